From an optimization exercise on the open Yosys and OpenROAD flow, aimed at small area, a short achievable clock period and few clock cycles; shortcuts taken in it are not production practice. Where RTL was checked, it was by simulation tests only, not by an equivalence proof against the original. Runs are listed by start time; runs that overlapped did not see each other's results, and the first one shown may already differ from the original design. The series may have gaps, and a smaller design here may also do less where the tests do not look. The RTL of run 2 was laid out without a check of its function.

<file path="design/flow/design.v">
`default_nettype none
package hsvb_pkg;
    localparam int HUE_BINS   = 10;
    localparam int SAT_BINS   = 10;
    localparam int VAL_BINS   = 10;
    localparam int TOTAL_BINS = HUE_BINS * SAT_BINS + VAL_BINS;
    localparam int BIN_W      = $clog2(TOTAL_BINS);
    localparam int CNT_W      = 17;
    localparam int REF_W      = 16;
    localparam int MAX_PIXELS = 65536;
    localparam int HUE_SPAN   = 360;
    localparam int UNIT_SPAN  = 255;
    localparam int SUM_W      = 24;
    localparam int DIST_W     = 17;
    localparam int PROD_W     = CNT_W + REF_W;
    localparam int ROOT_W     = 16;
    localparam int CFG_IDX_W  = 2;
    localparam logic [CFG_IDX_W-1:0] CFG_SAT_THR = 2'd0;
    localparam logic [CFG_IDX_W-1:0] CFG_VAL_THR = 2'd1;
    typedef enum logic [3:0] {
        ST_IDLE,
        ST_PIX_RD,
        ST_PIX_WR,
        ST_FIN_START,
        ST_BIN_RD,
        ST_BIN_MUL,
        ST_UNIT_GO,
        ST_UNIT_WAIT,
        ST_EMIT
    } hsvb_state_t;
    typedef enum logic [1:0] {
        U_IDLE,
        U_DIV,
        U_SQRT
    } hsvb_uphase_t;
endpackage
`default_nettype wire
`default_nettype none
import hsvb_pkg::*;
module hsvb_binpick
(
    input  wire logic [8:0]       hue,
    input  wire logic [7:0]       sat,
    input  wire logic [7:0]       bri,
    input  wire logic [7:0]       sat_thr,
    input  wire logic [7:0]       val_thr,
    output      logic [BIN_W-1:0] bin
);
    logic [4:0] hd;
    logic [4:0] sd;
    logic [4:0] vd;
    always_comb
    begin
        hd = '0;
        for (int k = 1; k < HUE_BINS; k++)
        begin
            if (14'(hue) * 14'(HUE_BINS) >= 14'(HUE_SPAN * k))
                hd = hd + 5'd1;
        end
        sd = '0;
        for (int k = 1; k < SAT_BINS; k++)
        begin
            if (14'(sat) * 14'(SAT_BINS) >= 14'(UNIT_SPAN * k))
                sd = sd + 5'd1;
        end
        vd = '0;
        for (int k = 1; k < VAL_BINS; k++)
        begin
            if (14'(bri) * 14'(VAL_BINS) >= 14'(UNIT_SPAN * k))
                vd = vd + 5'd1;
        end
        if (sat < sat_thr || bri < val_thr)
            bin = BIN_W'(HUE_BINS * SAT_BINS) + BIN_W'(vd);
        else
            bin = BIN_W'(BIN_W'(sd) * BIN_W'(HUE_BINS)) + BIN_W'(hd);
    end
endmodule
`default_nettype wire
`default_nettype none
import hsvb_pkg::*;
module hsvb_divsqrt
(
    input  wire logic              clk,
    input  wire logic              rst_n,
    input  wire logic              start,
    input  wire logic [PROD_W-1:0] num,
    input  wire logic [CNT_W-1:0]  den,
    output logic                   done,
    output logic [ROOT_W-1:0]      root
);
    localparam int DVD_W = PROD_W + 16;
    hsvb_pkg::hsvb_uphase_t      phase_reg;
    hsvb_pkg::hsvb_uphase_t      phase_next;
    logic [5:0]        step_reg, step_next;
    logic [DVD_W-1:0]  dvd_reg, dvd_next;
    logic [CNT_W:0]    rem_reg, rem_next;
    logic [31:0]       quo_reg, quo_next;
    logic [CNT_W:0]    srem_reg, srem_next;
    logic [ROOT_W-1:0] root_reg, root_next;
    logic              done_reg, done_next;
    logic [CNT_W:0] dt;
    logic           dge;
    logic [CNT_W+1:0] st;
    logic [CNT_W+1:0] trial;
    logic           sge;
    always_comb
    begin
        dt    = {rem_reg[CNT_W-1:0], dvd_reg[DVD_W-1]};
        dge   = dt >= {1'b0, den};
        st    = {srem_reg[CNT_W-1:0], quo_reg[31:30]};
        trial = {1'b0, root_reg, 2'b01};
        sge   = st >= trial;
        phase_next = phase_reg;
        step_next  = step_reg;
        dvd_next   = dvd_reg;
        rem_next   = rem_reg;
        quo_next   = quo_reg;
        srem_next  = srem_reg;
        root_next  = root_reg;
        done_next  = 1'b0;
        unique case (phase_reg)
            U_IDLE:
            begin
                if (start)
                begin
                    phase_next = U_DIV;
                    step_next  = 6'(DVD_W - 1);
                    dvd_next   = {num, 16'd0};
                    rem_next   = '0;
                    quo_next   = '0;
                end
            end
            U_DIV:
            begin
                rem_next = dge ? (dt - {1'b0, den}) : dt;
                quo_next = {quo_reg[30:0], dge};
                dvd_next = {dvd_reg[DVD_W-2:0], 1'b0};
                step_next = step_reg - 6'd1;
                if (step_reg == 6'd0)
                begin
                    phase_next = U_SQRT;
                    step_next  = 6'(ROOT_W - 1);
                    srem_next  = '0;
                    root_next  = '0;
                end
            end
            U_SQRT:
            begin
                srem_next = sge ? (CNT_W+1)'(st - trial) : (CNT_W+1)'(st);
                root_next = {root_reg[ROOT_W-2:0], sge};
                quo_next  = {quo_reg[29:0], 2'b00};
                step_next = step_reg - 6'd1;
                if (step_reg == 6'd0)
                begin
                    phase_next = U_IDLE;
                    done_next  = 1'b1;
                end
            end
            default:
                phase_next = U_IDLE;
        endcase
    end
    always_ff @(posedge clk or negedge rst_n)
    begin
        if (!rst_n)
        begin
            phase_reg <= U_IDLE;
            done_reg  <= 1'b0;
        end
        else
        begin
            phase_reg <= phase_next;
            done_reg  <= done_next;
        end
    end
    always_ff @(posedge clk)
    begin
        step_reg <= step_next;
        dvd_reg  <= dvd_next;
        rem_reg  <= rem_next;
        quo_reg  <= quo_next;
        srem_reg <= srem_next;
        root_reg <= root_next;
    end
    assign done = done_reg;
    assign root = root_reg;
endmodule
`default_nettype wire
`default_nettype none
import hsvb_pkg::*;
module hsv_histogram_bhattacharyya
(
    input  wire logic                 clk,
    input  wire logic                 rst_n,
    input  wire logic                 pix_valid,
    output      logic                 pix_ready,
    input  wire logic                 pix_kind,
    input  wire logic [8:0]           pix_hue,
    input  wire logic [7:0]           pix_saturation,
    input  wire logic [7:0]           pix_brightness,
    input  wire logic [6:0]           pix_ref_index,
    input  wire logic [15:0]          pix_ref_fraction,
    input  wire logic                 pix_last_pixel,
    output      logic                 res_valid,
    input  wire logic                 res_ready,
    output      logic [16:0]          res_distance,
    output      logic                 res_empty_region,
    input  wire logic                 cfg_we,
    input  wire logic [CFG_IDX_W-1:0] cfg_index,
    input  wire logic [7:0]           cfg_wdata
);
    hsvb_pkg::hsvb_state_t state_reg;
    hsvb_pkg::hsvb_state_t state_next;
    logic [BIN_W-1:0]  bin_reg, bin_next;
    logic              last_reg, last_next;
    logic [CNT_W-1:0]  pix_cnt_reg, pix_cnt_next;
    logic [SUM_W-1:0]  sum_reg, sum_next;
    logic [PROD_W-1:0] prod_reg, prod_next;
    logic              out_valid_reg, out_valid_next;
    logic [DIST_W-1:0] out_dist_reg, out_dist_next;
    logic              out_empty_reg, out_empty_next;
    logic [7:0]        sth_reg, vth_reg;
    logic [TOTAL_BINS-1:0] cnt_vld_reg, cnt_vld_next;
    logic [CNT_W-1:0] count_mem [TOTAL_BINS];
    logic [REF_W-1:0] ref_mem   [TOTAL_BINS];
    logic [CNT_W-1:0] cnt_rd_reg;
    logic [REF_W-1:0] ref_rd_reg;
    logic             pix_acc;
    logic [CNT_W-1:0] cnt_eff;
    logic [CNT_W-1:0] cnt_inc;
    logic             cnt_we;
    logic             unit_start;
    logic             unit_done;
    logic [ROOT_W-1:0] unit_root;
    logic [BIN_W-1:0] pix_bin;
    hsvb_binpick u_pick (
        .hue     (pix_hue),
        .sat     (pix_saturation),
        .bri     (pix_brightness),
        .sat_thr (sth_reg),
        .val_thr (vth_reg),
        .bin     (pix_bin)
    );
    assign pix_ready = (state_reg == ST_IDLE);
    assign pix_acc   = pix_valid && pix_ready;
    assign cnt_eff   = cnt_vld_reg[bin_reg] ? cnt_rd_reg : '0;
    assign cnt_inc   = cnt_eff + CNT_W'(1);
    assign cnt_we    = (state_reg == ST_PIX_WR);
    assign unit_start = (state_reg == ST_UNIT_GO);
    hsvb_divsqrt u_unit (
        .clk   (clk),
        .rst_n (rst_n),
        .start (unit_start),
        .num   (prod_reg),
        .den   (pix_cnt_reg),
        .done  (unit_done),
        .root  (unit_root)
    );
    always_comb
    begin
        state_next     = state_reg;
        bin_next       = bin_reg;
        last_next      = last_reg;
        pix_cnt_next   = pix_cnt_reg;
        sum_next       = sum_reg;
        prod_next      = prod_reg;
        out_valid_next = out_valid_reg && !res_ready;
        out_dist_next  = out_dist_reg;
        out_empty_next = out_empty_reg;
        cnt_vld_next   = cnt_vld_reg;
        unique case (state_reg)
            ST_IDLE:
            begin
                if (pix_acc)
                begin
                    last_next = pix_last_pixel;
                    if (!pix_kind && pix_cnt_reg < CNT_W'(MAX_PIXELS))
                    begin
                        bin_next   = pix_bin;
                        state_next = ST_PIX_RD;
                    end
                    else if (pix_last_pixel)
                        state_next = ST_FIN_START;
                end
            end
            ST_PIX_RD:
                state_next = ST_PIX_WR;
            ST_PIX_WR:
            begin
                cnt_vld_next[bin_reg] = 1'b1;
                pix_cnt_next = pix_cnt_reg + CNT_W'(1);
                state_next   = last_reg ? ST_FIN_START : ST_IDLE;
            end
            ST_FIN_START:
            begin
                bin_next = '0;
                sum_next = '0;
                state_next = (pix_cnt_reg == '0) ? ST_EMIT : ST_BIN_RD;
            end
            ST_BIN_RD:
                state_next = ST_BIN_MUL;
            ST_BIN_MUL:
            begin
                prod_next  = PROD_W'(cnt_eff) * PROD_W'(ref_rd_reg);
                state_next = ST_UNIT_GO;
            end
            ST_UNIT_GO:
                state_next = ST_UNIT_WAIT;
            ST_UNIT_WAIT:
            begin
                if (unit_done)
                begin
                    sum_next = sum_reg + SUM_W'(unit_root);
                    if (bin_reg == BIN_W'(TOTAL_BINS - 1))
                        state_next = ST_EMIT;
                    else
                    begin
                        bin_next   = bin_reg + BIN_W'(1);
                        state_next = ST_BIN_RD;
                    end
                end
            end
            ST_EMIT:
            begin
                if (!out_valid_reg || res_ready)
                begin
                    out_valid_next = 1'b1;
                    out_empty_next = (pix_cnt_reg == '0);
                    if (pix_cnt_reg == '0 || sum_reg >= SUM_W'(65536))
                        out_dist_next = '0;
                    else
                        out_dist_next = DIST_W'(SUM_W'(65536) - sum_reg);
                    cnt_vld_next = '0;
                    pix_cnt_next = '0;
                    state_next   = ST_IDLE;
                end
            end
            default:
                state_next = ST_IDLE;
        endcase
    end
    always_ff @(posedge clk or negedge rst_n)
    begin
        if (!rst_n)
        begin
            state_reg     <= ST_IDLE;
            pix_cnt_reg   <= '0;
            out_valid_reg <= 1'b0;
            cnt_vld_reg   <= '0;
            sth_reg       <= 8'd26;
            vth_reg       <= 8'd51;
        end
        else
        begin
            state_reg     <= state_next;
            pix_cnt_reg   <= pix_cnt_next;
            out_valid_reg <= out_valid_next;
            cnt_vld_reg   <= cnt_vld_next;
            if (cfg_we)
            begin
                if (cfg_index == CFG_SAT_THR)
                    sth_reg <= cfg_wdata;
                else if (cfg_index == CFG_VAL_THR)
                    vth_reg <= cfg_wdata;
            end
        end
    end
    always_ff @(posedge clk)
    begin
        bin_reg       <= bin_next;
        last_reg      <= last_next;
        sum_reg       <= sum_next;
        prod_reg      <= prod_next;
        out_dist_reg  <= out_dist_next;
        out_empty_reg <= out_empty_next;
    end
    always_ff @(posedge clk)
    begin
        if (cnt_we)
            count_mem[bin_reg] <= cnt_inc;
        cnt_rd_reg <= count_mem[bin_reg];
    end
    always_ff @(posedge clk)
    begin
        if (pix_acc && pix_kind && pix_ref_index < BIN_W'(TOTAL_BINS))
            ref_mem[pix_ref_index] <= pix_ref_fraction;
        ref_rd_reg <= ref_mem[bin_reg];
    end
    assign res_valid        = out_valid_reg;
    assign res_distance     = out_dist_reg;
    assign res_empty_region = out_empty_reg;
endmodule
`default_nettype wire
</file>
<file path="design/flow/run.sh">
#!/bin/bash
# synth_recipe.tcl (not shown) runs the flow's synth.tcl, then flattens the netlist and writes it again
# the make line also repeats each setting of config.mk as NAME=value (left out here)
make -C /OpenROAD-flow-scripts/flow DESIGN_CONFIG=/design/flow/config.mk WORK_HOME=/design/flow/orfs CLKGATE_MAP_FILE= SYNTH_SCRIPT=/design/flow/synth_recipe.tcl finish
</file>
<file path="design/flow/config.mk">
export PLATFORM = sky130hd
export DESIGN_NAME = hsv_histogram_bhattacharyya
export DESIGN_NICKNAME = hsv_histogram_bhattacharyya
export VERILOG_FILES = /design/flow/design.v
export SDC_FILE = /design/flow/constraint.sdc
export NUM_CORES = 4
export LEC_CHECK = 0
export CAP_MARGIN = 20
export CELL_PAD_IN_SITES_DETAIL_PLACEMENT = 2
export CELL_PAD_IN_SITES_GLOBAL_PLACEMENT = 2
export CORE_MARGIN = 2
export CORE_UTILIZATION = 35
export PLACE_DENSITY = 0.5
export SLEW_MARGIN = 20
</file>
<file path="design/flow/constraint.sdc">
create_clock -name core_clock -period 12.0 [get_ports {clk}]
set_input_delay 2.4000 -clock core_clock [delete_from_list [all_inputs] [get_ports {clk}]]
set_output_delay 2.4000 -clock core_clock [all_outputs]
set_load 0.01 [all_outputs]
</file>
==> flow_summary.toml, run 1 <==
[global_route]
grt_pass1_wl_mm = 891
antenna_found_initial = 60
grt_start_max_net_pins = 94
grt_pass1_vias = 109000
grt_use_total_pct = 26.2
grt-ovfl-total = 0

[synthesis]
synth_edf_count = 3834
synth-compound-area-share_pct = 12.1
syn_nets = 11100
syn_inst = 10600
yosysTopAreaCell = "edfxtp_1"
ys_async_sr_fraction_pct = 3.76
synth_xor_area_share_pct = 1.00
ys_warn_count = 3
syn_area_um2 = 165000
ys_types = 99
syn_avg_cell_area_um2 = 15.6
synthSimpleGateAreaFrac_pct = 5.24
synth_flop_cell = "edfxtp_1"
synth_comb_area_leader = "compound AO/OA/AOI/OAI gates"
ys_seq_area_share_pct = 72.4
netlist_top_cells_area = "edfxtp_1, a22oi_1, fa_1"
yosys_register_bits = 4018
yosys.area_share.adder_pct = 4.59
synth.top_cell.area_share_pct = 69.7
synthMuxAreaShare_pct = 2.32

[timing]
worst_pin_slew_ps = 1260
fin_crit_sh_pct = 89.2
tns_ps = 0
relSlewSlack_pct = 15.6
max_freq_ghz = 0.0934
rsz0062_at_grt = "no"
finalSetupViolCount = 0
maxSlewViolCount = 0
skew_ps = 123
min_period_ps = 10710
hold_violations = 0

[clock_tree]
post_cts_resized = 0
cts_root_buf = "clkbuf_16"
numCtsBuffers = 454
clockBufferDepth = 4
tritoncts = "built"
clk_pin_slew_ps = 60
post-cts-setup-buffers = 0
clock_sinks = 4018
h-tree-depth = 5
clk_latency_ps = 1060
postCtsHoldBufs = 0

[worst_setup_path]
cp-end-kind = "register"
path_buf_inv = 5
crit_slowest_cell = "and2_1"
critPathMaxFanout = 79
critical_path.top_delay_family = "compound AO/OA/AOI/OAI gates"
cpPeakStageDelay_ps = 810
worstPathRequired_ps = 12730
critPathKind = "register to register"
arrival_ps = 11440
startpoint_type = "register"

[place]
place_area_um2 = 176000
dpl.hpwl_mm = 395
place.gp.congestion = 0.812
portBuffers = 84

[route]
drtIter0Drc = 10900
drt_pass1_iterations = 6
dr_total_vias = 104000
ant_nets = 0
drc_errors = 0
wl_mm = 640
via_per_inst = 5.88
wl_per_cell_um = 36.4

[outcome]
status = "no timing/DRC/antenna violations"

[cells_and_area]
mostFrequentLayoutCells = "edfxtp_1, a22oi_1, buf_4"
final_common_cell = "edfxtp_1"
largest_reg_flops = 1870
syn_to_final_growth_pct = 15.4
drive_above_1_share_pct = 14.0
design_area_um2 = 190000
n_fill_cell = 45300
nets = 11500

[die]
start_util_pct = 35.1
core_region_area_um2 = 470000
die_width_um = 691
die_y_um = 691
row_count = 252
die-area_um2 = 477000
num_io_pins = 85

[worst_hold_path]
hp-class = "register to register"

[job]
maxCapViolCount = 0
[final timing paths]
path	start	end	slack, ps	depth (start not counted)
max reg2reg	bin_reg[1]$_DFFE_PP_	prod_reg[31]$_DFFE_PP_	1290	32
max	bin_reg[1]$_DFFE_PP_	prod_reg[31]$_DFFE_PP_	1290	32
min	cnt_vld_reg[86]$_DFFE_PN0P_	cnt_vld_reg[86]$_DFFE_PN0P_	490	2
max in group asynchronous	rst_n	cnt_vld_reg[77]$_DFFE_PN0P_	9060	2
min reg2reg	cnt_vld_reg[86]$_DFFE_PN0P_	cnt_vld_reg[86]$_DFFE_PN0P_	490	2
min in group asynchronous	rst_n	sth_reg[2]$_DFFE_PN0P_	1450	1
[worst register-to-register path: cells and delay by family (launching register included)]
| family | cells | cell delay, ps |
|---|---|---|
| buffers and inverters | 5 | 740 |
| adder cells (fa/ha/maj) | 7 | 2740 |
| flip-flops | 1 | 620 |
| AND/OR/NAND/NOR | 8 | 3220 |
| AO/OA/AOI/OAI | 12 | 3140 |
[Yosys cell counts (all sizes together) (37+ instances only)]
cell type	instances
nor3	61
nand3	81
xor2	55
a21o	37
buf	171
edfxtp	3834
o21ai	204
dfrtp	144
a21oi	399
clkbuf	473
nand4	203
mux2	147
nand2	415
xnor2	120
nor2	661
nor2b	61
a221oi	326
a22oi	934
inv	361
and3	134
a31oi	188
ha	260
and2	63
mux2i	165
fa	215
o211ai	52
a22o	321
[layout make-up]
cell class	count	area, um^2	area share [%]
antenna	15	37.5	0.0197
multi-input combinational	5551	42700	22.4
sequential	4018	120000	62.8
timing repair buffer	604	5030	2.64
clock buffer	588	12000	6.32
clock inverter	235	1970	1.03
inverter	363	1370	0.717
tap	6223	7790	4.09
[routing by layer]
layer  wire, um  track usage [%]
met3      33000             2.61
met5         46                0
met1     293000             38.1
met4      13900             5.56
met2     301000             42.7
[metrics by stage]
stage	setup WS (ps)	instances	hold slack (ps)	util, %
floorplan	1960	10600	457	-
finish	1290	17600	492	40.5
CTS	864	17600	500	40.5
global route	613	17600	529	40.5
global placement	650	16800	472	37.5
detailed placement	757	16800	487	37.5
[kinds of logic after synthesis]
| group | after synthesis |
|---|---|
| flip-flops | 4018 |
| XOR/XNOR | 177 |
| multiplexers | 335 |
| buffers and inverters | 1007 |
| AND/OR/NAND/NOR | 1824 |
| adder cells (fa/ha/maj) | 477 |
| AO/OA/AOI/OAI | 2738 |
Testbench counts, summed over its fixed seeds: cycles 328,696.
Power of run 1 is not shown: the default activity estimate is doubtful for this run.
==> run 2: changes to the inputs <==
==> design/flow/design.v (replaced) <==
`default_nettype none
package hsvb_pkg;
    localparam int HUE_BINS   = 10;
    localparam int SAT_BINS   = 10;
    localparam int VAL_BINS   = 10;
    localparam int TOTAL_BINS = HUE_BINS * SAT_BINS + VAL_BINS;
    localparam int BIN_W      = $clog2(TOTAL_BINS);
    localparam int CNT_W      = 17;
    localparam int REF_W      = 16;
    localparam int SUM_W      = 24;
    localparam int DIST_W     = 17;
    localparam int PROD_W     = CNT_W + REF_W;
    localparam int ROOT_W     = 16;
    localparam int CFG_IDX_W  = 2;
    localparam logic [CFG_IDX_W-1:0] CFG_SAT_THR = 2'd0;
    localparam logic [CFG_IDX_W-1:0] CFG_VAL_THR = 2'd1;
endpackage
`default_nettype wire
`default_nettype none
import hsvb_pkg::*;
module hsvb_binpick
(
    input  wire logic [8:0] hue,
    input  wire logic [7:0] sat,
    input  wire logic [7:0] bri,
    input  wire logic [7:0] sat_thr,
    input  wire logic [7:0] val_thr,
    output      logic [9:1] hue_t,    
    output      logic [9:1] sat_t,    
    output      logic [9:1] bri_t,    
    output      logic       grey      
);
    always_comb
    begin
        for (int k = 1; k < 10; k++)
        begin
            hue_t[k] = hue >= 9'((360 * k + 9) / 10);
            sat_t[k] = sat >= 8'((255 * k + 9) / 10);
            bri_t[k] = bri >= 8'((255 * k + 9) / 10);
        end
        grey = (sat < sat_thr) || (bri < val_thr);
    end
endmodule
`default_nettype wire
`default_nettype none
import hsvb_pkg::*;
module hsvb_divsqrt
#(
    parameter int RW = ROOT_W
)
(
    input  wire logic [CNT_W-1:0]  den,       
    input  wire logic [CNT_W-1:0]  drem_i,    
    input  wire logic [1:0]        dbit_i,    
    input  wire logic [1:0]        qq_i,      
    input  wire logic [RW:0]       srem_i,    
    input  wire logic [RW-1:0]     root_i,    
    output      logic [CNT_W-1:0]  drem_o,
    output      logic [1:0]        qq_o,
    output      logic [RW:0]       srem_o,
    output      logic [RW-1:0]     root_o
);
    logic [CNT_W:0]   t0, t1;
    logic [CNT_W+1:0] d0, d1;
    logic [CNT_W-1:0] r0;
    logic             g0, g1;
    logic [RW+2:0]    st;
    logic [RW+3:0]    sd;
    logic             sg;
    always_comb
    begin
        t0 = {drem_i, dbit_i[1]};
        d0 = {1'b0, t0} - {2'b00, den};
        g0 = !d0[CNT_W+1];
        r0 = g0 ? CNT_W'(d0) : CNT_W'(t0);
        t1 = {r0, dbit_i[0]};
        d1 = {1'b0, t1} - {2'b00, den};
        g1 = !d1[CNT_W+1];
        drem_o = g1 ? CNT_W'(d1) : CNT_W'(t1);
        qq_o   = {g0, g1};
        st = {srem_i, qq_i};
        sd = {1'b0, st} - {2'b00, root_i, 2'b01};
        sg = !sd[RW+3];
        srem_o = sg ? (RW+1)'(sd) : (RW+1)'(st);
        if (RW > 1)
            root_o = {root_i[RW-2:0], sg};
        else
            root_o = sg;
    end
endmodule
`default_nettype wire
`default_nettype none
import hsvb_pkg::*;
module hsv_histogram_bhattacharyya
(
    input  wire logic                 clk,
    input  wire logic                 rst_n,
    input  wire logic                 pix_valid,
    output      logic                 pix_ready,
    input  wire logic                 pix_kind,
    input  wire logic [8:0]           pix_hue,
    input  wire logic [7:0]           pix_saturation,
    input  wire logic [7:0]           pix_brightness,
    input  wire logic [6:0]           pix_ref_index,
    input  wire logic [15:0]          pix_ref_fraction,
    input  wire logic                 pix_last_pixel,
    output      logic                 res_valid,
    input  wire logic                 res_ready,
    output      logic [16:0]          res_distance,
    output      logic                 res_empty_region,
    input  wire logic                 cfg_we,
    input  wire logic [CFG_IDX_W-1:0] cfg_index,
    input  wire logic [7:0]           cfg_wdata
);
    localparam int K  = 4;           
    localparam int NS = 16 / K;      
    localparam int NB = TOTAL_BINS;
    localparam logic [1:0] J_IDLE  = 2'd0;
    localparam logic [1:0] J_READ  = 2'd1;
    localparam logic [1:0] J_DRAIN = 2'd2;
    localparam logic [1:0] J_EMIT  = 2'd3;
    logic [7:0] sth_reg, vth_reg;
    logic       rdy_reg;
    logic       acc;
    logic       s1_v;
    logic       s1_kind, s1_last, s1_grey;
    logic [9:1] s1_ht, s1_st, s1_vt;
    logic [6:0] s1_idx;
    logic [REF_W-1:0] s1_frac;
    logic [9:1] in_ht, in_st, in_vt;
    logic       in_grey;
    hsvb_binpick u_pick (
        .hue     (pix_hue),
        .sat     (pix_saturation),
        .bri     (pix_brightness),
        .sat_thr (sth_reg),
        .val_thr (vth_reg),
        .hue_t   (in_ht),
        .sat_t   (in_st),
        .bri_t   (in_vt),
        .grey    (in_grey)
    );
    assign acc       = pix_valid && rdy_reg;
    assign pix_ready = rdy_reg;
    logic [CNT_W-1:0] cnt_mem [NB];
    logic [REF_W-1:0] ref_mem [NB];
    logic [NB-1:0]    nz_reg;        
    logic [CNT_W-1:0] npix_reg;
    logic [9:0]    h_oh, s_oh, v_oh;
    logic [NB-1:0] bin_oh;
    logic [NB-1:0] sel;
    logic [NB-1:0] fsel;             
    logic [NB-1:0] cnt_we;
    logic [NB-1:0] ref_we;
    logic          pw;
    logic          rw;
    logic [CNT_W-1:0] c_rd;
    logic [REF_W-1:0] r_rd;
    logic [CNT_W-1:0] c_inc;
    logic          close;
    logic [1:0]       jst_reg;
    logic             fpend_reg;
    logic [CNT_W-1:0] nf_reg;
    logic [SUM_W-1:0] sum_reg;
    logic             ej_reg;
    logic             go;
    logic [NB-1:0]    nz_rest;
    logic             rd_en;
    logic [$clog2(K+1)-1:0] ph_reg;
    logic             p0;
    logic             vf_reg;
    logic [CNT_W-1:0] cf_reg;
    logic [REF_W-1:0] rf_reg;
    logic             vm_reg;
    logic [PROD_W-1:0] xm_reg;
    logic [NS-1:0]    vd_reg;
    logic [CNT_W-1:0] drem_reg [NS];
    logic [1:0]       qq_reg   [NS];
    logic [ROOT_W-1:0] root_last;
    logic [ROOT_W:0]   srem_last;
    logic             vz_reg;
    logic [ROOT_W-1:0] rootz_reg;
    logic [CNT_W+1:0] zst, ztr;
    logic             zg;
    logic             pipe_busy;
    logic              out_valid_reg;
    logic [DIST_W-1:0] out_dist_reg;
    logic              out_empty_reg;
    logic              emit;
    always_comb
    begin
        for (int k = 0; k < 10; k++)
        begin
            h_oh[k] = (k == 0 || s1_ht[k == 0 ? 1 : k]) && (k == 9 || !s1_ht[k == 9 ? 9 : k + 1]);
            s_oh[k] = (k == 0 || s1_st[k == 0 ? 1 : k]) && (k == 9 || !s1_st[k == 9 ? 9 : k + 1]);
            v_oh[k] = (k == 0 || s1_vt[k == 0 ? 1 : k]) && (k == 9 || !s1_vt[k == 9 ? 9 : k + 1]);
        end
        for (int a = 0; a < 10; a++)
            for (int b = 0; b < 10; b++)
                bin_oh[a * 10 + b] = s_oh[a] && h_oh[b] && !s1_grey;
        for (int b = 0; b < 10; b++)
            bin_oh[100 + b] = v_oh[b] && s1_grey;
    end
    assign pw    = s1_v && !s1_kind && !npix_reg[CNT_W-1];
    assign rw    = s1_v && s1_kind;
    assign close = s1_v && s1_last;
    assign rd_en = (jst_reg == J_READ) && (!vf_reg || p0);
    always_comb
    begin
        logic seen;
        seen = 1'b0;
        for (int i = 0; i < NB; i++)
        begin
            fsel[i] = rd_en && nz_reg[i] && !seen;
            seen    = seen || nz_reg[i];
        end
    end
    always_comb
    begin
        for (int i = 0; i < NB; i++)
        begin
            sel[i]    = (pw && bin_oh[i] && nz_reg[i]) || fsel[i];
            cnt_we[i] = pw && bin_oh[i];
            ref_we[i] = rw && (s1_idx == 7'(i));
        end
        c_rd = '0;
        r_rd = '0;
        for (int i = 0; i < NB; i++)
        begin
            c_rd = c_rd | (cnt_mem[i] & {CNT_W{sel[i]}});
            r_rd = r_rd | (ref_mem[i] & {REF_W{fsel[i]}});
        end
        c_inc   = c_rd + CNT_W'(1);
        nz_rest = nz_reg & ~fsel;
    end
    always_ff @(posedge clk)
    begin
        for (int i = 0; i < NB; i++)
        begin
            if (cnt_we[i])
                cnt_mem[i] <= c_inc;
            if (ref_we[i])
                ref_mem[i] <= s1_frac;
        end
    end
    assign p0 = (ph_reg == '0);
    generate
        for (genvar g = 0; g < NS; g++)
        begin : g_st
            localparam int RW  = K * (g + 1) - 1;
            localparam int RWP = (g == 0) ? 1 : K * g - 1;
            localparam int DW  = (16 - 2 * K * g > 0) ? 16 - 2 * K * g : 0;
            localparam int DWR = (DW > 0) ? DW : 2;
            logic [RW:0]      srem_reg, srem_in, srem_out;
            logic [RW-1:0]    root_reg, root_in, root_out;
            logic [CNT_W-1:0] drem_in, drem_out;
            logic [1:0]       qq_in, qq_out;
            logic [DWR-1:0]   dv_reg, dv_in;
            if (g == 0)
            begin : g_first
                assign drem_in = p0 ? xm_reg[PROD_W-1:16] : drem_reg[g];
                assign dv_in   = p0 ? xm_reg[15:0]        : dv_reg;
                assign qq_in   = p0 ? 2'b00               : qq_reg[g];
                assign srem_in = p0 ? '0                  : srem_reg;
                assign root_in = p0 ? '0                  : root_reg;
            end
            else
            begin : g_next
                assign drem_in = p0 ? drem_reg[g-1] : drem_reg[g];
                assign qq_in   = p0 ? qq_reg[g-1]   : qq_reg[g];
                assign srem_in = p0 ? (RW+1)'(g_st[g-1].srem_reg) : srem_reg;
                assign root_in = p0 ? RW'(g_st[g-1].root_reg)     : root_reg;
                if (DW > 0)
                begin : g_dv
                    assign dv_in = p0 ? g_st[g-1].dv_reg[DWR+2*K-1:2*K] : dv_reg;
                end
                else
                begin : g_nodv
                    assign dv_in = '0;
                end
            end
            hsvb_divsqrt #(.RW(RW)) u_slot (
                .den    (nf_reg),
                .drem_i (drem_in),
                .dbit_i ((DW > 0) ? dv_in[DWR-1:DWR-2] : 2'b00),
                .qq_i   (qq_in),
                .srem_i (srem_in),
                .root_i (root_in),
                .drem_o (drem_out),
                .qq_o   (qq_out),
                .srem_o (srem_out),
                .root_o (root_out)
            );
            always_ff @(posedge clk)
            begin
                drem_reg[g] <= drem_out;
                qq_reg[g]   <= qq_out;
                srem_reg    <= srem_out;
                root_reg    <= root_out;
            end
            if (DW > 0)
            begin : g_dvr
                always_ff @(posedge clk)
                    dv_reg <= {dv_in[DWR-3:0], 2'b00};
            end
            else
            begin : g_dvz
                assign dv_reg = '0;
            end
            if (g == NS - 1)
            begin : g_last
                assign root_last = ROOT_W'(root_reg);
                assign srem_last = (ROOT_W+1)'(srem_reg);
            end
        end
    endgenerate
    always_comb
    begin
        zst = {srem_last, qq_reg[NS-1]};
        ztr = {root_last, 2'b01};
        zg  = zst >= ztr;
    end
    assign pipe_busy = vf_reg || vm_reg || (|vd_reg) || vz_reg;
    always_ff @(posedge clk)
    begin
        if (rd_en)
        begin
            cf_reg <= c_rd;
            rf_reg <= r_rd;
        end
        if (p0)
        begin
            xm_reg    <= PROD_W'(cf_reg) * PROD_W'(rf_reg);
            rootz_reg <= {root_last[ROOT_W-2:0], zg};
        end
    end
    always_ff @(posedge clk or negedge rst_n)
    begin
        if (!rst_n)
        begin
            ph_reg <= '0;
            vf_reg <= 1'b0;
            vm_reg <= 1'b0;
            vd_reg <= '0;
            vz_reg <= 1'b0;
        end
        else
        begin
            ph_reg <= (ph_reg == ($clog2(K+1))'(K - 1)) ? '0 : ph_reg + 1'b1;
            if (rd_en)
                vf_reg <= (|nz_reg) && (|r_rd);
            else if (p0)
                vf_reg <= 1'b0;
            if (p0)
            begin
                vm_reg <= vf_reg;
                vd_reg <= {vd_reg[NS-2:0], vm_reg};
                vz_reg <= vd_reg[NS-1];
            end
        end
    end
    assign go   = (fpend_reg || close) && (jst_reg == J_IDLE);
    assign emit = (jst_reg == J_EMIT) && (!out_valid_reg || res_ready);
    always_ff @(posedge clk or negedge rst_n)
    begin
        if (!rst_n)
        begin
            jst_reg   <= J_IDLE;
            fpend_reg <= 1'b0;
            npix_reg  <= '0;
            nz_reg    <= '0;
        end
        else
        begin
            fpend_reg <= (fpend_reg || close) && !go;
            if (go)
                npix_reg <= '0;
            else if (pw)
                npix_reg <= npix_reg + CNT_W'(1);
            nz_reg <= nz_rest | cnt_we;
            unique case (jst_reg)
                J_IDLE:
                    if (go)
                        jst_reg <= (npix_reg == '0 && !pw) ? J_EMIT : J_READ;
                J_READ:
                    if (nz_rest == '0)
                        jst_reg <= J_DRAIN;
                J_DRAIN:
                    if (!pipe_busy)
                        jst_reg <= J_EMIT;
                J_EMIT:
                    if (emit)
                        jst_reg <= J_IDLE;
                default:
                    jst_reg <= J_IDLE;
            endcase
        end
    end
    always_ff @(posedge clk)
    begin
        if (go)
        begin
            nf_reg  <= npix_reg + CNT_W'(pw);
            ej_reg  <= (npix_reg == '0 && !pw);
            sum_reg <= '0;
        end
        else if (p0 && vz_reg)
            sum_reg <= sum_reg + SUM_W'(rootz_reg);
    end
    always_ff @(posedge clk or negedge rst_n)
    begin
        if (!rst_n)
        begin
            rdy_reg       <= 1'b1;
            s1_v          <= 1'b0;
            out_valid_reg <= 1'b0;
            sth_reg       <= 8'd26;
            vth_reg       <= 8'd51;
        end
        else
        begin
            s1_v    <= acc;
            rdy_reg <= !(acc && pix_last_pixel) && !close
                       && !((fpend_reg || close) && !go)
                       && !(go && !(npix_reg == '0 && !pw))
                       && !(jst_reg == J_READ && nz_rest != '0);
            out_valid_reg <= (out_valid_reg && !res_ready) || emit;
            if (cfg_we)
            begin
                if (cfg_index == CFG_SAT_THR)
                    sth_reg <= cfg_wdata;
                else if (cfg_index == CFG_VAL_THR)
                    vth_reg <= cfg_wdata;
            end
        end
    end
    always_ff @(posedge clk)
    begin
        s1_kind <= pix_kind;
        s1_last <= pix_last_pixel;
        s1_ht   <= in_ht;
        s1_st   <= in_st;
        s1_vt   <= in_vt;
        s1_grey <= in_grey;
        s1_idx  <= pix_ref_index;
        s1_frac <= pix_ref_fraction;
        if (emit)
        begin
            out_empty_reg <= ej_reg;
            out_dist_reg  <= (ej_reg || sum_reg >= SUM_W'(65536)) ? '0
                             : DIST_W'(SUM_W'(65536) - sum_reg);
        end
    end
    assign res_valid        = out_valid_reg;
    assign res_distance     = out_dist_reg;
    assign res_empty_region = out_empty_reg;
endmodule
`default_nettype wire
--- a/design/flow/config.mk
+++ b/design/flow/config.mk
@@ -11,4 +11,6 @@
 export CORE_MARGIN = 2
-export CORE_UTILIZATION = 35
-export PLACE_DENSITY = 0.5
+export CORE_UTILIZATION = 50
+export CTS_BUF_LIST = sky130_fd_sc_hd__clkbuf_8 sky130_fd_sc_hd__clkbuf_4
+export PLACE_DENSITY = 0.62
+export SETUP_SLACK_MARGIN = 5
 export SLEW_MARGIN = 20
==> run 2 against run 1 <==
  * The run now fails in 4_1_cts
  * Synthesized cell count up 23%
  * Synthesized area up 8.3%
==> flow_summary.toml, run 2 <==
[outcome]
status = "stopped before the end"
failing_step = "4_1_cts"
firstError = "[ERROR DPL-0033] detailed placement checks failed during check placement."

[place]
place.gp.congestion = 1.15
portBuffers = 82
dpl.hpwl_mm = 853

[clock_tree]
clock_sinks = 4156
postCtsHoldBufs = 0
post_cts_resized = 649
clockBufferDepth = 4
post-cts-setup-buffers = 290
cts_root_buf = "clkbuf_8"
h-tree-depth = 6
numCtsBuffers = 700

[synthesis]
syn_area_um2 = 179000
ys_async_sr_fraction_pct = 3.83
syn_avg_cell_area_um2 = 13.8
synth.top_cell.area_share_pct = 62.9
yosysMostFrequentCell = "edfxtp_1"
synth_flop_cell = "edfxtp_1"
syn_nets = 13600
ys_seq_area_share_pct = 67.9
yosys_register_bits = 4156
netlist_top_cells_area = "edfxtp_1, nand2_1, dfxtp_1"
yosysTopAreaCell = "edfxtp_1"
ys_warn_count = 10
synth_common_cells = "edfxtp_1, nand2_1, a22oi_1"
ys_types = 112
syn_inst = 13000
synth_edf_count = 3748

[die]
die_width_um = 602
num_io_pins = 85
die_y_um = 602
start_util_pct = 50.3
row_count = 219
[run 2: cell types whose count changed after synthesis, sizes merged, moves of 122 or more]
| cell | previous run | this run |
|---|---|---|
| a22oi | 934 | 628 |
| nand3 | 81 | 360 |
| dfxtp | 33 | 249 |
| a222oi | 30 | 233 |
| mux2i | 165 | 37 |
| nor3 | 61 | 240 |
| a31oi | 188 | 34 |
| nor4 | 34 | 156 |
| nand2 | 415 | 1463 |
| inv | 361 | 493 |
[run 2: logic make-up after synthesis]
| group | synth area share, % |
|---|---|
| DFF | 67.9 |
| and+or+nand+nor | 10.4 |
| AOI/OAI and AO/OA | 12.4 |
| buffers and inverters | 2.52 |
| adders and majority gates | 4.78 |
| xor gates and xnor gates | 1.04 |
| muxes | 0.887 |
[run 2: worst min-delay path by stage]
stage,to,slack [ps],from,depth (start not counted)
after floorplan,g_st[0].dv_reg[4]$_DFF_P_,400,g_st[0].dv_reg[2]$_SDFF_PN0_,2
after detailed placement,g_st[0].dv_reg[5]$_DFF_P_,440,g_st[0].dv_reg[3]$_SDFF_PN0_,2
after global placement,g_st[0].dv_reg[7]$_DFF_P_,410,g_st[0].dv_reg[5]$_DFF_P_,2
[run 2: per-stage QoR]
stage | area, um^2 | setup slack (ps) | instances | utilization (%) | hold slack [ps]
global placement | 191000 | 2540 | 17900 | 53.8 | 407
floorplan | 179000 | 5000 | 13000 | - | 399
detailed placement | 192000 | 1480 | 17900 | 53.8 | 438
==> run 3: changes to the inputs <==
--- a/design/flow/design.v
+++ b/design/flow/design.v
@@ -121,2 +121,3 @@
     localparam logic [1:0] J_EMIT  = 2'd3;
+    localparam int DG = 16 / K;      
     logic [7:0] sth_reg, vth_reg;
@@ -144,20 +145,27 @@
     assign pix_ready = rdy_reg;
-    logic [CNT_W-1:0] cnt_mem [NB];
+    logic [REF_W-1:0] cnt_mem [NB];   
     logic [REF_W-1:0] ref_mem [NB];
-    logic [NB-1:0]    nz_reg;        
+    logic [NB-1:0]    nz_reg;         
     logic [CNT_W-1:0] npix_reg;
-    logic [9:0]    h_oh, s_oh, v_oh;
-    logic [NB-1:0] bin_oh;
+    logic [NB-1:0] bin2_oh;
+    logic          pw2;              
+    logic          cl2;              
+    logic          same2;
     logic [NB-1:0] sel;
     logic [NB-1:0] fsel;             
-    logic [NB-1:0] cnt_we;
     logic [NB-1:0] ref_we;
-    logic          pw;
-    logic          rw;
-    logic [CNT_W-1:0] c_rd;
+    logic [REF_W-1:0] c_rd;
     logic [REF_W-1:0] r_rd;
-    logic [CNT_W-1:0] c_inc;
-    logic          close;
+    logic          s2_pw, s2_fwd, s2_close, s2_grey;
+    logic [9:1]    s2_ht, s2_st, s2_vt;
+    logic [REF_W-1:0] s2_c;
+    logic [REF_W-1:0] inc_last;
+    logic [NB-1:0] bin3_oh;
+    logic [NB-1:0] cnt_we;
+    logic [REF_W-1:0] c_eff;
+    logic [REF_W-1:0] c_inc;
     logic [1:0]       jst_reg;
+    logic [1:0]       jst_next;
     logic             fpend_reg;
+    logic             fpend_next;
     logic [CNT_W-1:0] nf_reg;
@@ -166,2 +174,3 @@
     logic             go;
+    logic             go_empty;
     logic [NB-1:0]    nz_rest;
@@ -171,6 +180,12 @@
     logic             vf_reg;
-    logic [CNT_W-1:0] cf_reg;
+    logic             vf_eff;
+    logic [REF_W-1:0] cf_reg;
     logic [REF_W-1:0] rf_reg;
     logic             vm_reg;
-    logic [PROD_W-1:0] xm_reg;
+    logic [CNT_W-1:0] cm_reg, cm_in;
+    logic [REF_W-1:0] rm_reg, rm_in;
+    logic [CNT_W-1:0] am_reg, am_in;
+    logic [REF_W-1:0] lm_reg;
+    logic [CNT_W+DG-1:0] mt;
+    logic [PROD_W-1:0] xm;
     logic [NS-1:0]    vd_reg;
@@ -189,20 +204,32 @@
     logic              emit;
-    always_comb
-    begin
-        for (int k = 0; k < 10; k++)
-        begin
-            h_oh[k] = (k == 0 || s1_ht[k == 0 ? 1 : k]) && (k == 9 || !s1_ht[k == 9 ? 9 : k + 1]);
-            s_oh[k] = (k == 0 || s1_st[k == 0 ? 1 : k]) && (k == 9 || !s1_st[k == 9 ? 9 : k + 1]);
-            v_oh[k] = (k == 0 || s1_vt[k == 0 ? 1 : k]) && (k == 9 || !s1_vt[k == 9 ? 9 : k + 1]);
-        end
+    function automatic logic [NB-1:0] bin_onehot(input logic [9:1] ht, input logic [9:1] st,
+                                                 input logic [9:1] vt, input logic grey);
+        logic [9:0] h_oh, s_oh, v_oh;
+        logic [NB-1:0] oh;
+        h_oh[0] = !ht[1];
+        s_oh[0] = !st[1];
+        v_oh[0] = !vt[1];
+        for (int k = 1; k < 9; k++)
+        begin
+            h_oh[k] = ht[k] && !ht[k + 1];
+            s_oh[k] = st[k] && !st[k + 1];
+            v_oh[k] = vt[k] && !vt[k + 1];
+        end
+        h_oh[9] = ht[9];
+        s_oh[9] = st[9];
+        v_oh[9] = vt[9];
         for (int a = 0; a < 10; a++)
             for (int b = 0; b < 10; b++)
-                bin_oh[a * 10 + b] = s_oh[a] && h_oh[b] && !s1_grey;
+                oh[a * 10 + b] = s_oh[a] && h_oh[b] && !grey;
         for (int b = 0; b < 10; b++)
-            bin_oh[100 + b] = v_oh[b] && s1_grey;
-    end
-    assign pw    = s1_v && !s1_kind && !npix_reg[CNT_W-1];
-    assign rw    = s1_v && s1_kind;
-    assign close = s1_v && s1_last;
-    assign rd_en = (jst_reg == J_READ) && (!vf_reg || p0);
+            oh[100 + b] = v_oh[b] && grey;
+        bin_onehot = oh;
+    endfunction
+    assign bin2_oh = bin_onehot(s1_ht, s1_st, s1_vt, s1_grey);
+    assign pw2     = s1_v && !s1_kind && !npix_reg[CNT_W-1];
+    assign cl2     = s1_v && s1_last;
+    assign same2   = s2_pw && (s1_grey == s2_grey)
+                     && (s1_grey ? (s1_vt == s2_vt) : (s1_ht == s2_ht && s1_st == s2_st));
+    assign vf_eff = vf_reg && (rf_reg != '0);
+    assign rd_en  = (jst_reg == J_READ) && (!vf_eff || p0);
     always_comb
@@ -221,5 +248,4 @@
         begin
-            sel[i]    = (pw && bin_oh[i] && nz_reg[i]) || fsel[i];
-            cnt_we[i] = pw && bin_oh[i];
-            ref_we[i] = rw && (s1_idx == 7'(i));
+            sel[i]    = (pw2 && bin2_oh[i] && nz_reg[i]) || fsel[i];
+            ref_we[i] = s1_v && s1_kind && (s1_idx == 7'(i));
         end
@@ -229,8 +255,13 @@
         begin
-            c_rd = c_rd | (cnt_mem[i] & {CNT_W{sel[i]}});
+            c_rd = c_rd | (cnt_mem[i] & {REF_W{sel[i]}});
             r_rd = r_rd | (ref_mem[i] & {REF_W{fsel[i]}});
         end
-        c_inc   = c_rd + CNT_W'(1);
         nz_rest = nz_reg & ~fsel;
     end
+    assign bin3_oh = bin_onehot(s2_ht, s2_st, s2_vt, s2_grey);
+    assign c_eff   = s2_fwd ? inc_last : s2_c;
+    assign c_inc   = c_eff + REF_W'(1);
+    always_comb
+        for (int i = 0; i < NB; i++)
+            cnt_we[i] = s2_pw && bin3_oh[i];
     always_ff @(posedge clk)
@@ -244,4 +275,31 @@
         end
+        s2_c     <= c_rd;
+        s2_ht    <= s1_ht;
+        s2_st    <= s1_st;
+        s2_vt    <= s1_vt;
+        s2_grey  <= s1_grey;
+        s2_fwd   <= same2;
+        inc_last <= c_inc;
     end
     assign p0 = (ph_reg == '0);
+    always_comb
+    begin
+        cm_in = p0 ? {cf_reg == '0, cf_reg} : cm_reg;
+        rm_in = p0 ? rf_reg : rm_reg;
+        am_in = p0 ? '0 : am_reg;
+        mt    = (CNT_W+DG)'(am_in) + (CNT_W+DG)'(cm_in) * (CNT_W+DG)'(rm_in[DG-1:0]);
+        xm    = {am_reg, lm_reg};
+    end
+    always_ff @(posedge clk)
+    begin
+        if (rd_en)
+        begin
+            cf_reg <= c_rd;
+            rf_reg <= r_rd;
+        end
+        cm_reg <= cm_in;
+        rm_reg <= rm_in >> DG;
+        am_reg <= CNT_W'(mt >> DG);
+        lm_reg <= {mt[DG-1:0], lm_reg[REF_W-1:DG]};
+    end
     generate
@@ -250,3 +308,2 @@
             localparam int RW  = K * (g + 1) - 1;
-            localparam int RWP = (g == 0) ? 1 : K * g - 1;
             localparam int DW  = (16 - 2 * K * g > 0) ? 16 - 2 * K * g : 0;
@@ -260,7 +317,7 @@
             begin : g_first
-                assign drem_in = p0 ? xm_reg[PROD_W-1:16] : drem_reg[g];
-                assign dv_in   = p0 ? xm_reg[15:0]        : dv_reg;
-                assign qq_in   = p0 ? 2'b00               : qq_reg[g];
-                assign srem_in = p0 ? '0                  : srem_reg;
-                assign root_in = p0 ? '0                  : root_reg;
+                assign drem_in = p0 ? xm[PROD_W-1:16] : drem_reg[g];
+                assign dv_in   = p0 ? xm[15:0]        : dv_reg;
+                assign qq_in   = p0 ? 2'b00           : qq_reg[g];
+                assign srem_in = p0 ? '0              : srem_reg;
+                assign root_in = p0 ? '0              : root_reg;
             end
@@ -322,16 +379,6 @@
     end
-    assign pipe_busy = vf_reg || vm_reg || (|vd_reg) || vz_reg;
+    assign pipe_busy = vf_eff || vm_reg || (|vd_reg) || vz_reg;
     always_ff @(posedge clk)
-    begin
-        if (rd_en)
-        begin
-            cf_reg <= c_rd;
-            rf_reg <= r_rd;
-        end
         if (p0)
-        begin
-            xm_reg    <= PROD_W'(cf_reg) * PROD_W'(rf_reg);
             rootz_reg <= {root_last[ROOT_W-2:0], zg};
-        end
-    end
     always_ff @(posedge clk or negedge rst_n)
@@ -350,3 +397,3 @@
             if (rd_en)
-                vf_reg <= (|nz_reg) && (|r_rd);
+                vf_reg <= |nz_reg;
             else if (p0)
@@ -355,3 +402,3 @@
             begin
-                vm_reg <= vf_reg;
+                vm_reg <= vf_eff;
                 vd_reg <= {vd_reg[NS-2:0], vm_reg};
@@ -361,4 +408,26 @@
     end
-    assign go   = (fpend_reg || close) && (jst_reg == J_IDLE);
-    assign emit = (jst_reg == J_EMIT) && (!out_valid_reg || res_ready);
+    assign go       = (fpend_reg || s2_close) && (jst_reg == J_IDLE);
+    assign go_empty = (npix_reg == '0);
+    assign emit     = (jst_reg == J_EMIT) && (!out_valid_reg || res_ready);
+    assign fpend_next = (fpend_reg || s2_close) && !go;
+    always_comb
+    begin
+        jst_next = jst_reg;
+        unique case (jst_reg)
+            J_IDLE:
+                if (go)
+                    jst_next = go_empty ? J_EMIT : J_READ;
+            J_READ:
+                if (nz_rest == '0)
+                    jst_next = J_DRAIN;
+            J_DRAIN:
+                if (!pipe_busy)
+                    jst_next = J_EMIT;
+            J_EMIT:
+                if (emit)
+                    jst_next = J_IDLE;
+            default:
+                jst_next = J_IDLE;
+        endcase
+    end
     always_ff @(posedge clk or negedge rst_n)
@@ -371,2 +440,4 @@
             nz_reg    <= '0;
+            s2_pw     <= 1'b0;
+            s2_close  <= 1'b0;
         end
@@ -374,24 +445,11 @@
         begin
-            fpend_reg <= (fpend_reg || close) && !go;
+            jst_reg   <= jst_next;
+            fpend_reg <= fpend_next;
             if (go)
                 npix_reg <= '0;
-            else if (pw)
+            else if (pw2)
                 npix_reg <= npix_reg + CNT_W'(1);
-            nz_reg <= nz_rest | cnt_we;
-            unique case (jst_reg)
-                J_IDLE:
-                    if (go)
-                        jst_reg <= (npix_reg == '0 && !pw) ? J_EMIT : J_READ;
-                J_READ:
-                    if (nz_rest == '0)
-                        jst_reg <= J_DRAIN;
-                J_DRAIN:
-                    if (!pipe_busy)
-                        jst_reg <= J_EMIT;
-                J_EMIT:
-                    if (emit)
-                        jst_reg <= J_IDLE;
-                default:
-                    jst_reg <= J_IDLE;
-            endcase
+            nz_reg   <= nz_rest | cnt_we;
+            s2_pw    <= pw2;
+            s2_close <= cl2;
         end
@@ -402,4 +460,4 @@
         begin
-            nf_reg  <= npix_reg + CNT_W'(pw);
-            ej_reg  <= (npix_reg == '0 && !pw);
+            nf_reg  <= npix_reg;
+            ej_reg  <= go_empty;
             sum_reg <= '0;
@@ -422,6 +480,4 @@
             s1_v    <= acc;
-            rdy_reg <= !(acc && pix_last_pixel) && !close
-                       && !((fpend_reg || close) && !go)
-                       && !(go && !(npix_reg == '0 && !pw))
-                       && !(jst_reg == J_READ && nz_rest != '0);
+            rdy_reg <= !(acc && pix_last_pixel) && !cl2 && !s2_close && !fpend_next
+                       && (jst_next != J_READ);
             out_valid_reg <= (out_valid_reg && !res_ready) || emit;
==> design/flow/flow/run.sh (new file) <==
#!/bin/bash
set -euo pipefail
export SETUP_SLACK_MARGIN=${SETUP_SLACK_MARGIN:-7.5}
export TNS_END_PERCENT=${TNS_END_PERCENT:-20}
bash standard.sh > flow_make.log 2>&1
==> design/flow/standard.sh (new file) <==
#!/bin/bash
# synth_recipe.tcl (not shown) runs the flow's synth.tcl, then flattens the netlist and writes it again
# the make line also repeats each setting of config.mk as NAME=value (left out here)
make -C /OpenROAD-flow-scripts/flow DESIGN_CONFIG=/design/flow/config.mk WORK_HOME=/design/flow/orfs CLKGATE_MAP_FILE= SYNTH_SCRIPT=/design/flow/synth_recipe.tcl "${@:-finish}"
--- a/design/flow/config.mk
+++ b/design/flow/config.mk
@@ -14,3 +14,2 @@
 export PLACE_DENSITY = 0.62
-export SETUP_SLACK_MARGIN = 5
 export SLEW_MARGIN = 20
removed: design/flow/run.sh
==> run 3 against run 2 <==
  * The run fails in 3_5_place_dp
  * Synthesized area fell by 8.2%
  * Synthesized cell count down 16%
==> flow_summary.toml, run 3 <==
[outcome]
status = "stopped before the end"
failing_step = "3_5_place_dp"
firstError = "[ERROR DPL-0033] detailed placement checks failed during check placement."

[synthesis]
ys_async_sr_fraction_pct = 3.89
yosysTopAreaCell = "edfxtp_1"
netlist_top_cells_area = "edfxtp_1, dfxtp_1, a22oi_1"
ys_seq_area_share_pct = 72.9
ys_warn_count = 10
synth_common_cells = "edfxtp_1, nand2_1, a22oi_1"
synthSimpleGateAreaFrac_pct = 8.65
ys_types = 98
synth_flop_cell = "edfxtp_1"
synthMuxAreaShare_pct = 1.14
syn_avg_cell_area_um2 = 15.0
syn_nets = 11300
synth_xor_area_share_pct = 1.19
synth_comb_area_leader = "compound AO/OA/AOI/OAI gates"
synth_edf_count = 3604
syn_area_um2 = 164000
yosys_register_bits = 4137
synth-compound-area-share_pct = 11.8
yosysMostFrequentCell = "edfxtp_1"
yosys.area_share.adder_pct = 2.58
syn_inst = 11000
synth.top_cell.area_share_pct = 65.9

[die]
die_y_um = 577
row_count = 210
die_width_um = 577
num_io_pins = 85
start_util_pct = 50.2

[place]
dpl.hpwl_mm = 571
place.gp.congestion = 0.952
portBuffers = 82
-- run 3: changes by cell type after synthesis, sizes merged, moves of 76 or more --
| cell | delta |
|---|---|
| nand3 | -123 |
| o21ai | -103 |
| a32oi | -76 |
| edfxtp | -144 |
| dfxtp | +123 |
| ha | -82 |
| nor3 | -91 |
| fa | -162 |
| nand2 | -447 |
| clkbuf | -189 |
| inv | -243 |
-- run 3: worst max-delay path by stage --
stage	end	slack [ps]	cells after the start
floorplan	drem_reg[0][10]$_DFF_P_	5710	33
global placement	drem_reg[0][13]$_DFF_P_	3570	28
-- run 3: stage by stage --
step,worst slack (ps),instance area (um^2),hold WS [ps],std cells
2_1_floorplan,5710,165000,331,11000
3_3_place_gp,3570,175000,338,15400
-- run 3: kinds of logic after synthesis --
logic type / Yosys count
simple gates: 2891
xor+xnor: 223
mux: 171
fa+ha+maj: 307
flops: 4137
buf+inv: 727
compound gates: 2498
Testbench counts for the RTL of run 3, summed over its fixed seeds: cycles 33,964.
==> run 4: changes to the inputs <==
==> design/flow/run.sh (new file) <==
#!/bin/bash
# synth_recipe.tcl (not shown) runs the flow's synth.tcl, then flattens the netlist and writes it again
# the make line also repeats each setting of config.mk as NAME=value (left out here)
make -C /OpenROAD-flow-scripts/flow DESIGN_CONFIG=/design/flow/config.mk WORK_HOME=/design/flow/orfs CLKGATE_MAP_FILE= SYNTH_SCRIPT=/design/flow/synth_recipe.tcl finish
--- a/design/flow/config.mk
+++ b/design/flow/config.mk
@@ -11,5 +11,5 @@
 export CORE_MARGIN = 2
-export CORE_UTILIZATION = 50
-export CTS_BUF_LIST = sky130_fd_sc_hd__clkbuf_8 sky130_fd_sc_hd__clkbuf_4
-export PLACE_DENSITY = 0.62
+export CORE_UTILIZATION = 40
+export PLACE_DENSITY = 0.55
+export SETUP_SLACK_MARGIN = 5
 export SLEW_MARGIN = 20
removed: design/flow/flow/run.sh
removed: design/flow/standard.sh
==> run 4 against run 3 <==
  * The run now finishes clean
  * Synthesized area unchanged
  * Synthesized cell count is the same
==> flow_summary.toml, run 4 <==
[worst_setup_path]
startpoint_type = "register"
cpPeakStageDelay_ps = 880
crit_slowest_cell = "nor3_1"
critical_path.top_delay_family = "simple AND/OR/NAND/NOR gates"
critPathMaxFanout = 59
timing.critical_path.mode_cell = "buf_4"
path_buf_inv = 7
cp_cell_sequence = "inv_2 -> ha_4 -> nand2b_4 -> buf_12 -> buf_16 -> buf_6 -> nand2_1 -> buf_4 -> o211ai_1 -> buf_4 -> nor4_2 -> buf_4 -> a22oi_1 -> nand2_1 -> nor4_1 -> nand4_1 -> nor3_1 -> nand4_1"
critPathKind = "register to register"
arrival_ps = 7620
cp-end-kind = "register"
worstPathRequired_ps = 12570

[job]
maxCapViolCount = 0

[synthesis]
synth.top_cell.area_share_pct = 65.9
synth_flop_cell = "edfxtp_1"
ys_seq_area_share_pct = 72.9
syn_avg_cell_area_um2 = 15.0
ys_types = 98
yosysTopAreaCell = "edfxtp_1"
synth_edf_count = 3604
ys_warn_count = 10
ys_async_sr_fraction_pct = 3.89
syn_inst = 11000
syn_area_um2 = 164000
synth_common_cells = "edfxtp_1, nand2_1, a22oi_1"
yosys_register_bits = 4137
syn_nets = 11300
netlist_top_cells_area = "edfxtp_1, dfxtp_1, a22oi_1"
yosysMostFrequentCell = "edfxtp_1"

[timing]
worst_pin_slew_ps = 1390
skew_ps = 123
max_freq_ghz = 0.142
finalSetupViolCount = 0
maxSlewViolCount = 0
tns_ps = 0
hold_violations = 0
min_period_ps = 7050
rsz0062_at_grt = "no"
fin_crit_sh_pct = 58.7
relSlewSlack_pct = 6.85

[clock_tree]
tritoncts = "built"
cts_root_buf = "clkbuf_16"
clk_pin_slew_ps = 60
postCtsHoldBufs = 0
clock_sinks = 4137
clk_latency_ps = 1070
clockBufferDepth = 4
h-tree-depth = 5
numCtsBuffers = 450

[place]
portBuffers = 82
dpl.hpwl_mm = 495
place.gp.congestion = 0.901

[route]
wl_met1_mm = 306
drc_errors = 0
wl_met3_mm = 81.4
drtIter0Drc = 17200
drt_pass1_iterations = 9
dr_wl_met2_mm = 348
wl_mm = 771
wl_per_cell_um = 44.2
dr_total_vias = 116000
top_layer_used = "met5"
ant_nets = 0
via_per_inst = 6.64

[global_route]
antenna_found_initial = 84
grt_pass1_vias = 118000
grt_use_total_pct = 36.3
grt_pass1_wl_mm = 1030
grt-ovfl-total = 0
grt_start_max_net_pins = 83

[cells_and_area]
seq_area_um2 = 120000
mostFrequentLayoutCells = "edfxtp_1, nand2_1, a22oi_1"
n_fill_cell = 38800
drive_above_1_share_pct = 15.9
syn_to_final_growth_pct = 17.1
nets = 12000
final_common_cell = "edfxtp_1"
multi_input_area_um2 = 44700

[die]
num_io_pins = 85
die_width_um = 645
start_util_pct = 40.1
row_count = 235
die-area_um2 = 416000
die_y_um = 645
core_region_area_um2 = 409000

[worst_hold_path]
hp-class = "register to register"

[outcome]
status = "no timing/DRC/antenna violations"
==> run 4: metal layers <==
layer	GRT usage, %	up-vias
met5	0	-
met4	14.2	26
met3	8.12	1389
met2	56.7	6923
met1	49.3	62400
li1	-	45300
==> run 4: timing repair <==
item                                    CTS  global route
pin swaps                                15            32
setup buffers                            23            29
endpoints found under the hold margin     0             0
resized for setup                        68            57
gates cloned                              7             4
endpoints found under the setup margin  115            76
==> run 4: per-stage QoR <==
step / util [%] / hold WS (ps) / worst slack, ps / instance area (um^2) / cells
6_report: 47.0 / 344 / 4950 / 192000 / 17500
5_1_grt: 47.0 / 349 / 4920 / 192000 / 17400
4_1_cts: 46.8 / 352 / 4850 / 191000 / 17400
3_5_place_dp: 43.1 / 339 / 3070 / 177000 / 16500
3_3_place_gp: 43.1 / 334 / 3340 / 176000 / 16500
2_1_floorplan: - / 331 / 5020 / 164000 / 11000
==> run 4: cells by family (layout without fill, tap and decap cells) <==
logic type	after synthesis	in the layout	synth area share, %
AOI/OAI and AO/OA	2498	2498	11.8
xor gates and xnor gates	223	223	1.19
adders and majority gates	307	307	2.58
buffers and inverters	727	1759	1.71
DFF	4137	4137	72.9
muxes	171	171	1.14
other	0	27	0
and+or+nand+nor	2891	2894	8.65
==> run 4: cell type report <==
| class | count | share of cell area [%] |
|---|---|---|
| Timing Repair Buffer | 671 | 2.88 |
| Sequential cell | 4137 | 62.3 |
| Tap cell | 5451 | 3.55 |
| Clock inverter | 261 | 1.18 |
| Timing Repair inverter | 3 | 0.0137 |
| Clock buffer | 573 | 6.28 |
| Multi-Input combinational cell | 6093 | 23.3 |
| Antenna cell | 27 | 0.0351 |
| Inverter | 251 | 0.505 |
==> run 4: worst paths after layout <==
kind / start / depth (start not counted) / to / slack (ps)
min in group asynchronous: rst_n / 1 / nz_reg[24]$_DFF_PN0_ / 1330
min reg2reg: lm_reg[15]$_DFF_P_ / 0 / lm_reg[11]$_DFF_P_ / 340
max reg2reg: ph_reg[1]$_DFF_PN0_ / 18 / rf_reg[0]$_DFFE_PN_ / 4950
max in group asynchronous: rst_n / 2 / ph_reg[2]$_DFF_PN0_ / 9120
max: ph_reg[1]$_DFF_PN0_ / 18 / rf_reg[0]$_DFFE_PN_ / 4950
min: lm_reg[15]$_DFF_P_ / 0 / lm_reg[11]$_DFF_P_ / 340
==> run 4: worst register-to-register path: cells and delay by family (launching register included) <==
| kind | cells | cell delay (ps) |
|---|---|---|
| flops | 1 | 360 |
| compound gates | 2 | 910 |
| buf+inv | 7 | 1940 |
| simple gates | 8 | 3290 |
| fa+ha+maj | 1 | 160 |
Power of run 4 is not shown: the default activity estimate is doubtful for this run.
==> run 5: changes to the inputs <==
==> design/flow/flow/run.sh (new file) <==
#!/bin/bash
set -euo pipefail
export SETUP_SLACK_MARGIN=${SETUP_SLACK_MARGIN:-7.5}
export TNS_END_PERCENT=${TNS_END_PERCENT:-20}
bash standard.sh > flow_make.log 2>&1
==> design/flow/standard.sh (new file) <==
#!/bin/bash
# synth_recipe.tcl (not shown) runs the flow's synth.tcl, then flattens the netlist and writes it again
# the make line also repeats each setting of config.mk as NAME=value (left out here)
make -C /OpenROAD-flow-scripts/flow DESIGN_CONFIG=/design/flow/config.mk WORK_HOME=/design/flow/orfs CLKGATE_MAP_FILE= SYNTH_SCRIPT=/design/flow/synth_recipe.tcl "${@:-finish}"
--- a/design/flow/config.mk
+++ b/design/flow/config.mk
@@ -13,3 +13,2 @@
 export PLACE_DENSITY = 0.55
-export SETUP_SLACK_MARGIN = 5
 export SLEW_MARGIN = 20
removed: design/flow/run.sh
==> run 5 against run 4 <==
  * First-iteration DRC count grew 6.7%
  * Worst hold slack better by 8.0 ps
  * Die area unchanged
  * Clock skew is 12 ps higher
  * Synthesized cell count is the same
  * Synthesized area did not move
  * Register-to-register slack improved by 680 ps
  * Sequential share of layout area is 2.4 points lower
  * Flip-flop and latch count did not move
  * Largest cell class unchanged
  * Highest routed layer unchanged
==> flow_summary.toml, run 5 <==
[outcome]
status = "no timing/DRC/antenna violations"

[synthesis]
synth_common_cells = "edfxtp_1, nand2_1, a22oi_1"
syn_nets = 11300
ys_warn_count = 10
synth_flop_cell = "edfxtp_1"
yosys_register_bits = 4137
synth_comb_area_leader = "compound AO/OA/AOI/OAI gates"
syn_avg_cell_area_um2 = 15.0
ys_async_sr_fraction_pct = 3.89
synthMuxAreaShare_pct = 1.14
synth.top_cell.area_share_pct = 65.9
syn_area_um2 = 164000
ys_types = 98
yosysMostFrequentCell = "edfxtp_1"
netlist_top_cells_area = "edfxtp_1, dfxtp_1, a22oi_1"
synth-compound-area-share_pct = 11.8
yosys.area_share.adder_pct = 2.58
ys_seq_area_share_pct = 72.9
synth_xor_area_share_pct = 1.19
synth_edf_count = 3604
synthSimpleGateAreaFrac_pct = 8.65
syn_inst = 11000
yosysTopAreaCell = "edfxtp_1"

[place]
portBuffers = 82
dpl.hpwl_mm = 499
place.gp.congestion = 0.910

[cells_and_area]
n_fill_cell = 38100
drive_above_1_share_pct = 21.4
final_common_cell = "edfxtp_1"
nets = 12300
mostFrequentLayoutCells = "edfxtp_1, nand2_1, buf_4"
multi_input_area_um2 = 47900
seq_area_um2 = 120000
syn_to_final_growth_pct = 21.7

[global_route]
grt-ovfl-total = 0
grt_pass1_vias = 122000
grt_start_max_net_pins = 88
antenna_found_initial = 85
grt_use_total_pct = 37.5
grt_pass1_wl_mm = 1070

[worst_setup_path]
critPathKind = "register to register"
critPathMaxFanout = 8
arrival_ps = 7190
cp-end-kind = "register"
cpPeakStageDelay_ps = 470
startpoint_type = "register"
worstPathRequired_ps = 12820
crit_slowest_cell = "o41a_1"

[clock_tree]
numCtsBuffers = 451
tritoncts = "built"
clk_pin_slew_ps = 60
h-tree-depth = 5
clock_sinks = 4137
clk_latency_ps = 1070
cts_root_buf = "clkbuf_16"
clockBufferDepth = 4

[timing]
rsz0062_at_grt = "yes"
fin_crit_sh_pct = 53.1
skew_ps = 135
min_period_ps = 6370
worst_pin_slew_ps = 1390
finalSetupViolCount = 0
hold_violations = 0
tns_ps = 0
max_freq_ghz = 0.157
maxSlewViolCount = 0
relSlewSlack_pct = 6.25

[die]
die_width_um = 645
die_y_um = 645
num_io_pins = 85
core_region_area_um2 = 409000
die-area_um2 = 416000
row_count = 235
start_util_pct = 40.1

[route]
ant_nets = 0
wl_per_cell_um = 44.8
wl_mm = 798
drt_pass1_iterations = 9
via_per_inst = 6.67
dr_total_vias = 119000
drc_errors = 0
drtIter0Drc = 18300

[job]
maxCapViolCount = 0

[worst_hold_path]
hp-class = "register to register"
==> run 5: cell count changes in the layout (fill, tap and decap cells not counted), sizes merged <==
cell / previous run / this run
buf: 583 / 898
clkbuf: 579 / 565
bufbuf: 1 / 10
bufinv: 32 / 40
diode: 27 / 33
clkinv: 209 / 214
clkinvlp: 10 / 15
nand2: 1017 / 1019
inv: 264 / 263
nand3: 237 / 238
==> run 5: cell families after synthesis <==
kind of cell | after synthesis
xor gates and xnor gates | 223
AOI/OAI and AO/OA | 2498
muxes | 171
DFF | 4137
buffers and inverters | 727
adders and majority gates | 307
and+or+nand+nor | 2891
==> run 5: metrics by stage <==
step | std cells | cell area [um^2] | setup slack [ps] | util [%] | hold slack [ps]
final | 17800 | 200000 | 5630 | 48.8 | 352
after global routing | 17800 | 200000 | 5430 | 48.8 | 357
after CTS | 17700 | 198000 | 5560 | 48.5 | 354
after detailed placement | 16500 | 177000 | 3360 | 43.2 | 342
after global placement | 16500 | 177000 | 3540 | 43.1 | 340
after floorplan | 11000 | 165000 | 5710 | - | 331
==> run 5: area by class of cell <==
class	instances	share of cell area (%)
flip-flops and latches	4137	59.9
multi-input cells	6096	24.0
clock buffers	561	5.94
repair buffers	993	4.87
well taps	5451	3.41
clock inverters	276	1.33
inverters	251	0.493
diodes	33	0.0413
repair inverters	5	0.0307
==> run 5: timing repair <==
| action | in CTS | in global routing |
|---|---|---|
| pin swaps | 357 | 159 |
| endpoints found under the hold margin | 0 | 0 |
| cloned | 27 | 2 |
| endpoints found under the setup margin | 827 | 646 |
| hold buffers | 0 | 0 |
| setup buffers | 275 | 78 |
| gates resized for setup | 876 | 147 |
==> run 5: final timing paths <==
| check | start | endpoint | slack, ps | cells after the start |
|---|---|---|---|---|
| setup / recovery | ph_reg[0]$_DFF_PN0_ | drem_reg[3][8]$_DFF_P_ | 5630 | 29 |
| hold / removal | lm_reg[14]$_DFF_P_ | lm_reg[10]$_DFF_P_ | 350 | 0 |
| setup reg to reg | ph_reg[0]$_DFF_PN0_ | drem_reg[3][8]$_DFF_P_ | 5630 | 29 |
| hold reg to reg | lm_reg[14]$_DFF_P_ | lm_reg[10]$_DFF_P_ | 350 | 0 |
| max in group asynchronous | rst_n | jst_reg[0]$_DFF_PN0_ | 8290 | 3 |
| min in group asynchronous | rst_n | nz_reg[0]$_DFF_PN0_ | 1380 | 1 |
==> run 5: critical path, delay by kind of cell, from the launching register on <==
| family | cells | cell delay (ps) |
|---|---|---|
| flip-flops | 1 | 390 |
| multiplexers | 3 | 970 |
| AO/OA/AOI/OAI | 11 | 2860 |
| adder cells (fa/ha/maj) | 3 | 700 |
| buffers and inverters | 6 | 600 |
| AND/OR/NAND/NOR | 6 | 660 |
==> run 5: metal layers <==
layer | share of wire (%) | vias up | GRT usage [%]
met1 | 38 | 63600 | 49.2
li1 | - | 46000 | -
met5 | 0.039 | - | 0
met3 | 11 | 1637 | 9.06
met4 | 5.2 | 46 | 16.7
met2 | 46 | 7494 | 59.3
Power of run 5 is not shown: the default activity estimate is doubtful for this run.
==> run 6: changes to the inputs <==
--- a/design/flow/design.v
+++ b/design/flow/design.v
@@ -52,2 +52,3 @@
     input  wire logic [CNT_W-1:0]  den,       
+    input  wire logic [CNT_W+1:0]  den3,      
     input  wire logic [CNT_W-1:0]  drem_i,    
@@ -62,6 +63,5 @@
 );
-    logic [CNT_W:0]   t0, t1;
-    logic [CNT_W+1:0] d0, d1;
-    logic [CNT_W-1:0] r0;
-    logic             g0, g1;
+    logic [CNT_W+1:0] t;
+    logic [CNT_W+2:0] d1, d2, d3;
+    logic             g1, g2, g3;
     logic [RW+2:0]    st;
@@ -71,11 +71,18 @@
     begin
-        t0 = {drem_i, dbit_i[1]};
-        d0 = {1'b0, t0} - {2'b00, den};
-        g0 = !d0[CNT_W+1];
-        r0 = g0 ? CNT_W'(d0) : CNT_W'(t0);
-        t1 = {r0, dbit_i[0]};
-        d1 = {1'b0, t1} - {2'b00, den};
-        g1 = !d1[CNT_W+1];
-        drem_o = g1 ? CNT_W'(d1) : CNT_W'(t1);
-        qq_o   = {g0, g1};
+        t  = {drem_i, dbit_i};
+        d1 = {1'b0, t} - {2'b00, den};
+        d2 = {1'b0, t} - {1'b0, den, 1'b0};
+        d3 = {1'b0, t} - {1'b0, den3};
+        g1 = !d1[CNT_W+2];
+        g2 = !d2[CNT_W+2];
+        g3 = !d3[CNT_W+2];
+        if (g3)
+            drem_o = CNT_W'(d3);
+        else if (g2)
+            drem_o = CNT_W'(d2);
+        else if (g1)
+            drem_o = CNT_W'(d1);
+        else
+            drem_o = CNT_W'(t);
+        qq_o = {g2, g1 && !g2 || g3};
         st = {srem_i, qq_i};
@@ -122,3 +129,6 @@
     localparam int DG = 16 / K;      
+    localparam int NG = 11;          
+    localparam int GS = 10;
     logic [7:0] sth_reg, vth_reg;
+    logic       busy_reg;
     logic       rdy_reg;
@@ -143,2 +153,3 @@
     );
+    assign rdy_reg   = !busy_reg;
     assign acc       = pix_valid && rdy_reg;
@@ -154,3 +165,2 @@
     logic [NB-1:0] sel;
-    logic [NB-1:0] fsel;             
     logic [NB-1:0] ref_we;
@@ -164,3 +174,2 @@
     logic [NB-1:0] cnt_we;
-    logic [REF_W-1:0] c_eff;
     logic [REF_W-1:0] c_inc;
@@ -171,2 +180,3 @@
     logic [CNT_W-1:0] nf_reg;
+    logic [CNT_W+1:0] nf3_reg;
     logic [SUM_W-1:0] sum_reg;
@@ -175,7 +185,12 @@
     logic             go_empty;
-    logic [NB-1:0]    nz_rest;
-    logic             rd_en;
-    logic [$clog2(K+1)-1:0] ph_reg;
-    logic             p0;
+    logic [NB-1:0]    fsel_reg;       
+    logic             fsv_reg;
+    logic [NB-1:0]    ff;             
+    logic             adv;
+    logic             f_load;
+    logic             nz_none;
+    logic [K-1:0]     ph_reg;         
+    logic             pl;             
     logic             vf_reg;
+    logic             rz_reg;
     logic             vf_eff;
@@ -184,8 +199,11 @@
     logic             vm_reg;
-    logic [CNT_W-1:0] cm_reg, cm_in;
-    logic [REF_W-1:0] rm_reg, rm_in;
-    logic [CNT_W-1:0] am_reg, am_in;
+    logic [CNT_W-1:0] cm_reg;
+    logic [REF_W-1:0] rm_reg;
+    logic [CNT_W-1:0] am_reg;
     logic [REF_W-1:0] lm_reg;
     logic [CNT_W+DG-1:0] mt;
-    logic [PROD_W-1:0] xm;
+    logic [CNT_W-1:0] am_next;
+    logic [REF_W-1:0] lm_next;
+    logic             vx_reg;
+    logic [PROD_W-1:0] xp_reg;        
     logic [NS-1:0]    vd_reg;
@@ -193,8 +211,11 @@
     logic [1:0]       qq_reg   [NS];
-    logic [ROOT_W-1:0] root_last;
-    logic [ROOT_W:0]   srem_last;
+    logic [CNT_W-1:0] drem_out [NS];
+    logic [1:0]       qq_out   [NS];
     logic             vz_reg;
-    logic [ROOT_W-1:0] rootz_reg;
+    logic [ROOT_W-1:0] rootz_reg;    
+    logic [ROOT_W:0]   sremz_reg;
+    logic [1:0]        qqz_reg;
     logic [CNT_W+1:0] zst, ztr;
     logic             zg;
+    logic [ROOT_W-1:0] zr_reg;        
     logic             pipe_busy;
@@ -232,20 +253,20 @@
                      && (s1_grey ? (s1_vt == s2_vt) : (s1_ht == s2_ht && s1_st == s2_st));
-    assign vf_eff = vf_reg && (rf_reg != '0);
-    assign rd_en  = (jst_reg == J_READ) && (!vf_eff || p0);
     always_comb
     begin
-        logic seen;
-        seen = 1'b0;
+        logic [REF_W-1:0] gc [NG];
+        logic [REF_W-1:0] gr [NG];
         for (int i = 0; i < NB; i++)
         begin
-            fsel[i] = rd_en && nz_reg[i] && !seen;
-            seen    = seen || nz_reg[i];
+            sel[i]    = (pw2 && bin2_oh[i] && nz_reg[i]) || fsel_reg[i];
+            ref_we[i] = s1_v && s1_kind && (s1_idx == 7'(i));
         end
-    end
-    always_comb
-    begin
-        for (int i = 0; i < NB; i++)
+        for (int j = 0; j < NG; j++)
         begin
-            sel[i]    = (pw2 && bin2_oh[i] && nz_reg[i]) || fsel[i];
-            ref_we[i] = s1_v && s1_kind && (s1_idx == 7'(i));
+            gc[j] = '0;
+            gr[j] = '0;
+            for (int k = 0; k < GS; k++)
+            begin
+                gc[j] = gc[j] | (cnt_mem[GS * j + k] & {REF_W{sel[GS * j + k]}});
+                gr[j] = gr[j] | (ref_mem[GS * j + k] & {REF_W{fsel_reg[GS * j + k]}});
+            end
         end
@@ -253,15 +274,18 @@
         r_rd = '0;
-        for (int i = 0; i < NB; i++)
+        for (int j = 0; j < NG; j++)
         begin
-            c_rd = c_rd | (cnt_mem[i] & {REF_W{sel[i]}});
-            r_rd = r_rd | (ref_mem[i] & {REF_W{fsel[i]}});
+            c_rd = c_rd | gc[j];
+            r_rd = r_rd | gr[j];
         end
-        nz_rest = nz_reg & ~fsel;
     end
     assign bin3_oh = bin_onehot(s2_ht, s2_st, s2_vt, s2_grey);
-    assign c_eff   = s2_fwd ? inc_last : s2_c;
-    assign c_inc   = c_eff + REF_W'(1);
     always_comb
+    begin
+        logic [REF_W-1:0] inc_a, inc_b;
+        inc_a = s2_c + REF_W'(1);
+        inc_b = inc_last + REF_W'(1);
+        c_inc = (inc_a & {REF_W{!s2_fwd}}) | (inc_b & {REF_W{s2_fwd}});
         for (int i = 0; i < NB; i++)
             cnt_we[i] = s2_pw && bin3_oh[i];
+    end
     always_ff @(posedge clk)
@@ -283,14 +307,46 @@
     end
-    assign p0 = (ph_reg == '0);
     always_comb
     begin
-        cm_in = p0 ? {cf_reg == '0, cf_reg} : cm_reg;
-        rm_in = p0 ? rf_reg : rm_reg;
-        am_in = p0 ? '0 : am_reg;
-        mt    = (CNT_W+DG)'(am_in) + (CNT_W+DG)'(cm_in) * (CNT_W+DG)'(rm_in[DG-1:0]);
-        xm    = {am_reg, lm_reg};
+        logic [NG-1:0] gany;
+        logic [NG-1:0] gfirst;
+        logic          gseen;
+        logic          seen;
+        for (int j = 0; j < NG; j++)
+            gany[j] = |nz_reg[GS * j +: GS];
+        gseen = 1'b0;
+        for (int j = 0; j < NG; j++)
+        begin
+            gfirst[j] = gany[j] && !gseen;
+            gseen     = gseen || gany[j];
+        end
+        for (int j = 0; j < NG; j++)
+        begin
+            seen = 1'b0;
+            for (int k = 0; k < GS; k++)
+            begin
+                ff[GS * j + k] = gfirst[j] && nz_reg[GS * j + k] && !seen;
+                seen = seen || nz_reg[GS * j + k];
+            end
+        end
+        nz_none = !gseen;
     end
-    always_ff @(posedge clk)
+    assign pl     = ph_reg[K-1];
+    assign vf_eff = vf_reg && !rz_reg;
+    assign f_load = fsv_reg && (!vf_eff || pl);
+    assign adv    = (jst_reg == J_READ) && (!fsv_reg || f_load);
+    always_ff @(posedge clk or negedge rst_n)
     begin
-        if (rd_en)
+        if (!rst_n)
+        begin
+            fsel_reg <= '0;
+            fsv_reg  <= 1'b0;
+        end
+        else if (adv)
+        begin
+            fsel_reg <= ff;
+            fsv_reg  <= !nz_none;
+        end
+    end
+    always_ff @(posedge clk)
+        if (f_load)
         begin
@@ -298,7 +354,26 @@
             rf_reg <= r_rd;
+            rz_reg <= (r_rd == '0);
+        end
+    always_comb
+    begin
+        mt      = (CNT_W+DG)'(am_reg) + (CNT_W+DG)'(cm_reg) * (CNT_W+DG)'(rm_reg[DG-1:0]);
+        am_next = CNT_W'(mt >> DG);
+        lm_next = {mt[DG-1:0], lm_reg[REF_W-1:DG]};
+    end
+    always_ff @(posedge clk)
+    begin
+        if (pl)
+        begin
+            cm_reg <= {cf_reg == '0, cf_reg};
+            rm_reg <= rf_reg;
+            am_reg <= '0;
+        end
+        else
+        begin
+            rm_reg <= rm_reg >> DG;
+            am_reg <= am_next;
         end
-        cm_reg <= cm_in;
-        rm_reg <= rm_in >> DG;
-        am_reg <= CNT_W'(mt >> DG);
-        lm_reg <= {mt[DG-1:0], lm_reg[REF_W-1:DG]};
+        lm_reg <= lm_next;
+        if (pl)
+            xp_reg <= {am_next, lm_next};
     end
@@ -310,14 +385,30 @@
             localparam int DWR = (DW > 0) ? DW : 2;
-            logic [RW:0]      srem_reg, srem_in, srem_out;
-            logic [RW-1:0]    root_reg, root_in, root_out;
-            logic [CNT_W-1:0] drem_in, drem_out;
-            logic [1:0]       qq_in, qq_out;
-            logic [DWR-1:0]   dv_reg, dv_in;
+            localparam int DWN = (16 - 2 * K * (g + 1) > 0) ? 16 - 2 * K * (g + 1) : 0;
+            logic [RW:0]      srem_reg, srem_out;
+            logic [RW-1:0]    root_reg, root_out;
+            logic [DWR-1:0]   dv_reg, dv_out;
+            hsvb_divsqrt #(.RW(RW)) u_slot (
+                .den    (nf_reg),
+                .den3   (nf3_reg),
+                .drem_i (drem_reg[g]),
+                .dbit_i ((DW > 0) ? dv_reg[DWR-1:DWR-2] : 2'b00),
+                .qq_i   (qq_reg[g]),
+                .srem_i (srem_reg),
+                .root_i (root_reg),
+                .drem_o (drem_out[g]),
+                .qq_o   (qq_out[g]),
+                .srem_o (srem_out),
+                .root_o (root_out)
+            );
+            assign dv_out = (DW > 0) ? {dv_reg[DWR-3:0], 2'b00} : '0;
             if (g == 0)
             begin : g_first
-                assign drem_in = p0 ? xm[PROD_W-1:16] : drem_reg[g];
-                assign dv_in   = p0 ? xm[15:0]        : dv_reg;
-                assign qq_in   = p0 ? 2'b00           : qq_reg[g];
-                assign srem_in = p0 ? '0              : srem_reg;
-                assign root_in = p0 ? '0              : root_reg;
+                always_ff @(posedge clk)
+                begin
+                    drem_reg[g] <= pl ? xp_reg[PROD_W-1:16] : drem_out[g];
+                    qq_reg[g]   <= pl ? 2'b00   : qq_out[g];
+                    srem_reg    <= pl ? '0      : srem_out;
+                    root_reg    <= pl ? '0      : root_out;
+                    dv_reg      <= pl ? xp_reg[15:0] : dv_out;
+                end
             end
@@ -325,9 +416,13 @@
             begin : g_next
-                assign drem_in = p0 ? drem_reg[g-1] : drem_reg[g];
-                assign qq_in   = p0 ? qq_reg[g-1]   : qq_reg[g];
-                assign srem_in = p0 ? (RW+1)'(g_st[g-1].srem_reg) : srem_reg;
-                assign root_in = p0 ? RW'(g_st[g-1].root_reg)     : root_reg;
+                always_ff @(posedge clk)
+                begin
+                    drem_reg[g] <= pl ? drem_out[g-1] : drem_out[g];
+                    qq_reg[g]   <= pl ? qq_out[g-1]   : qq_out[g];
+                    srem_reg    <= pl ? (RW+1)'(g_st[g-1].srem_out) : srem_out;
+                    root_reg    <= pl ? RW'(g_st[g-1].root_out)     : root_out;
+                end
                 if (DW > 0)
                 begin : g_dv
-                    assign dv_in = p0 ? g_st[g-1].dv_reg[DWR+2*K-1:2*K] : dv_reg;
+                    always_ff @(posedge clk)
+                        dv_reg <= pl ? g_st[g-1].dv_out[DWR+2*K-1:2*K] : dv_out;
                 end
@@ -335,37 +430,14 @@
                 begin : g_nodv
-                    assign dv_in = '0;
+                    assign dv_reg = '0;
                 end
             end
-            hsvb_divsqrt #(.RW(RW)) u_slot (
-                .den    (nf_reg),
-                .drem_i (drem_in),
-                .dbit_i ((DW > 0) ? dv_in[DWR-1:DWR-2] : 2'b00),
-                .qq_i   (qq_in),
-                .srem_i (srem_in),
-                .root_i (root_in),
-                .drem_o (drem_out),
-                .qq_o   (qq_out),
-                .srem_o (srem_out),
-                .root_o (root_out)
-            );
-            always_ff @(posedge clk)
-            begin
-                drem_reg[g] <= drem_out;
-                qq_reg[g]   <= qq_out;
-                srem_reg    <= srem_out;
-                root_reg    <= root_out;
-            end
-            if (DW > 0)
-            begin : g_dvr
-                always_ff @(posedge clk)
-                    dv_reg <= {dv_in[DWR-3:0], 2'b00};
-            end
-            else
-            begin : g_dvz
-                assign dv_reg = '0;
-            end
             if (g == NS - 1)
             begin : g_last
-                assign root_last = ROOT_W'(root_reg);
-                assign srem_last = (ROOT_W+1)'(srem_reg);
+                always_ff @(posedge clk)
+                    if (pl)
+                    begin
+                        rootz_reg <= ROOT_W'(root_out);
+                        sremz_reg <= (ROOT_W+1)'(srem_out);
+                        qqz_reg   <= qq_out[g];
+                    end
             end
@@ -375,10 +447,10 @@
     begin
-        zst = {srem_last, qq_reg[NS-1]};
-        ztr = {root_last, 2'b01};
+        zst = {sremz_reg, qqz_reg};
+        ztr = {rootz_reg, 2'b01};
         zg  = zst >= ztr;
     end
-    assign pipe_busy = vf_eff || vm_reg || (|vd_reg) || vz_reg;
     always_ff @(posedge clk)
-        if (p0)
-            rootz_reg <= {root_last[ROOT_W-2:0], zg};
+        if (ph_reg[0])
+            zr_reg <= {rootz_reg[ROOT_W-2:0], zg};
+    assign pipe_busy = vf_eff || vm_reg || vx_reg || (|vd_reg) || vz_reg;
     always_ff @(posedge clk or negedge rst_n)
@@ -387,5 +459,6 @@
         begin
-            ph_reg <= '0;
+            ph_reg <= K'(1);
             vf_reg <= 1'b0;
             vm_reg <= 1'b0;
+            vx_reg <= 1'b0;
             vd_reg <= '0;
@@ -395,11 +468,12 @@
         begin
-            ph_reg <= (ph_reg == ($clog2(K+1))'(K - 1)) ? '0 : ph_reg + 1'b1;
-            if (rd_en)
-                vf_reg <= |nz_reg;
-            else if (p0)
+            ph_reg <= {ph_reg[K-2:0], ph_reg[K-1]};
+            if (f_load)
+                vf_reg <= 1'b1;
+            else if (pl)
                 vf_reg <= 1'b0;
-            if (p0)
+            if (pl)
             begin
                 vm_reg <= vf_eff;
-                vd_reg <= {vd_reg[NS-2:0], vm_reg};
+                vx_reg <= vm_reg;
+                vd_reg <= {vd_reg[NS-2:0], vx_reg};
                 vz_reg <= vd_reg[NS-1];
@@ -420,3 +494,3 @@
             J_READ:
-                if (nz_rest == '0)
+                if (nz_none && (!fsv_reg || f_load))
                     jst_next = J_DRAIN;
@@ -451,3 +525,3 @@
                 npix_reg <= npix_reg + CNT_W'(1);
-            nz_reg   <= nz_rest | cnt_we;
+            nz_reg   <= (adv ? (nz_reg & ~ff) : nz_reg) | cnt_we;
             s2_pw    <= pw2;
@@ -461,2 +535,3 @@
             nf_reg  <= npix_reg;
+            nf3_reg <= (CNT_W+2)'(npix_reg) + (CNT_W+2)'({npix_reg, 1'b0});
             ej_reg  <= go_empty;
@@ -464,4 +539,4 @@
         end
-        else if (p0 && vz_reg)
-            sum_reg <= sum_reg + SUM_W'(rootz_reg);
+        else if (pl && vz_reg)
+            sum_reg <= sum_reg + SUM_W'(zr_reg);
     end
@@ -471,3 +546,3 @@
         begin
-            rdy_reg       <= 1'b1;
+            busy_reg      <= 1'b0;
             s1_v          <= 1'b0;
@@ -480,4 +555,4 @@
             s1_v    <= acc;
-            rdy_reg <= !(acc && pix_last_pixel) && !cl2 && !s2_close && !fpend_next
-                       && (jst_next != J_READ);
+            busy_reg <= (acc && pix_last_pixel) || cl2 || s2_close || fpend_next
+                        || (jst_next == J_READ);
             out_valid_reg <= (out_valid_reg && !res_ready) || emit;
==> design/flow/flow/run.sh (replaced) <==
#!/bin/bash
set -euo pipefail
export SETUP_SLACK_MARGIN=${SETUP_SLACK_MARGIN:-8}
export TNS_END_PERCENT=${TNS_END_PERCENT:-20}
bash standard.sh > flow_make.log 2>&1
==> run 6 against run 5 <==
  * Worst hold slack lost 73 ps
  * Clock skew grew 30 ps
  * Still clean
  * Global-route usage grew 3.1 points
  * Largest cell class unchanged
==> flow_summary.toml, run 6 <==
[die]
start_util_pct = 40.1
core_region_area_um2 = 427000
die-area_um2 = 433000
die_width_um = 658
row_count = 240
die_y_um = 658
num_io_pins = 85

[synthesis]
synth_xor_area_share_pct = 1.53
synth_common_cells = "edfxtp_1, a22oi_1, nor2_1"
syn_inst = 11100
synthMuxAreaShare_pct = 0.974
netlist_top_cells_area = "edfxtp_1, dfxtp_1, dfrtp_1"
synth.top_cell.area_share_pct = 65.0
yosys_register_bits = 4339
syn_avg_cell_area_um2 = 15.5
synth_comb_area_leader = "compound AO/OA/AOI/OAI gates"
ys_types = 92
ys_warn_count = 20
yosysMostFrequentCell = "edfxtp_1"
syn_nets = 11500
synth-compound-area-share_pct = 13.3
synth_edf_count = 3706
ys_seq_area_share_pct = 73.2
ys_async_sr_fraction_pct = 6.31
synth_flop_cell = "edfxtp_1"
yosysTopAreaCell = "edfxtp_1"
syn_area_um2 = 171000
synthSimpleGateAreaFrac_pct = 6.04
yosys.area_share.adder_pct = 3.17

[route]
drt_pass1_iterations = 7
wl_mm = 903
ant_nets = 0
wl_per_cell_um = 50.0
drc_errors = 0
via_per_inst = 6.98
dr_total_vias = 126000
drtIter0Drc = 20400

[timing]
tns_ps = 0
fin_crit_sh_pct = 39.3
finalSetupViolCount = 0
skew_ps = 164
maxSlewViolCount = 0
max_freq_ghz = 0.212
hold_violations = 0
timing.hold.ws_ps = 279
rsz0062_at_grt = "yes"
relSlewSlack_pct = 9.79
min_period_ps = 4710
worst_pin_slew_ps = 1350

[global_route]
grt_start_max_net_pins = 182
grt_pass1_wl_mm = 1170
antenna_found_initial = 91
grt-ovfl-total = 0
grt_use_total_pct = 40.7
grt_pass1_vias = 124000

[worst_setup_path]
arrival_ps = 5440
critPathMaxFanout = 16
critical_path.top_delay_family = "simple AND/OR/NAND/NOR gates"
cpPeakStageDelay_ps = 1070
r2r_slack_ps = 7290
critPathKind = "register to register"
cp-end-kind = "register"
crit_slowest_cell = "nor3_4"
path_buf_inv = 5
cp_cell_sequence = "nor3b_4 -> buf_12 -> nand2_8 -> buf_4 -> nor2_1 -> buf_6 -> a31o_2 -> buf_6 -> a22oi_1 -> buf_4 -> nand4_1 -> nor3_4 -> nand3_4"
worstPathRequired_ps = 12730
startpoint_type = "register"

[job]
maxCapViolCount = 0

[cells_and_area]
final_common_cell = "edfxtp_1"
nets = 12400
drive_above_1_share_pct = 17.5
syn_to_final_growth_pct = 17.8
mostFrequentLayoutCells = "edfxtp_1, a22oi_1, buf_4"

[place]
place.gp.congestion = 0.935
dpl.hpwl_mm = 565
portBuffers = 82

[clock_tree]
clockBufferDepth = 4
clk_latency_ps = 1110
h-tree-depth = 5
numCtsBuffers = 468
clock_sinks = 4339
cts_root_buf = "clkbuf_16"
tritoncts = "built"
postCtsHoldBufs = 0
clk_pin_slew_ps = 60

[worst_hold_path]
hp-class = "register to register"

[outcome]
status = "no timing/DRC/antenna violations"
==> run 6: final cells by class <==
cell class	instances	area (um^2)
Timing Repair Buffer	853	7260
Antenna cell	72	180
Clock inverter	276	2450
Fill cell	39700	225000
Multi-Input combinational cell	5908	45800
Tap cell	5687	7120
Clock buffer	595	12300
Sequential cell	4339	125000
Timing Repair inverter	1	7.51
Inverter	330	1280
==> run 6: per-layer routing <==
layer / part of all wire, % / vias to the layer above / global-route usage [%] / routed length [um]
li1: - / 46300 / - / -
met1: 36 / 67100 / 50.3 / 323000
met2: 44 / 9864 / 61.2 / 395000
met3: 12 / 2766 / 12.6 / 110000
met4: 8.3 / 34 / 27.9 / 74800
met5: 0.052 / - / 0.166 / 467
==> run 6: kinds of logic (layout without fill, tap and decap cells) <==
family | after synthesis | in the layout
xor gates and xnor gates | 299 | 299
buffers and inverters | 820 | 2055
AOI/OAI and AO/OA | 2984 | 2985
muxes | 157 | 157
adders and majority gates | 401 | 401
DFF | 4339 | 4339
and+or+nand+nor | 2066 | 2066
other | 0 | 72
==> run 6: worst paths after layout <==
check | from | to | cells after the start
setup reg to reg | s1_kind$_DFF_P_ | cf_reg[8]$_DFFE_PP_ | 13
hold / removal | lm_reg[9]$_DFF_P_ | lm_reg[5]$_DFF_P_ | 0
setup / recovery | s1_kind$_DFF_P_ | cf_reg[8]$_DFFE_PP_ | 13
max in group asynchronous | rst_n | fsel_reg[46]$_DFFE_PN0P_ | 2
hold reg to reg | lm_reg[9]$_DFF_P_ | lm_reg[5]$_DFF_P_ | 0
min in group asynchronous | rst_n | sth_reg[0]$_DFFE_PN0P_ | 1
==> run 6: timing repair <==
| item | CTS | global route |
|---|---|---|
| endpoints found under the setup margin | 181 | 212 |
| gates resized for setup | 239 | 179 |
| pin swaps | 86 | 47 |
| gates cloned | 2 | 2 |
| setup buffers | 61 | 65 |
==> run 6: metrics by stage <==
stage	cells	area (um^2)	setup slack, ps	util, %
5_1_grt	18000	202000	7370	47.3
3_3_place_gp	17000	183000	5790	43.0
2_1_floorplan	11100	171000	6890	-
4_1_cts	17900	200000	7330	46.9
6_report	18100	202000	7290	47.3
3_5_place_dp	17000	183000	5830	43.0
Testbench counts for the RTL of run 6, summed over its fixed seeds: cycles 34,028.
Power of run 6 is not shown: the default activity estimate is doubtful for this run.
==> run 7: changes to the inputs <==
--- a/design/flow/design.v
+++ b/design/flow/design.v
@@ -131,2 +131,5 @@
     localparam int GS = 10;
+    localparam int LO_W = 13;        
+    localparam int HI_W = 4;         
+    localparam int NT   = 8;         
     logic [7:0] sth_reg, vth_reg;
@@ -156,3 +159,3 @@
     assign pix_ready = rdy_reg;
-    logic [REF_W-1:0] cnt_mem [NB];   
+    logic [LO_W-1:0]  cnt_mem [NB];   
     logic [REF_W-1:0] ref_mem [NB];
@@ -166,3 +169,3 @@
     logic [NB-1:0] ref_we;
-    logic [REF_W-1:0] c_rd;
+    logic [LO_W-1:0]  c_rd;
     logic [REF_W-1:0] r_rd;
@@ -170,7 +173,20 @@
     logic [9:1]    s2_ht, s2_st, s2_vt;
-    logic [REF_W-1:0] s2_c;
-    logic [REF_W-1:0] inc_last;
+    logic [LO_W-1:0]  s2_c;
+    logic [LO_W-1:0]  inc_last;
+    logic             c_cy;           
+    logic [7:0]       tag3;           
+    logic             s3_cy;
+    logic [7:0]       s3_tag;
     logic [NB-1:0] bin3_oh;
     logic [NB-1:0] cnt_we;
-    logic [REF_W-1:0] c_inc;
+    logic [LO_W-1:0]  c_inc;
+    logic [NT-1:0]    ov_v;
+    logic [7:0]       ov_tag [NT];
+    logic [HI_W-1:0]  ov_hi  [NT];
+    logic [$clog2(NT)-1:0] ov_ptr;
+    logic [NT-1:0]    ov_hit;
+    logic             ov_clr;
+    logic [7:0]       ftag_reg;       
+    logic [7:0]       ftag;
+    logic [HI_W-1:0]  f_hi;
     logic [1:0]       jst_reg;
@@ -196,3 +212,3 @@
     logic             vf_eff;
-    logic [REF_W-1:0] cf_reg;
+    logic [CNT_W-1:0] cf_reg;
     logic [REF_W-1:0] rf_reg;
@@ -255,3 +271,3 @@
     begin
-        logic [REF_W-1:0] gc [NG];
+        logic [LO_W-1:0]  gc [NG];
         logic [REF_W-1:0] gr [NG];
@@ -268,3 +284,3 @@
             begin
-                gc[j] = gc[j] | (cnt_mem[GS * j + k] & {REF_W{sel[GS * j + k]}});
+                gc[j] = gc[j] | (cnt_mem[GS * j + k] & {LO_W{sel[GS * j + k]}});
                 gr[j] = gr[j] | (ref_mem[GS * j + k] & {REF_W{fsel_reg[GS * j + k]}});
@@ -283,6 +299,18 @@
     begin
-        logic [REF_W-1:0] inc_a, inc_b;
-        inc_a = s2_c + REF_W'(1);
-        inc_b = inc_last + REF_W'(1);
-        c_inc = (inc_a & {REF_W{!s2_fwd}}) | (inc_b & {REF_W{s2_fwd}});
+        logic [LO_W-1:0] inc_a, inc_b;
+        logic [3:0]      hi3, si3, vi3;
+        inc_a = s2_c + LO_W'(1);
+        inc_b = inc_last + LO_W'(1);
+        c_inc = (inc_a & {LO_W{!s2_fwd}}) | (inc_b & {LO_W{s2_fwd}});
+        c_cy  = s2_fwd ? (&inc_last) : (&s2_c);
+        hi3 = '0;
+        si3 = '0;
+        vi3 = '0;
+        for (int k = 1; k < 10; k++)
+        begin
+            hi3 = hi3 + 4'(s2_ht[k]);
+            si3 = si3 + 4'(s2_st[k]);
+            vi3 = vi3 + 4'(s2_vt[k]);
+        end
+        tag3 = s2_grey ? {4'd10, vi3} : {si3, hi3};
         for (int i = 0; i < NB; i++)
@@ -331,2 +359,7 @@
         nz_none = !gseen;
+        ftag = '0;
+        for (int j = 0; j < NG; j++)
+            for (int k = 0; k < GS; k++)
+                if (ff[GS * j + k])
+                    ftag = ftag | {4'(j), 4'(k)};
     end
@@ -341,2 +374,3 @@
             fsel_reg <= '0;
+            ftag_reg <= '0;
             fsv_reg  <= 1'b0;
@@ -346,2 +380,3 @@
             fsel_reg <= ff;
+            ftag_reg <= ftag;
             fsv_reg  <= !nz_none;
@@ -352,3 +387,3 @@
         begin
-            cf_reg <= c_rd;
+            cf_reg <= {f_hi, c_rd};
             rf_reg <= r_rd;
@@ -357,2 +392,46 @@
     always_comb
+        for (int e = 0; e < NT; e++)
+            ov_hit[e] = ov_v[e] && (ov_tag[e] == s3_tag);
+    assign ov_clr = (jst_reg == J_READ) && (jst_next == J_DRAIN);
+    always_ff @(posedge clk or negedge rst_n)
+    begin
+        if (!rst_n)
+        begin
+            ov_v   <= '0;
+            ov_ptr <= '0;
+            s3_cy  <= 1'b0;
+        end
+        else
+        begin
+            s3_cy <= s2_pw && c_cy;
+            if (ov_clr)
+            begin
+                ov_v   <= '0;
+                ov_ptr <= '0;
+            end
+            else if (s3_cy && !(|ov_hit))
+            begin
+                ov_v[ov_ptr] <= 1'b1;
+                ov_ptr       <= ov_ptr + 1'b1;
+            end
+        end
+    end
+    always_ff @(posedge clk)
+    begin
+        s3_tag <= tag3;
+        for (int e = 0; e < NT; e++)
+            if (s3_cy && (ov_hit[e] || (!(|ov_hit) && ov_ptr == ($clog2(NT))'(e))))
+            begin
+                ov_tag[e] <= s3_tag;
+                ov_hi[e]  <= ov_hit[e] ? ov_hi[e] + 1'b1 : HI_W'(1);
+            end
+    end
+    always_comb
+    begin
+        f_hi = '0;
+        for (int e = 0; e < NT; e++)
+            if (ov_v[e] && ov_tag[e] == ftag_reg)
+                f_hi = f_hi | ov_hi[e];
+    end
+    always_comb
     begin
@@ -366,3 +445,3 @@
         begin
-            cm_reg <= {cf_reg == '0, cf_reg};
+            cm_reg <= cf_reg;
             rm_reg <= rf_reg;
==> run 7 against run 6 <==
  * Utilization shrank 0.23 points
  * Largest cell class unchanged
  * First-iteration DRC count up 16%
  * Still clean
  * Critical path type unchanged
  * Flip-flop and latch count is 211 lower
  * Global-route usage rose by 0.92 points
  * Via count is 1.9% higher
==> flow_summary.toml, run 7 <==
[synthesis]
synth_xor_area_share_pct = 2.23
ys_seq_area_share_pct = 70.8
ys_async_sr_fraction_pct = 7.12
synth-compound-area-share_pct = 13.2
synthSimpleGateAreaFrac_pct = 7.17
ys_types = 103
syn_area_um2 = 168000
synth_comb_area_leader = "compound AO/OA/AOI/OAI gates"
netlist_top_cells_area = "edfxtp_1, dfxtp_1, dfrtp_1"
synthMuxAreaShare_pct = 1.09
synth_common_cells = "edfxtp_1, a22oi_1, nor2_1"
syn_nets = 11900
yosysMostFrequentCell = "edfxtp_1"
yosysTopAreaCell = "edfxtp_1"
syn_avg_cell_area_um2 = 14.7
synth_edf_count = 3473
synth.top_cell.area_share_pct = 62.1
synth_flop_cell = "edfxtp_1"
syn_inst = 11400
ys_warn_count = 24
yosys_register_bits = 4128
yosys.area_share.adder_pct = 3.61

[route]
drc_errors = 0
wl_mm = 904
drtIter0Drc = 23800
dr_total_vias = 128000
via_per_inst = 7.13
wl_per_cell_um = 50.2
ant_nets = 0
drt_pass1_iterations = 5

[clock_tree]
h-tree-depth = 5
numCtsBuffers = 453
clk_pin_slew_ps = 60
tritoncts = "built"
clockBufferDepth = 4
clock_sinks = 4128
cts_root_buf = "clkbuf_16"
clk_latency_ps = 1120

[job]
maxCapViolCount = 0

[die]
die_y_um = 652
core_region_area_um2 = 417000
num_io_pins = 85
start_util_pct = 40.2
die-area_um2 = 425000
die_width_um = 652
row_count = 237

[cells_and_area]
mostFrequentLayoutCells = "edfxtp_1, a22oi_1, buf_4"
seq_area_um2 = 119000
syn_to_final_growth_pct = 17.0
largest_reg_flops = 1760
nets = 12500
regMostFlops = "ref_mem"
multi_input_area_um2 = 48600
final_common_cell = "edfxtp_1"
n_fill_cell = 39400
drive_above_1_share_pct = 16.1

[worst_setup_path]
path_buf_inv = 1
cpPeakStageDelay_ps = 1000
critPathMaxFanout = 17
r2r_slack_ps = 7510
endpoint = "rz_reg$_DFFE_PP_"
startpoint_type = "register"
cp-end-kind = "register"
crit_slowest_cell = "nand4_1"
worstPathRequired_ps = 12900
timing.rr.start = "fsel_reg[61]$_DFFE_PN0P_"
crit_path_start = "fsel_reg[61]$_DFFE_PN0P_"
critical_path.top_delay_family = "simple AND/OR/NAND/NOR gates"
critPathKind = "register to register"
arrival_ps = 5390
cp_cell_sequence = "buf_4 -> a22o_1 -> a221oi_1 -> nand4_1 -> nor3_2 -> nand3_1 -> nor4_1 -> and4_1"
worst-path-stages = 8
r2r_end = "rz_reg$_DFFE_PP_"
reg2reg_depth = 8

[timing]
setup_ws_ps = 7510
worst_pin_slew_ps = 1350
maxSlewViolCount = 0
timing.hold.ws_ps = 353
finalSetupViolCount = 0
skew_ps = 141
min_period_ps = 4490
hold_violations = 0
relSlewSlack_pct = 9.96
rsz0062_at_grt = "yes"
tns_ps = 0
max_freq_ghz = 0.223
fin_crit_sh_pct = 37.4

[place]
place.gp.congestion = 0.953
dp_slack_ps = 6430
dpl.hpwl_mm = 567
portBuffers = 82

[global_route]
grt_pass1_wl_mm = 1180
grt_use_total_pct = 41.6
grt_pass1_vias = 124000
antenna_found_initial = 136
grt-ovfl-total = 0
grt_start_max_net_pins = 131

[worst_hold_path]
hp-class = "register to register"

[outcome]
status = "no timing/DRC/antenna violations"
-- run 7: changes by cell type in the layout (fill, tap and decap cells not counted), sizes merged, moves of 59 or more --
cell | previous run | this run
nand3 | 185 | 270
edfxtp | 3706 | 3473
xor2 | 81 | 150
xnor2 | 218 | 277
o21ai | 290 | 385
nand2 | 353 | 529
buf | 770 | 620
a22o | 499 | 432
-- run 7: how the worst min path moves through the flow --
stage,cells after the start,start,endpoint
after floorplan,0,lm_reg[14]$_DFF_P_,lm_reg[10]$_DFF_P_
after global placement,0,ph_reg[1]$_DFF_PN0_,ph_reg[2]$_DFF_PN0_
after detailed placement,0,ph_reg[1]$_DFF_PN0_,ph_reg[2]$_DFF_PN0_
after CTS,0,lm_reg[10]$_DFF_P_,lm_reg[6]$_DFF_P_
after global routing,0,lm_reg[11]$_DFF_P_,lm_reg[7]$_DFF_P_
final,0,lm_reg[10]$_DFF_P_,lm_reg[6]$_DFF_P_
-- run 7: logic make-up (layout without fill, tap and decap cells) --
kind of cell	after synthesis	after routing
other cells	0	106
compound gates	2955	2955
fa+ha+maj	442	442
mux	173	173
buf+inv	850	1848
flops	4128	4128
xor+xnor	427	427
simple gates	2440	2442
-- run 7: layer usage --
metal  track usage [%]  vias up  wire, um
met5             0.272        -       668
met4              24.6       74     64700
met3              15.9     2853    132000
met2              59.4    11400    378000
met1              53.6    67600    329000
li1                  -    46600         -
-- run 7: through the flow --
stage / utilization (%) / cell area, um^2 / std cells
after floorplan: - / 168000 / 11400
after global placement: 42.9 / 179000 / 17000
after detailed placement: 42.9 / 179000 / 17000
after CTS: 46.9 / 196000 / 17900
after global routing: 47.0 / 196000 / 17900
final: 47.1 / 196000 / 18000
-- run 7: cell type report --
class	instances	area share, %
multi-input cells	6439	24.8
well taps	5497	3.50
clock inverters	223	1.01
repair buffers	702	3.08
inverters	299	0.592
clock buffers	624	6.33
flip-flops and latches	4128	60.6
diodes	106	0.135
-- run 7: what timing repair did --
item	in CTS	in global routing
hold buffers	0	0
pin swaps	75	20
setup endpoints to repair	321	272
gates cloned	2	1
resized for setup	292	41
setup buffers	52	11
Testbench counts for the RTL of run 7, summed over its fixed seeds: cycles 34,028.
Power of run 7 is not shown: the default activity estimate is doubtful for this run.
==> run 8: changes to the inputs <==
--- a/design/flow/design.v
+++ b/design/flow/design.v
@@ -141,2 +141,3 @@
     logic [9:1] s1_ht, s1_st, s1_vt;
+    logic [NB-1:0] s1_oh;           
     logic [6:0] s1_idx;
@@ -264,3 +265,3 @@
     endfunction
-    assign bin2_oh = bin_onehot(s1_ht, s1_st, s1_vt, s1_grey);
+    assign bin2_oh = s1_oh;
     assign pw2     = s1_v && !s1_kind && !npix_reg[CNT_W-1];
@@ -654,2 +655,3 @@
         s1_grey <= in_grey;
+        s1_oh   <= bin_onehot(in_ht, in_st, in_vt, in_grey);
         s1_idx  <= pix_ref_index;
==> design/flow/flow/run.sh (replaced) <==
#!/bin/bash
set -euo pipefail
export SETUP_SLACK_MARGIN=${SETUP_SLACK_MARGIN:-8}
export TNS_END_PERCENT=${TNS_END_PERCENT:-100}
bash standard.sh > flow_make.log 2>&1
--- a/design/flow/config.mk
+++ b/design/flow/config.mk
@@ -12,2 +12,4 @@
 export CORE_UTILIZATION = 40
+export CTS_CLUSTER_DIAMETER = 80
+export CTS_CLUSTER_SIZE = 24
 export PLACE_DENSITY = 0.55
==> run 8 against run 7 <==
  * Synthesized area rose by 1.5%
  * Highest routed layer unchanged
  * Non-clock buffer count rose by 89
  * Cell count is essentially flat
  * Critical endpoint is now cf_reg[8]$_DFFE_PP_
  * Still clean
  * Clock skew up 8.6 ps
  * Global-route usage fell by 0.99 points
==> flow_summary.toml, run 8 <==
[route]
wl_met1_mm = 329
dr_wl_met2_mm = 384
drt_pass1_iterations = 7
wl_met3_mm = 133
via_per_inst = 7.07
wl_per_cell_um = 50.2
drc_errors = 0
drtIter0Drc = 22700
ant_nets = 0
wl_mm = 904
dr_total_vias = 127000
top_layer_used = "met5"

[global_route]
grt_start_max_net_pins = 112
grt_pass1_vias = 124000
grt_use_total_pct = 40.6
grt_pass1_wl_mm = 1170
antenna_found_initial = 127
grt-ovfl-total = 0

[clock_tree]
numCtsBuffers = 228
clk_latency_ps = 1090
postCtsHoldBufs = 0
clockBufferDepth = 4
clk_pin_slew_ps = 90
cts_root_buf = "clkbuf_16"
h-tree-depth = 4
clock_sinks = 4238
tritoncts = "built"

[timing]
skew_ps = 149
tns_ps = 0
relSlewSlack_pct = 6.66
worst_pin_slew_ps = 1400
fin_crit_sh_pct = 35.4
finalSetupViolCount = 0
max_freq_ghz = 0.235
min_period_ps = 4250
rsz0062_at_grt = "yes"
hold_violations = 0
maxSlewViolCount = 0

[synthesis]
synth_common_cells = "edfxtp_1, a22oi_1, nor2_1"
yosysTopAreaCell = "edfxtp_1"
synth_flop_cell = "edfxtp_1"
ys_types = 96
yosys_register_bits = 4238
syn_inst = 11600
syn_area_um2 = 170000
yosysMostFrequentCell = "edfxtp_1"
syn_nets = 12100
synth_edf_count = 3473
ys_async_sr_fraction_pct = 6.94
ys_warn_count = 24
ys_seq_area_share_pct = 71.0
synth.top_cell.area_share_pct = 61.2
syn_avg_cell_area_um2 = 14.7
netlist_top_cells_area = "edfxtp_1, dfxtp_1, dfrtp_1"

[place]
place.gp.congestion = 0.954
portBuffers = 82
dpl.hpwl_mm = 587

[worst_hold_path]
min-delay-start = "ph_reg[2]$_DFF_PN0_"
hold_end = "ph_reg[3]$_DFF_PN0_"
hp-class = "register to register"
hold-path-cell-count = 0

[worst_setup_path]
timing.rr.start = "s1_v$_DFF_PN0_"
arrival_ps = 4840
critPathMaxFanout = 13
worstPathRequired_ps = 12590
cp-end-kind = "register"
critPathKind = "register to register"
startpoint_type = "register"
r2r_end = "cf_reg[8]$_DFFE_PP_"
reg2reg_depth = 13
r2r_slack_ps = 7750

[cells_and_area]
nets = 12600
final_common_cell = "edfxtp_1"
largest_reg_flops = 1760
syn_to_final_growth_pct = 13.5
drive_above_1_share_pct = 15.2
mostFrequentLayoutCells = "edfxtp_1, a22oi_1, buf_4"
regMostFlops = "ref_mem"

[die]
die_y_um = 657
die_width_um = 657
row_count = 239
start_util_pct = 40.2
num_io_pins = 85
core_region_area_um2 = 424000
die-area_um2 = 431000

[job]
maxCapViolCount = 0

[outcome]
status = "no timing/DRC/antenna violations"
-- run 8: cell count changes in the layout (fill, tap and decap cells not counted), sizes merged, moves of 20 or more --
cell and delta:
dfxtp +110, nor2 +77, xnor2 -21, buf +104, clkinv -131, a22oi +48
xor2 +20, a222oi -28, diode -22, clkdlybuf4s50 -21, clkbuf -307
-- run 8: worst max-delay path by stage --
stage | startpoint | end | slack (ps) | cells past startpoint
after detailed placement | pix_brightness[1] | s1_oh[47]$_DFF_P_ | 6200 | 11
after CTS | rm_reg[1]$_DFF_P_ | xp_reg[31]$_DFFE_PP_ | 7840 | 17
after global placement | pix_saturation[1] | s1_oh[76]$_DFF_P_ | 6130 | 11
after global routing | rm_reg[1]$_DFF_P_ | xp_reg[31]$_DFFE_PP_ | 7650 | 17
final | s1_v$_DFF_PN0_ | cf_reg[8]$_DFFE_PP_ | 7750 | 13
after floorplan | s2_c[3]$_DFF_P_ | cnt_mem[0][10]$_DFFE_PP_ | 7460 | 6
-- run 8: kinds of logic (layout without fill, tap and decap cells) --
group,count (synthesis),count (layout),share of synthesized area [%]
flip-flops,4238,4238,71.0
AO/OA/AOI/OAI,2936,2936,12.8
AND/OR/NAND/NOR,2541,2542,7.35
buffers and inverters,853,1488,1.89
adder cells (fa/ha/maj),442,442,3.56
XOR/XNOR,426,426,2.19
multiplexers,188,188,1.16
other,0,84,0
-- run 8: final cells by class --
class / instances / area, um^2
Multi-Input combinational cell: 6534 / 49500
Inverter: 298 / 1160
Clock buffer: 312 / 6260
Fill cell: 40500 / 231000
Timing Repair Buffer: 791 / 6880
Tap cell: 5663 / 7090
Clock inverter: 86 / 1150
Timing Repair inverter: 1 / 5.00
Antenna cell: 84 / 210
Sequential cell: 4238 / 121000
-- run 8: critical path: stages (launching register included) --
cell	delay [ps]
dfrtp_1	410
buf_12	160
nor3b_4	190
clkbuf_16	230
buf_16	200
buf_4	170
clkbuf_16	180
a31o_2	270
buf_4	260
a22o_1	280
a221oi_1	370
nand4_1	330
nor4_1	310
nand3_1	350
-- run 8: stage by stage --
stage / area, um^2 / hold slack (ps) / worst slack, ps / instances / util (%)
finish: 193000 / 352 / 7750 / 18000 / 45.6
global route: 193000 / 357 / 7650 / 17900 / 45.6
CTS: 191000 / 357 / 7840 / 17800 / 45.1
detailed placement: 182000 / 339 / 6200 / 17400 / 43.0
global placement: 182000 / 335 / 6130 / 17400 / 42.9
floorplan: 171000 / 327 / 7460 / 11600 / -
-- run 8: timing repair --
item,4_1_cts,5_1_grt
pin swaps,59,86
gates resized for setup,354,213
setup buffers,55,64
endpoints found under the hold margin,0,0
cloned,5,6
endpoints found under the setup margin,342,189
-- run 8: routing by layer --
| metal | GRT usage [%] | vias to the layer above |
|---|---|---|
| met2 | 59.3 | 10400 |
| li1 | - | 46700 |
| met3 | 15.3 | 2448 |
| met1 | 52.3 | 67600 |
| met5 | 0 | - |
| met4 | 21.8 | 71 |
Testbench counts for the RTL of run 8, summed over its fixed seeds: cycles 34,028.
Power of run 8 is not shown: the default activity estimate is doubtful for this run.
==> run 9: changes to the inputs <==
--- a/design/flow/config.mk
+++ b/design/flow/config.mk
@@ -12,4 +12,2 @@
 export CORE_UTILIZATION = 40
-export CTS_CLUSTER_DIAMETER = 80
-export CTS_CLUSTER_SIZE = 24
 export PLACE_DENSITY = 0.55
==> run 9 against run 8 <==
  * Final area increased by 4.1%
  * Count of clock-buffer cells in the layout increased by 294
  * Global-route usage increased by 0.78 points
  * Cell count increased by 2.6%
  * Worst hold slack got worse by 17 ps
  * Register-to-register slack got worse by 30 ps
  * Synthesized cell count unchanged
  * Sequential share of layout area decreased by 2.5 points
  * Fmax decreased by 0.61%
  * Die area unchanged
  * Critical path type unchanged
  * Still clean on timing, DRC and antenna
  * Clock skew decreased by 3.6 ps
  * Setup slack got worse by 26 ps
  * Highest routed layer unchanged
==> flow_summary.toml, run 9 <==
[synthesis]
yosysTopAreaCell = "edfxtp_1"
netlist_top_cells_area = "edfxtp_1, dfxtp_1, dfrtp_1"
synth_edf_count = 3473
syn_area_um2 = 170000
ys_seq_area_share_pct = 71.0
synth_common_cells = "edfxtp_1, a22oi_1, nor2_1"
ys_async_sr_fraction_pct = 6.94
yosys_register_bits = 4238
ys_types = 96
syn_nets = 12100
ys_warn_count = 24
synth_flop_cell = "edfxtp_1"
syn_avg_cell_area_um2 = 14.7
syn_inst = 11600
yosysMostFrequentCell = "edfxtp_1"
synth.top_cell.area_share_pct = 61.2

[timing]
finalSetupViolCount = 0
hold_violations = 0
fin_crit_sh_pct = 35.7
worst_pin_slew_ps = 1410
max_freq_ghz = 0.234
relSlewSlack_pct = 6.22
rsz0062_at_grt = "yes"
min_period_ps = 4280
maxSlewViolCount = 0
tns_ps = 0
skew_ps = 146

[route]
via_per_inst = 7.03
drc_errors = 0
wl_mm = 923
wl_per_cell_um = 49.9
drt_pass1_iterations = 7
drtIter0Drc = 23900
ant_nets = 0
dr_total_vias = 130000

[cells_and_area]
largest_reg_flops = 1760
final_common_cell = "edfxtp_1"
nets = 12900
mostFrequentLayoutCells = "edfxtp_1, a22oi_1, buf_4"
syn_to_final_growth_pct = 18.1
regMostFlops = "ref_mem"
drive_above_1_share_pct = 17.3

[clock_tree]
clk_pin_slew_ps = 60
h-tree-depth = 5
clk_latency_ps = 1080
tritoncts = "built"
cts_root_buf = "clkbuf_16"
numCtsBuffers = 456
clock_sinks = 4238
clockBufferDepth = 4

[worst_setup_path]
arrival_ps = 4940
timing.rr.start = "s1_v$_DFF_PN0_"
endpoint = "ref_mem[26][9]$_DFFE_PP_"
r2r_slack_ps = 7720
reg2reg_depth = 7
critPathKind = "register to register"
cp-end-kind = "register"
crit_path_start = "s1_v$_DFF_PN0_"
critPathMaxFanout = 10
r2r_end = "ref_mem[26][9]$_DFFE_PP_"
worstPathRequired_ps = 12670
startpoint_type = "register"

[place]
portBuffers = 82
dpl.hpwl_mm = 587
place.gp.congestion = 0.954

[job]
maxCapViolCount = 0

[die]
die_width_um = 657
core_region_area_um2 = 424000
die-area_um2 = 431000
row_count = 239
start_util_pct = 40.2
num_io_pins = 85
die_y_um = 657

[global_route]
grt_use_total_pct = 41.4
grt_start_max_net_pins = 112
antenna_found_initial = 124
grt_pass1_wl_mm = 1190
grt_pass1_vias = 127000
grt-ovfl-total = 0

[outcome]
status = "no timing/DRC/antenna violations"

[worst_hold_path]
hp-class = "register to register"
-- run 9: cell counts after synthesis --
No cell type changed its count.
-- run 9: worst min path at each step --
stage                              from             endpoint  slack [ps]  cells past startpoint
global placement    ph_reg[1]$_DFF_PN0_  ph_reg[2]$_DFF_PN0_         330                      0
detailed placement   lm_reg[10]$_DFF_P_    lm_reg[6]$_DFF_P_         340                      0
finish                 s1_vt[8]$_DFF_P_     s2_vt[8]$_DFF_P_         330                      0
CTS                  lm_reg[10]$_DFF_P_    lm_reg[6]$_DFF_P_         350                      0
global route         lm_reg[10]$_DFF_P_    lm_reg[6]$_DFF_P_         350                      0
floorplan            lm_reg[14]$_DFF_P_   lm_reg[10]$_DFF_P_         330                      0
-- run 9: cell families (layout without fill, tap and decap cells) --
| kind of cell | count (synthesis) | in the layout | synth area share [%] |
|---|---|---|---|
| other | 0 | 85 | 0 |
| and+or+nand+nor | 2541 | 2541 | 7.35 |
| xor gates and xnor gates | 426 | 426 | 2.19 |
| adders and majority gates | 442 | 442 | 3.56 |
| muxes | 188 | 188 | 1.16 |
| buffers and inverters | 853 | 1963 | 1.89 |
| AOI/OAI and AO/OA | 2936 | 2936 | 12.8 |
| DFF | 4238 | 4238 | 71.0 |
-- run 9: routing by layer --
| layer | track usage [%] | routed length (um) |
|---|---|---|
| met1 | 53.0 | 332000 |
| met2 | 60.6 | 392000 |
| met3 | 15.9 | 138000 |
| met4 | 22.2 | 61100 |
| met5 | 0 | 402 |
-- run 9: timing repair --
action                                  4_1_cts  5_1_grt
gates cloned                                  6        5
endpoints found under the setup margin      345      206
resized for setup                           367      255
pin swaps                                    62       86
setup buffers                                62       80
hold buffers                                  0        0
-- run 9: worst max-delay path, cell delays in order (launching register included) --
cell and delay [ps]:
dfrtp_1 380, buf_12 150, buf_4 210, nand2_1 120
nor3_1 680, nand2_1 560, nor2_2 1200, buf_4 600
-- run 9: stage by stage --
stage          hold slack, ps  instance area [um^2]  util, %  cells  worst slack, ps
2_1_floorplan             327                171000        -  11600             7460
3_3_place_gp              335                182000     42.9  17400             6130
3_5_place_dp              339                182000     43.0  17400             6200
4_1_cts                   347                199000     46.9  18300             7830
5_1_grt                   352                201000     47.4  18400             7590
6_report                  335                201000     47.5  18500             7720
-- run 9: final cells by class --
type	instances	area, um^2
fillers	40100	223000
flip-flops and latches	4238	121000
multi-input cells	6533	49700
clock buffers	606	12500
repair buffers	815	7290
well taps	5663	7090
clock inverters	243	2340
inverters	298	1170
diodes	85	213
repair inverters	1	5.00
Power of run 9 is not shown: the default activity estimate is doubtful for this run.
==> run 10: changes to the inputs <==
==> design/flow/flow/run.sh (replaced) <==
#!/bin/bash
set -euo pipefail
export SETUP_SLACK_MARGIN=${SETUP_SLACK_MARGIN:-8}
export TNS_END_PERCENT=${TNS_END_PERCENT:-20}
bash standard.sh > flow_make.log 2>&1
==> run 10 against run 9 <==
  * Non-clock buffer count decreased by 22
  * Final area is 0.26% lower
  * Fmax fell by 1.6%
  * Synthesized area unchanged
  * Sequential share of layout area grew 0.16 points
  * Register-to-register slack lost 70 ps
  * Still clean on timing, DRC and antenna
  * Wire length shrank 0.16%
  * Utilization down 0.13 points
  * First-iteration DRC count is 3.6% lower
  * Critical path type unchanged
  * Clock skew down 2.3 ps
  * Worst hold slack got worse by 12 ps
==> flow_summary.toml, run 10 <==
[timing]
worst_pin_slew_ps = 1370
maxSlewViolCount = 0
max_freq_ghz = 0.230
skew_ps = 143
hold_violations = 0
tns_ps = 0
rsz0062_at_grt = "yes"
min_period_ps = 4350
fin_crit_sh_pct = 36.2
finalSetupViolCount = 0
relSlewSlack_pct = 8.56

[clock_tree]
postCtsHoldBufs = 0
clk_latency_ps = 1090
tritoncts = "built"
cts_root_buf = "clkbuf_16"
h-tree-depth = 5
numCtsBuffers = 455
clockBufferDepth = 4
clock_sinks = 4238
clk_pin_slew_ps = 60

[worst_setup_path]
arrival_ps = 4990
cp-end-kind = "register"
worstPathRequired_ps = 12640
critical_path.top_delay_family = "simple AND/OR/NAND/NOR gates"
cp_cell_sequence = "buf_12 -> buf_4 -> nand2_1 -> nor3_1 -> nand2_1 -> nor2_2 -> buf_4"
cpPeakStageDelay_ps = 990
worst-path-stages = 7
path_buf_inv = 3
crit_slowest_cell = "nor2_2"
critPathMaxFanout = 11
reg2reg_depth = 7
startpoint_type = "register"
critPathKind = "register to register"

[synthesis]
ys_seq_area_share_pct = 71.0
yosys_register_bits = 4238
synth.top_cell.area_share_pct = 61.2
ys_types = 96
synth_edf_count = 3473
syn_area_um2 = 170000
synth_flop_cell = "edfxtp_1"
ys_async_sr_fraction_pct = 6.94
netlist_top_cells_area = "edfxtp_1, dfxtp_1, dfrtp_1"
yosysTopAreaCell = "edfxtp_1"
syn_inst = 11600
synth_common_cells = "edfxtp_1, a22oi_1, nor2_1"
syn_avg_cell_area_um2 = 14.7
ys_warn_count = 24
syn_nets = 12100
yosysMostFrequentCell = "edfxtp_1"

[route]
ant_nets = 0
via_per_inst = 7.03
dr_total_vias = 130000
wl_mm = 921
drc_errors = 0
wl_per_cell_um = 49.9
drt_pass1_iterations = 6
drtIter0Drc = 23100

[die]
die-area_um2 = 431000
row_count = 239
num_io_pins = 85
die_y_um = 657
die_width_um = 657
core_region_area_um2 = 424000
start_util_pct = 40.2

[cells_and_area]
final_cells = 18500
largest_reg_flops = 1760
drive_above_1_share_pct = 16.8
mostFrequentLayoutCells = "edfxtp_1, a22oi_1, buf_4"
regMostFlops = "ref_mem"
syn_to_final_growth_pct = 17.8
nets = 12800
final_common_cell = "edfxtp_1"

[worst_hold_path]
hold-path-cell-count = 0
hp-class = "register to register"

[place]
place.gp.congestion = 0.960
dpl.hpwl_mm = 591
portBuffers = 82
dp.cells = 17400

[outcome]
status = "no timing/DRC/antenna violations"

[global_route]
grt_pass1_vias = 126000
antenna_found_initial = 127
grt-ovfl-total = 0
grt_pass1_wl_mm = 1200
grt_use_total_pct = 41.5
grt_start_max_net_pins = 176

[job]
maxCapViolCount = 0
## run 10: cell counts after synthesis
Identical to the previous run, type by type.
## run 10: layout make-up
type,count,area [um^2]
inverters,298,1160
clock inverters,259,2490
fillers,40000,223000
clock buffers,597,12400
multi-input cells,6535,49300
flip-flops and latches,4238,121000
repair buffers,793,7060
well taps,5663,7090
diodes,82,205
## run 10: what timing repair did
item                                    4_1_cts  5_1_grt
cloned                                        7        4
resized for setup                           318      121
pin swaps                                    61       50
endpoints found under the setup margin      427      471
setup buffers                                70       54
## run 10: logic make-up after synthesis
group	after synthesis	synth area share (%)
flops	4238	71.0
xor+xnor	426	2.19
mux	188	1.16
buf+inv	853	1.89
compound gates	2936	12.8
simple gates	2541	7.35
fa+ha+maj	442	3.56
## run 10: final timing paths
kind	slack (ps)	startpoint	endpoint
worst min-delay path	320	lm_reg[11]$_DFF_P_	lm_reg[7]$_DFF_P_
worst min register to register	320	lm_reg[11]$_DFF_P_	lm_reg[7]$_DFF_P_
worst max register to register	7650	s1_v$_DFF_PN0_	ref_mem[26][13]$_DFFE_PP_
min in group asynchronous	1460	rst_n	vth_reg[2]$_DFFE_PN0P_
max in group asynchronous	8100	rst_n	ph_reg[3]$_DFF_PN0_
worst max-delay path	7650	s1_v$_DFF_PN0_	ref_mem[26][13]$_DFFE_PP_
## run 10: metal layers
metal,part of all wire [%],up-vias,track usage [%]
met2,42,11200,59.8
met5,0.14,-,0.565
li1,-,47400,-
met1,36,68400,52.9
met4,6.9,76,24.0
met3,15,2803,16.4
## run 10: metrics by stage
step / cell area [um^2] / hold WS (ps) / worst slack, ps / utilization [%]
2_1_floorplan: 170000 / 327 / 7250 / -
3_3_place_gp: 182000 / 334 / 6080 / 42.9
3_5_place_dp: 182000 / 337 / 6150 / 43.0
4_1_cts: 199000 / 303 / 7700 / 47.0
5_1_grt: 201000 / 322 / 7710 / 47.3
6_report: 201000 / 322 / 7650 / 47.4
Power of run 10 is not shown: the default activity estimate is doubtful for this run.

what the ideal ports hide:
In the flow no input, the clock included, has a driving cell. The finished layouts below were timed again as built, in two steps.
Step 1 (the two cells are an assumption about what drives the block):
set clk [get_ports {clk}]
set_driving_cell -lib_cell sky130_fd_sc_hd__clkbuf_16 $clk
set_driving_cell -lib_cell sky130_fd_sc_hd__buf_2 [delete_from_list [all_inputs] $clk]
Step 2 also shifts input and output timing later by t, the mid clock arrival at the registers, as if the neighbouring blocks saw the same clock.
Three values: no drivers, after step 1, after step 2; two values: the first two.
run	t, ns	setup slack, ns	latest minus earliest clock arrival (ns)	pins driven straight from the clock port
run 1	1.107	1.291 / 1.291 / 0.705	0.127 / 0.127	1
run 4	1.124	4.951 / 4.951 / 4.951	0.130 / 0.131	1
run 5	1.115	5.633 / 5.633 / 5.633	0.141 / 0.141	1
run 6	1.159	7.288 / 7.288 / 7.288	0.168 / 0.168	1
run 7	1.157	7.509 / 7.509 / 7.160	0.145 / 0.145	1
run 8	1.131	7.748 / 7.748 / 7.028	0.166 / 0.167	1
run 9	1.137	7.722 / 7.722 / 7.063	0.170 / 0.170	1
run 10	1.142	7.652 / 7.652 / 6.823	0.167 / 0.166	1
After both steps setup and hold are still met in every run listed. The setup slack of run 10, which loses most, moves by 0.000 ns with the drivers and by -0.829 ns with both steps.
